What follows belongs to an exercise in optimizing a design on an open flow for a short achievable clock period and few clock cycles per item; a production flow would make more cautious choices. Only simulation tests tie the RTL to the original design; equivalence was not proved. Order is by start time. A run may have started before the one above it ended, and the first run may already hold edits. The series may have gaps, and a smaller design here may also do less where the tests do not look. Power figures rest on the tool's default switching activity, not on a simulated workload.

==> design/flow/config.mk <==
export PLATFORM = sky130hd
export DESIGN_NAME = rvCore
export DESIGN_NICKNAME = rvCore
export VERILOG_FILES = /design/flow/design.v
export SDC_FILE = /design/flow/constraint.sdc
export NUM_CORES = 4
export LEC_CHECK = 0
export CAP_MARGIN = 20
export CORE_MARGIN = 2
export CORE_UTILIZATION = 25
export PLACE_DENSITY = 0.4
export SLEW_MARGIN = 20
==> design/flow/constraint.sdc <==
create_clock -name core_clock -period 8.0 [get_ports {clk}]
set_input_delay 1.6000 -clock core_clock [delete_from_list [all_inputs] [get_ports {clk}]]
set_output_delay 1.6000 -clock core_clock [all_outputs]
set_load 0.01 [all_outputs]
==> design/flow/design.v <==
`timescale 1ns/100ps
module regFile (
    input  logic        clk,
    input  logic        arstN,
    input  logic [4:0]  rs1Addr,
    input  logic [4:0]  rs2Addr,
    input  logic        wrEn,
    input  logic [4:0]  wrAddr,
    input  logic [31:0] wrData,
    output logic [31:0] rs1Data,
    output logic [31:0] rs2Data
);
    logic [31:0] regs [32];
    assign regs[0] = '0;
    for (genvar i = 1; i < 32; i++)
    begin : gReg
        always_ff @(posedge clk or negedge arstN)
        begin
            if (!arstN)
                regs[i] <= '0;
            else if (wrEn && (wrAddr == 5'(i)))
                regs[i] <= wrData;
        end
    end
    assign rs1Data = regs[rs1Addr];
    assign rs2Data = regs[rs2Addr];
endmodule
`timescale 1ns/100ps
module rvCore #(
    parameter int unsigned DMEM_BYTES = 256,
    parameter logic [31:0] RESET_PC   = 32'h0000_0000
) (
    input  logic        clk,
    input  logic        arstN,
    output logic [31:0] fetchPc,
    input  logic [31:0] instr,
    input  logic        instrValid,
    output logic        instrReady,
    output logic        retireValid,
    input  logic        retireReady,
    output logic [31:0] retirePc,
    output logic        retireWe,
    output logic [4:0]  retireRd,
    output logic [31:0] retireData,
    output logic [31:0] retireNextPc
);
    localparam logic [6:0] OP_BRANCH = 7'b1100011;
    localparam logic [6:0] OP_IMM    = 7'b0010011;
    localparam logic [6:0] OP_REG    = 7'b0110011;
    localparam logic [6:0] OP_JAL    = 7'b1101111;
    localparam logic [6:0] OP_JALR   = 7'b1100111;
    localparam logic [6:0] OP_LUI    = 7'b0110111;
    localparam logic [6:0] OP_STORE  = 7'b0100011;
    localparam logic [6:0] OP_LOAD   = 7'b0000011;
    localparam logic [1:0] ALU_ADD = 2'd0;
    localparam logic [1:0] ALU_SUB = 2'd1;
    localparam logic [1:0] ALU_AND = 2'd2;
    localparam logic [1:0] ALU_XOR = 2'd3;
    localparam int unsigned ADDR_W = $clog2(DMEM_BYTES);
    logic [31:0] pcF;
    logic        hazF;       
    logic        validD;
    logic [31:0] irD;
    logic [31:0] pcD;
    logic        predTD;     
    logic [31:0] predTgtD;
    logic        validE;
    logic [31:0] pcE;
    logic [31:0] pc4E;
    logic [31:0] opAE;
    logic [31:0] opBE;
    logic [1:0]  aluOpE;
    logic [31:0] rs1E;
    logic [31:0] rs2E;
    logic [31:0] immE;
    logic [31:0] tgtE;       
    logic        predTE;
    logic        tgtOkE;     
    logic        isBranchE;
    logic        isBneE;
    logic        isJalE;
    logic        isJalrE;
    logic        isLoadE;
    logic        isStoreE;
    logic        weE;        
    logic        fwdE;       
    logic [4:0]  rdE;
    logic        validM;
    logic [31:0] pcM;
    logic [31:0] nextPcM;
    logic [31:0] resM;
    logic [7:0]  stDataM;
    logic        isLoadM;
    logic        isStoreM;
    logic        weM;
    logic        fwdM;
    logic [4:0]  rdM;
    logic        qValid;
    logic [31:0] qPc;
    logic        qWe;
    logic [4:0]  qRd;
    logic [31:0] qData;
    logic [31:0] qNext;
    logic        sValid;
    logic [31:0] sPc;
    logic        sWe;
    logic [4:0]  sRd;
    logic [31:0] sData;
    logic [31:0] sNext;
    logic [7:0]  dmem [DMEM_BYTES];
    localparam int BTB_N = 8;
    logic        btbV   [BTB_N];
    logic [31:0] btbPc  [BTB_N];
    logic [31:0] btbTgt [BTB_N];
    logic [$clog2(BTB_N)-1:0] btbPtr;
    logic frz;       
    logic adv;       
    logic take;      
    logic redirE;
    logic redirD;
    logic [31:0] tgtRedirE;
    assign frz        = sValid;
    assign adv        = ~hazF & ~frz;
    assign instrReady = adv;
    assign take       = instrValid & adv;
    logic [6:0]  opD;
    logic [4:0]  rs1D;
    logic [4:0]  rs2D;
    logic [4:0]  rdD;
    logic [2:0]  f3D;
    logic [31:0] immID;
    logic [31:0] immSD;
    logic [31:0] immBD;
    logic [31:0] immJD;
    logic [31:0] immUD;
    logic        isRegD, isImmD, isLuiD, isBrD, isJalD, isJalrD, isStD, isLdD;
    logic        weD;
    logic [31:0] rfA;
    logic [31:0] rfB;
    logic [31:0] rs1V;
    logic [31:0] rs2V;
    logic [31:0] aluOutE;
    logic [31:0] resMfull;
    logic [31:0] tgtD;
    logic [31:0] pc4D;
    assign opD  = irD[6:0];
    assign rdD  = irD[11:7];
    assign f3D  = irD[14:12];
    assign rs1D = irD[19:15];
    assign rs2D = irD[24:20];
    assign immID = {{20{irD[31]}}, irD[31:20]};
    assign immSD = {{20{irD[31]}}, irD[31:25], irD[11:7]};
    assign immBD = {{19{irD[31]}}, irD[31], irD[7], irD[30:25], irD[11:8], 1'b0};
    assign immJD = {{11{irD[31]}}, irD[31], irD[19:12], irD[20], irD[30:21], 1'b0};
    assign immUD = {irD[31:12], 12'h000};
    assign isRegD  = (opD == OP_REG);
    assign isImmD  = (opD == OP_IMM);
    assign isLuiD  = (opD == OP_LUI);
    assign isBrD   = (opD == OP_BRANCH);
    assign isJalD  = (opD == OP_JAL);
    assign isJalrD = (opD == OP_JALR);
    assign isStD   = (opD == OP_STORE);
    assign isLdD   = (opD == OP_LOAD);
    assign weD     = isRegD | isImmD | isLuiD | isJalD | isJalrD | isLdD;
    regFile uRegFile (
        .clk     (clk),
        .arstN   (arstN),
        .rs1Addr (rs1D),
        .rs2Addr (rs2D),
        .wrEn    (validM & fwdM & ~frz),
        .wrAddr  (rdM),
        .wrData  (resMfull),
        .rs1Data (rfA),
        .rs2Data (rfB)
    );
    always_comb
    begin
        if (validE && fwdE && rdE == rs1D)
            rs1V = aluOutE;
        else if (validM && fwdM && rdM == rs1D)
            rs1V = resMfull;
        else
            rs1V = rfA;
        if (validE && fwdE && rdE == rs2D)
            rs2V = aluOutE;
        else if (validM && fwdM && rdM == rs2D)
            rs2V = resMfull;
        else
            rs2V = rfB;
    end
    assign tgtD = pcD + (isJalD ? immJD : immBD);
    assign pc4D = pcD + 32'd4;
    assign redirD = validD & isJalD & ~predTD & ~hazF;
    logic        hitF;
    logic [31:0] hitTgtF;
    logic [31:0] predNextF;
    always_comb
    begin
        hitF    = 1'b0;
        hitTgtF = '0;
        for (int i = 0; i < BTB_N; i++)
        begin
            if (btbV[i] && btbPc[i] == pcF)
            begin
                hitF    = 1'b1;
                hitTgtF = hitTgtF | btbTgt[i];
            end
        end
    end
    assign predNextF = hitF ? hitTgtF : pcF + 32'd4;
    always_ff @(posedge clk or negedge arstN)
    begin
        if (!arstN)
        begin
            pcF    <= RESET_PC;
            hazF   <= 1'b0;
            validD <= 1'b0;
        end
        else if (!frz)
        begin
            if (redirE)
                pcF <= tgtRedirE;
            else if (hazF)
                pcF <= pcF;
            else if (redirD)
                pcF <= tgtD;
            else if (instrValid)
                pcF <= predNextF;
            if (redirE)
                validD <= 1'b0;
            else if (hazF)
                validD <= validD;
            else
                validD <= instrValid & ~redirD;
            hazF <= take & ~redirE & ~redirD & validD & isLdD & (rdD != 5'd0) &
                    (((instr[19:15] == rdD) &
                      (instr[6:0] == OP_REG || instr[6:0] == OP_IMM ||
                       instr[6:0] == OP_BRANCH || instr[6:0] == OP_JALR ||
                       instr[6:0] == OP_STORE || instr[6:0] == OP_LOAD)) |
                     ((instr[24:20] == rdD) &
                      (instr[6:0] == OP_REG || instr[6:0] == OP_BRANCH ||
                       instr[6:0] == OP_STORE)));
        end
    end
    always_ff @(posedge clk)
    begin
        if (take)
        begin
            irD      <= instr;
            pcD      <= pcF;
            predTD   <= hitF;
            predTgtD <= hitTgtF;
        end
    end
    assign fetchPc = pcF;
    always_ff @(posedge clk or negedge arstN)
    begin
        if (!arstN)
            validE <= 1'b0;
        else if (!frz)
            validE <= validD & ~hazF & ~redirE;
    end
    always_ff @(posedge clk)
    begin
        if (!frz && !hazF)
        begin
            pcE       <= pcD;
            pc4E      <= pc4D;
            rdE       <= rdD;
            rs1E      <= rs1V;
            rs2E      <= rs2V;
            immE      <= immID;
            tgtE      <= tgtD;
            predTE    <= predTD;
            tgtOkE    <= (predTgtD == tgtD);
            isBranchE <= isBrD;
            isBneE    <= (f3D == 3'b001);
            isJalE    <= isJalD;
            isJalrE   <= isJalrD;
            isLoadE   <= isLdD;
            isStoreE  <= isStD;
            weE       <= weD;
            fwdE      <= weD & (rdD != 5'd0);
            if (isLuiD)
                opAE <= 32'd0;
            else if (isJalD || isJalrD)
                opAE <= pcD;
            else
                opAE <= rs1V;
            if (isRegD || isBrD)
                opBE <= rs2V;
            else if (isLuiD)
                opBE <= immUD;
            else if (isJalD || isJalrD)
                opBE <= 32'd4;
            else if (isStD)
                opBE <= immSD;
            else
                opBE <= immID;
            if (isRegD && f3D == 3'b000 && irD[30])
                aluOpE <= ALU_SUB;
            else if (isRegD && f3D == 3'b111)
                aluOpE <= ALU_AND;
            else if (isRegD && f3D == 3'b100)
                aluOpE <= ALU_XOR;
            else
                aluOpE <= ALU_ADD;
        end
    end
    logic        takenE;
    logic [31:0] jalrSum;
    logic [31:0] nextPcE;
    always_comb
    begin
        case (aluOpE)
            ALU_SUB: aluOutE = opAE - opBE;
            ALU_AND: aluOutE = opAE & opBE;
            ALU_XOR: aluOutE = opAE ^ opBE;
            default: aluOutE = opAE + opBE;
        endcase
    end
    logic        toTgtE;     
    logic        predOkE;    
    logic        btbIns;
    logic        btbDel;
    assign jalrSum   = rs1E + immE;
    assign takenE    = isBranchE & ((rs1E == rs2E) ^ isBneE);
    assign toTgtE    = takenE | isJalE;
    assign predOkE   = predTE & tgtOkE;
    assign nextPcE   = isJalrE ? {jalrSum[31:1], 1'b0} : toTgtE ? tgtE : pc4E;
    assign redirE    = validE & ~frz &
                       (isJalrE | (takenE & ~predOkE) | (isJalE & predTE & ~tgtOkE) |
                        (~toTgtE & predTE));
    assign tgtRedirE = nextPcE;
    assign btbIns    = validE & ~frz & toTgtE & ~predOkE;
    assign btbDel    = validE & ~frz & ~toTgtE & predTE;
    always_ff @(posedge clk or negedge arstN)
    begin
        if (!arstN)
        begin
            for (int i = 0; i < BTB_N; i++)
                btbV[i] <= 1'b0;
            btbPtr <= '0;
        end
        else
        begin
            for (int i = 0; i < BTB_N; i++)
            begin
                if ((btbIns || btbDel) && btbPc[i] == pcE)
                    btbV[i] <= 1'b0;
            end
            if (btbIns)
            begin
                btbV[btbPtr] <= 1'b1;
                btbPtr       <= btbPtr + 1'b1;
            end
        end
    end
    always_ff @(posedge clk)
    begin
        if (btbIns)
        begin
            btbPc[btbPtr]  <= pcE;
            btbTgt[btbPtr] <= tgtE;
        end
    end
    always_ff @(posedge clk or negedge arstN)
    begin
        if (!arstN)
            validM <= 1'b0;
        else if (!frz)
            validM <= validE;
    end
    always_ff @(posedge clk)
    begin
        if (!frz)
        begin
            pcM      <= pcE;
            nextPcM  <= nextPcE;
            resM     <= aluOutE;
            stDataM  <= rs2E[7:0];
            isLoadM  <= isLoadE;
            isStoreM <= isStoreE;
            weM      <= weE;
            fwdM     <= fwdE;
            rdM      <= rdE;
        end
    end
    logic [ADDR_W-1:0] addrM;
    assign addrM    = resM[ADDR_W-1:0];
    assign resMfull = isLoadM ? {24'h000000, dmem[addrM]} : resM;
    always_ff @(posedge clk)
    begin
        if (validM && isStoreM && !frz)
            dmem[addrM] <= stDataM;
    end
    logic pushQ;
    logic popQ;
    assign pushQ = validM & ~frz;
    assign popQ  = qValid & retireReady;
    always_ff @(posedge clk or negedge arstN)
    begin
        if (!arstN)
        begin
            qValid <= 1'b0;
            sValid <= 1'b0;
        end
        else
        begin
            if (!qValid || popQ)
                qValid <= sValid | pushQ;
            if (qValid && !popQ && pushQ)
                sValid <= 1'b1;
            else if (popQ)
                sValid <= 1'b0;
        end
    end
    always_ff @(posedge clk)
    begin
        if (!qValid || popQ)
        begin
            if (sValid)
            begin
                qPc   <= sPc;
                qWe   <= sWe;
                qRd   <= sRd;
                qData <= sData;
                qNext <= sNext;
            end
            else
            begin
                qPc   <= pcM;
                qWe   <= weM;
                qRd   <= rdM;
                qData <= resMfull;
                qNext <= nextPcM;
            end
        end
        if (qValid && !popQ && pushQ)
        begin
            sPc   <= pcM;
            sWe   <= weM;
            sRd   <= rdM;
            sData <= resMfull;
            sNext <= nextPcM;
        end
    end
    assign retireValid  = qValid;
    assign retirePc     = qPc;
    assign retireWe     = qWe;
    assign retireRd     = qRd;
    assign retireData   = qData;
    assign retireNextPc = qNext;
endmodule
==> design/flow/run.sh <==
#!/bin/bash
# synth_recipe.tcl (not shown) runs the flow's synth.tcl, then flattens the netlist and writes it again
# the make line also repeats each setting of config.mk as NAME=value (left out here)
make -C /OpenROAD-flow-scripts/flow DESIGN_CONFIG=/design/flow/config.mk WORK_HOME=/design/flow/orfs CLKGATE_MAP_FILE= SYNTH_SCRIPT=/design/flow/synth_recipe.tcl finish
==> results of run 1 <==
## final cells by class
class | count | area, sq um | share of cell area, %
inverter | 101 | 384 | 0.179
clock buffer | 626 | 12800 | 5.93
antenna | 22 | 55.1 | 0.0256
timing repair buffer | 627 | 5900 | 2.74
tap | 9827 | 12300 | 5.72
multi-input combinational | 7725 | 58300 | 27.1
clock inverter | 228 | 2460 | 1.15
sequential | 4265 | 123000 | 57.1
## per-stage QoR
step / setup WS [ns] / utilization, %
global route: 2.03 / 29.2
finish: 2.17 / 29.3
detailed placement: 2.32 / 27.2
global placement: 2.04 / 27.1
floorplan: 0.527 / -
CTS: 2.32 / 29.2
## cell families after synthesis
family	count (synthesis)	synth area share, %
AO/OA/AOI/OAI	2887	10.3
multiplexers	958	9.00
buffers and inverters	1016	2.29
XOR/XNOR	755	3.60
flip-flops	4265	66.6
AND/OR/NAND/NOR	2990	7.25
adder cells (fa/ha/maj)	135	0.929
## worst register-to-register path: stages, from the launching register on
cell and delay (ns):
edfxtp_1 0.84, nor2b_1 0.58, buf_4 0.28, mux2i_1 0.30, ha_1 0.28, nor2b_1 0.14, o31a_1 0.29, o21ai_0 0.71
nand4_1 0.33, a41o_1 0.36, xor2_1 0.16, o21ai_0 0.64, a21oi_1 0.41, nand3_1 0.19, nand2_1 0.08
## state kept, by name, indices dropped and copies added, names as in the netlist, 30 cells and up, named ones only
| name | flops |
|---|---|
| pcD | 32 |
| opAE | 32 |
| pcE | 32 |
| irD | 32 |
| rs1E | 32 |
| pcF | 32 |
| dmem | 2048 |
| sNext | 32 |
| sData | 32 |
| pcM | 32 |
| qNext | 32 |
| nextPcM | 32 |
| qData | 32 |
| tgtE | 31 |
| predTgtD | 32 |
| pc4E | 30 |
| opBE | 32 |
| qPc | 32 |
| btbTgt | 248 |
| rs2E | 32 |
| sPc | 32 |
| resM | 32 |
| btbPc | 256 |
| uRegFile.regs | 992 |
## power breakdown
part           switching [mW]  leakage, nW  total, mW  internal (mW)
combinational            17.3         23.4       25.7           8.41
sequential               3.93         44.2       33.4           29.4
clock                    9.47         7.44       21.9           12.5
total                    30.7         75.1       81.1           50.3
## how the worst max path moves through the flow
| stage | slack [ns] | cells past startpoint | to | from |
|---|---|---|---|---|
| 2_1_floorplan | 0.53 | 11 | btbPc[4][0]$_DFFE_PP_ | rs1E[1]$_DFFE_PP_ |
| 3_3_place_gp | 2.04 | 18 | tgtOkE$_DFFE_PP_ | irD[4]$_DFFE_PP_ |
| 3_5_place_dp | 2.32 | 14 | opAE[25]$_SDFFCE_PP0P_ | aluOpE[0]$_SDFFCE_PP1P_ |
| 4_1_cts | 2.32 | 14 | opAE[25]$_SDFFCE_PP0P_ | aluOpE[0]$_SDFFCE_PP1P_ |
| 5_1_grt | 2.03 | 17 | tgtOkE$_DFFE_PP_ | irD[4]$_DFFE_PP_ |
| 6_report | 2.17 | 14 | opAE[25]$_SDFFCE_PP0P_ | aluOpE[0]$_SDFFCE_PP1P_ |
## layer usage
metal  vias to the layer above  track usage [%]
met4                         8             6.24
met2                      5626             31.6
met5                         -                0
li1                      50500                -
met3                      1302             3.73
met1                     64300             28.4
## synth_stat cells, drive strengths merged (37+ instances only)
| cell | count | area, sq um |
|---|---|---|
| nand2 | 1458 | 5470 |
| a22oi | 1104 | 8290 |
| mux4 | 527 | 11900 |
| a222oi | 55 | 551 |
| mux2 | 314 | 3540 |
| buf | 170 | 1050 |
| nand2b | 39 | 244 |
| clkbuf | 745 | 2800 |
| dfrtp | 1041 | 26000 |
| edfxtp | 3216 | 96600 |
| a21oi | 282 | 1410 |
| a21o | 55 | 413 |
| o21ai | 975 | 4880 |
| mux2i | 117 | 1170 |
| o22ai | 37 | 231 |
| nand3 | 222 | 1110 |
| nor2b | 37 | 231 |
| inv | 98 | 368 |
| nor4 | 145 | 907 |
| nand4 | 181 | 1130 |
| a211oi | 47 | 363 |
| nor2 | 544 | 2040 |
| ha | 132 | 1650 |
| nor3 | 184 | 926 |
| xor2 | 325 | 2850 |
| xnor2 | 428 | 3750 |
| a22o | 61 | 534 |
==> impl_metrics.ini, run 1 <==
[placement]
gp_congestion = 0.883
detailed_place.area_sq_um = 200000
dp_cells = 22500
hpwl_microns = 482000
numPortBuffers = 171

[timing]
finalCriticalPeriod_ns = 5.83
rsz0062_at_grt = no
period_share_pct = 72.8
maxSlewViolCount = 0
hold_slack_ns = 0.407
final-hold-violation-count = 0
fin_skew_ns = 0.0938
setup_viol = 0
fin_setup_tns_ns = 0
tightest_slew_ns = 1.31
relSlewSlack_pct = 11.9
fmax_mhz = 172

[floorplanning]
dieArea_sq_um = 744000
coreArea_sq_um = 735000
die_x_microns = 862
die_h_microns = 862
initial_core_util_pct = 25.1
ios = 172
rows = 315

[global_route]
grtUsageTotal_pct = 20.2
grt_max_degree = 177
grt_overflow = 0
antenna_found_initial = 50
grt_pass1_vias = 119000
grt_pass1_wl_microns = 1050000

[logic_synthesis]
yosys_warnings = 4
synth_area_sq_um = 184000
synth-seq-area-share_pct = 66.6
ys_async_sr_fraction_pct = 24.4
yosys_most_used_dff = edfxtp_1
syn_avg_cell_area_sq_um = 14.2
ys_seq_elements = 4265
synth_cell_types = 93
synthCells = 13000
syn-num-nets = 13200
synth_edf_count = 3216

[finish]
syn2layout_area_growth_pct = 16.7
final_common_cell = edfxtp_1
fillCellCount = 73900
drive_gt1_share_pct = 16.3
final_cell_area_sq_um = 215000
instances_no_fill = 23400
layout_common_cells = edfxtp_1 (3216), nand2_1 (1420), a22oi_1 (1104)
fin_nets = 13300

[min_path]
hold_path.class = reg2reg
min_from = isLoadE$_DFFE_PP_
holdPathEnd = isLoadM$_DFFE_PN_
hold_depth = 0

[cts]
root_buffer = clkbuf_16
clk_pin_slew_ns = 0.06
clock_sinks = 4265
ctsHoldBuffers = 0
clkLatencyLatePin_ns = 1.09
clockBufferDepth = 4
cts-resized-gates = 0
cts-htree-levels = 5
cts_made_buffers = 458
post_cts_buffers = 0
cts_tree = built

[routing]
highest_layer = met5
num_vias = 122000
routed_wl_microns = 777000
drc_errors = 0
wl_met2_microns = 349000
wl_per_cell_microns = 33.2
first_iter_violations = 16000
first_pass_iters = 9
wl_met3_microns = 57900
wl_met1_microns = 342000
vias_per_cell = 5.20
antenna_left = 0

[power]
p_per_area_nw_per_um2 = 377
vdd_ir_drop_max_uv = 321
finalPower_mw = 81.1
p_leak_nw = 75.1

[critical_path]
end_kind = flip-flop
crit_type = reg2reg
slowest_delay_ns = 0.84
crit_chain = nor2b_1 > buf_4 > mux2i_1 > ha_1 > nor2b_1 > o31a_1 > o21ai_0 > nand4_1 > a41o_1 > xor2_1 > o21ai_0 > a21oi_1 > nand3_1 > nand2_1
worstReg2RegEnd = opAE[25]$_SDFFCE_PP0P_
cp.arrival_ns = 6.65
path_buf_inv = 1
worstRegToRegCells = 14
rrSetupSlack_ns = 2.17
worstPathMaxFanout = 14
slowest_stage = edfxtp_1
rr_startpoint = aluOpE[0]$_SDFFCE_PP1P_
path_delay_family = compound AO/OA/AOI/OAI gates
required_ns = 8.82
cp-start-kind = flip-flop

[run]
cap_violations = 0

[status]
status = no timing/DRC/antenna violations
Testbench counts, summed over its fixed seeds: cycles 24,263, instrs 24,000.
==> run 2, diff against run 1 <==
==> design/flow/design.v (replaced) <==
`timescale 1ns/100ps
module regFile (
    input  logic        clk,
    input  logic        arstN,
    input  logic [31:0] rs1Sel,
    input  logic [31:0] rs2Sel,
    input  logic        wrEn,
    input  logic [4:0]  wrAddr,
    input  logic [31:0] wrData,
    output logic [31:0] rs1Data,
    output logic [31:0] rs2Data
);
    logic [31:0] regs [32];
    assign regs[0] = '0;
    for (genvar i = 1; i < 32; i++)
    begin : gReg
        always_ff @(posedge clk or negedge arstN)
        begin
            if (!arstN)
                regs[i] <= '0;
            else if (wrEn && (wrAddr == 5'(i)))
                regs[i] <= wrData;
        end
    end
    always_comb
    begin
        rs1Data = '0;
        rs2Data = '0;
        for (int i = 1; i < 32; i++)
        begin
            rs1Data = rs1Data | (regs[i] & {32{rs1Sel[i]}});
            rs2Data = rs2Data | (regs[i] & {32{rs2Sel[i]}});
        end
    end
endmodule
`timescale 1ns/100ps
module ksAdd #(
    parameter int W = 32
) (
    input  logic [W-1:0] a,
    input  logic [W-1:0] b,
    input  logic         cin,
    output logic [W-1:0] s
);
    localparam int L = $clog2(W);
    logic [(L+1)*W-1:0] g;
    logic [(L+1)*W-1:0] p;
    logic [W-1:0]       c;
    for (genvar i = 0; i < W; i++)
    begin : gBit
        assign g[i] = a[i] & b[i];
        assign p[i] = a[i] ^ b[i];
    end
    for (genvar l = 0; l < L; l++)
    begin : gLevel
        for (genvar i = 0; i < W; i++)
        begin : gNode
            if (i >= (1 << l))
            begin : gMerge
                assign g[(l+1)*W + i] = g[l*W + i] | (p[l*W + i] & g[l*W + i - (1 << l)]);
                assign p[(l+1)*W + i] = p[l*W + i] & p[l*W + i - (1 << l)];
            end
            else
            begin : gPass
                assign g[(l+1)*W + i] = g[l*W + i];
                assign p[(l+1)*W + i] = p[l*W + i];
            end
        end
    end
    assign c[0] = cin;
    for (genvar i = 1; i < W; i++)
    begin : gCarry
        assign c[i] = g[L*W + i - 1] | (p[L*W + i - 1] & cin);
    end
    assign s = p[W-1:0] ^ c;
endmodule
`timescale 1ns/100ps
module rvCore #(
    parameter int unsigned DMEM_BYTES = 256,
    parameter logic [31:0] RESET_PC   = 32'h0000_0000
) (
    input  logic        clk,
    input  logic        arstN,
    output logic [31:0] fetchPc,
    input  logic [31:0] instr,
    input  logic        instrValid,
    output logic        instrReady,
    output logic        retireValid,
    input  logic        retireReady,
    output logic [31:0] retirePc,
    output logic        retireWe,
    output logic [4:0]  retireRd,
    output logic [31:0] retireData,
    output logic [31:0] retireNextPc
);
    localparam logic [6:0] OP_BRANCH = 7'b1100011;
    localparam logic [6:0] OP_IMM    = 7'b0010011;
    localparam logic [6:0] OP_REG    = 7'b0110011;
    localparam logic [6:0] OP_JAL    = 7'b1101111;
    localparam logic [6:0] OP_JALR   = 7'b1100111;
    localparam logic [6:0] OP_LUI    = 7'b0110111;
    localparam logic [6:0] OP_STORE  = 7'b0100011;
    localparam logic [6:0] OP_LOAD   = 7'b0000011;
    localparam int unsigned ADDR_W = $clog2(DMEM_BYTES);
    localparam int BTB_N = 4;
    logic [31:0] pcF;
    logic [31:0] pcOutF;     
    logic        rdyF;       
    logic        rdyQ;       
    logic        hazF;       
    logic        btbV   [BTB_N];
    logic [31:0] btbPc  [BTB_N];
    logic [31:0] btbTgt [BTB_N];
    logic [$clog2(BTB_N)-1:0] btbPtr;
    logic        validD;
    logic [31:0] pcD;
    logic        predTD;     
    logic [31:0] predTgtD;
    logic [31:0] rfAD;       
    logic [31:0] rfBD;
    logic [4:0]  rs1D;
    logic [4:0]  rs2D;
    logic [4:0]  rdD;
    logic [31:0] immOpD;     
    logic [31:0] immTD;      
    logic [31:0] immID;      
    logic [ADDR_W-1:0] immMD;  
    logic        useRs2D;    
    logic        zeroAD;     
    logic        pcAD;       
    logic        subD;
    logic        logicD;
    logic        xorD;
    logic        bneD;
    logic        isBrD;
    logic        isJalD;
    logic        isJalrD;
    logic        isStD;
    logic        isLdD;
    logic        weD;        
    logic        fwdD;       
    logic        jalRedirD;  
    logic        validE;
    logic [31:0] pcE;
    logic [31:0] pc4E;
    logic [31:0] opAE;
    logic [31:0] opBE;       
    logic        subE;
    logic        logicE;     
    logic        xorE;
    logic [31:0] rs1E;
    logic [31:0] rs2E;
    logic [31:0] immE;
    logic [31:0] tgtE;       
    logic        predTE;
    logic [31:0] predTgtE;
    logic [ADDR_W-1:0] maddrE;
    logic [15:0] loE;        
    logic [15:0] stLoE;      
    logic        isBranchE;
    logic        isBneE;
    logic        isJalE;
    logic        isJalrE;
    logic        isLoadE;
    logic        isStoreE;
    logic        weE;
    logic        fwdE;
    logic [4:0]  rdE;
    logic        validM;
    logic [31:0] pcM;
    logic [31:0] nextPcM;
    logic [31:0] resM;
    logic        isLoadM;
    logic [127:0] memLoM;    
    logic [15:0] memHiM;     
    logic        weM;
    logic        fwdM;
    logic [4:0]  rdM;
    logic        insM;       
    logic        delM;       
    localparam int QN = 5;
    logic [QN-1:0]    qv;        
    logic [QN*32-1:0] qPc;
    logic [QN-1:0]    qWe;
    logic [QN*5-1:0]  qRd;
    logic [QN*32-1:0] qData;
    logic [QN*32-1:0] qNext;
    logic [8*DMEM_BYTES-1:0] dmem;
    logic        take;       
    logic        redirE;
    logic        redirD;
    logic [31:0] nextPcE;
    assign instrReady = rdyF;
    assign take       = instrValid & ~hazF & rdyQ;
    logic        hitF;
    logic [31:0] hitTgtF;
    logic [31:0] pc4F;
    logic [31:0] predNextF;
    always_comb
    begin
        hitF    = 1'b0;
        hitTgtF = '0;
        for (int i = 0; i < BTB_N; i++)
        begin
            if (btbV[i] && btbPc[i] == pcF)
            begin
                hitF    = 1'b1;
                hitTgtF = hitTgtF | btbTgt[i];
            end
        end
    end
    ksAdd #(.W(32)) uPc4F (
        .a   (pcF),
        .b   (32'd4),
        .cin (1'b0),
        .s   (pc4F)
    );
    assign predNextF = hitF ? hitTgtF : pc4F;
    logic [31:0] selAF;      
    logic [31:0] selBF;
    logic [31:0] rfAF;
    logic [31:0] rfBF;
    logic        wrM;        
    logic        wrE;        
    logic [31:0] resMfull;
    always_comb
    begin
        for (int i = 0; i < 32; i++)
        begin
            selAF[i] = (i != 0) && (instr[19:15] == 5'(i));
            selBF[i] = (i != 0) && (instr[24:20] == 5'(i));
        end
    end
    regFile uRegFile (
        .clk     (clk),
        .arstN   (arstN),
        .rs1Sel  (selAF),
        .rs2Sel  (selBF),
        .wrEn    (wrM),
        .wrAddr  (rdM),
        .wrData  (resMfull),
        .rs1Data (rfAF),
        .rs2Data (rfBF)
    );
    assign wrM = validM & fwdM;
    assign wrE = validE & fwdE & ~isLoadE;
    logic [6:0]  opF;
    logic [2:0]  f3F;
    logic        isRegF, isImmF, isLuiF, isBrF, isJalF, isJalrF, isStF, isLdF;
    logic        weF;
    logic        usesRs1F;
    logic        usesRs2F;
    logic [31:0] immIF;
    logic [31:0] immSF;
    logic [31:0] immBF;
    logic [31:0] immJF;
    logic [31:0] immUF;
    assign opF = instr[6:0];
    assign f3F = instr[14:12];
    assign immIF = {{20{instr[31]}}, instr[31:20]};
    assign immSF = {{20{instr[31]}}, instr[31:25], instr[11:7]};
    assign immBF = {{19{instr[31]}}, instr[31], instr[7], instr[30:25], instr[11:8], 1'b0};
    assign immJF = {{11{instr[31]}}, instr[31], instr[19:12], instr[20], instr[30:21], 1'b0};
    assign immUF = {instr[31:12], 12'h000};
    assign isRegF  = (opF == OP_REG);
    assign isImmF  = (opF == OP_IMM);
    assign isLuiF  = (opF == OP_LUI);
    assign isBrF   = (opF == OP_BRANCH);
    assign isJalF  = (opF == OP_JAL);
    assign isJalrF = (opF == OP_JALR);
    assign isStF   = (opF == OP_STORE);
    assign isLdF   = (opF == OP_LOAD);
    assign weF     = isRegF | isImmF | isLuiF | isJalF | isJalrF | isLdF;
    assign usesRs1F = isRegF | isImmF | isBrF | isJalrF | isStF | isLdF;
    assign usesRs2F = isRegF | isBrF | isStF;
    logic hazNextF;
    logic rdyQNext;
    assign hazNextF = hazF ? (validE & isLoadE & fwdE & (isStD | isLdD) & (rdE == rs1D)) :
                      (take & ~redirE & ~redirD &
                       ((validD & isLdD & (rdD != 5'd0) &
                         ((usesRs1F & (instr[19:15] == rdD)) |
                          (usesRs2F & (instr[24:20] == rdD)))) |
                        (validE & isLoadE & fwdE & (isStF | isLdF) &
                         (instr[19:15] == rdE))));
    always_ff @(posedge clk or negedge arstN)
    begin
        if (!arstN)
        begin
            pcF    <= RESET_PC;
            pcOutF <= RESET_PC;
            hazF   <= 1'b0;
            rdyF   <= 1'b1;
            rdyQ   <= 1'b1;
            validD <= 1'b0;
        end
        else
        begin
            hazF <= hazNextF;
            rdyQ <= rdyQNext;
            rdyF <= ~hazNextF & rdyQNext;
            if (redirE)
                pcF <= nextPcE;
            else if (hazF)
                pcF <= pcF;
            else if (redirD)
                pcF <= tgtD;
            else if (take)
                pcF <= predNextF;
            if (redirE)
                pcOutF <= nextPcE;
            else if (hazF)
                pcOutF <= pcOutF;
            else if (redirD)
                pcOutF <= tgtD;
            else if (take)
                pcOutF <= predNextF;
            if (redirE)
                validD <= 1'b0;
            else if (hazF)
                validD <= validD;
            else
                validD <= take & ~redirD;
        end
    end
    always_ff @(posedge clk)
    begin
        if (take)
        begin
            pcD       <= pcF;
            predTD    <= hitF;
            predTgtD  <= hitTgtF;
            rs1D      <= instr[19:15];
            rs2D      <= instr[24:20];
            rdD       <= instr[11:7];
            if (isLuiF)
                immOpD <= immUF;
            else if (isJalF || isJalrF)
                immOpD <= 32'd4;
            else
                immOpD <= immIF;
            immTD     <= isJalF ? immJF : immBF;
            immID     <= immIF;
            immMD     <= isStF ? immSF[ADDR_W-1:0] : immIF[ADDR_W-1:0];
            useRs2D   <= isRegF;
            zeroAD    <= isLuiF;
            pcAD      <= isJalF | isJalrF;
            subD      <= isRegF & (f3F == 3'b000) & instr[30];
            logicD    <= isRegF & ((f3F == 3'b111) | (f3F == 3'b100));
            xorD      <= (f3F == 3'b100);
            bneD      <= (f3F == 3'b001);
            isBrD     <= isBrF;
            isJalD    <= isJalF;
            isJalrD   <= isJalrF;
            isStD     <= isStF;
            isLdD     <= isLdF;
            weD       <= weF;
            fwdD      <= weF & (instr[11:7] != 5'd0);
            jalRedirD <= isJalF & ~hitF;
        end
    end
    always_ff @(posedge clk)
    begin
        if (take)
        begin
            rfAD <= (wrE && rdE == instr[19:15]) ? aluOutE :
                    (wrM && rdM == instr[19:15]) ? resMfull : rfAF;
            rfBD <= (wrE && rdE == instr[24:20]) ? aluOutE :
                    (wrM && rdM == instr[24:20]) ? resMfull : rfBF;
        end
        else
        begin
            if (wrE && rdE == rs1D)
                rfAD <= aluOutE;
            else if (wrM && rdM == rs1D)
                rfAD <= resMfull;
            if (wrE && rdE == rs2D)
                rfBD <= aluOutE;
            else if (wrM && rdM == rs2D)
                rfBD <= resMfull;
        end
    end
    assign fetchPc = pcOutF;
    logic [31:0] aluOutE;
    logic [31:0] tgtD;
    logic [31:0] pc4D;
    logic        eA, eB;
    logic [31:0] baseA;
    logic [31:0] baseB;
    logic [31:0] rs1V;
    logic [31:0] rs2V;
    logic [31:0] opAOther;
    logic [31:0] opBOther;
    assign eA    = validE & fwdE & (rdE == rs1D);
    assign eB    = validE & fwdE & (rdE == rs2D);
    assign baseA = (validM & isLoadM & fwdM & (rdM == rs1D)) ? resMfull : rfAD;
    assign baseB = (validM & isLoadM & fwdM & (rdM == rs2D)) ? resMfull : rfBD;
    assign rs1V  = eA ? aluOutE : baseA;
    assign rs2V  = eB ? aluOutE : baseB;
    assign opAOther = zeroAD ? 32'd0 : pcAD ? pcD : baseA;
    assign opBOther = useRs2D ? (baseB ^ {32{subD}}) : immOpD;
    ksAdd #(.W(32)) uTgtAdd (
        .a   (pcD),
        .b   (immTD),
        .cin (1'b0),
        .s   (tgtD)
    );
    ksAdd #(.W(32)) uPc4D (
        .a   (pcD),
        .b   (32'd4),
        .cin (1'b0),
        .s   (pc4D)
    );
    logic [ADDR_W-1:0] maddrD;
    logic [ADDR_W-1:0] mbaseD;
    logic [ADDR_W-1:0] maddrRegD;
    logic [ADDR_W-1:0] csX;
    logic [ADDR_W-1:0] csY;
    logic [ADDR_W-1:0] maddrSumE;
    logic [ADDR_W-1:0] maddrLogicE;
    assign mbaseD      = rfAD[ADDR_W-1:0];
    ksAdd #(.W(ADDR_W)) uMaddrReg (
        .a   (mbaseD),
        .b   (immMD),
        .cin (1'b0),
        .s   (maddrRegD)
    );
    assign csX         = opAE[ADDR_W-1:0] ^ opBE[ADDR_W-1:0] ^ immMD;
    assign csY         = ((opAE[ADDR_W-1:0] & opBE[ADDR_W-1:0]) |
                          (opAE[ADDR_W-1:0] & immMD) |
                          (opBE[ADDR_W-1:0] & immMD)) << 1;
    ksAdd #(.W(ADDR_W)) uMaddrSum (
        .a   (csX),
        .b   (csY),
        .cin (subE),
        .s   (maddrSumE)
    );
    ksAdd #(.W(ADDR_W)) uMaddrLogic (
        .a   (aluOutE[ADDR_W-1:0]),
        .b   (immMD),
        .cin (1'b0),
        .s   (maddrLogicE)
    );
    assign maddrD      = ~eA ? maddrRegD : logicE ? maddrLogicE : maddrSumE;
    assign redirD = validD & jalRedirD & ~hazF;
    always_ff @(posedge clk or negedge arstN)
    begin
        if (!arstN)
            validE <= 1'b0;
        else
            validE <= validD & ~hazF & ~redirE;
    end
    always_ff @(posedge clk)
    begin
        begin
            pcE       <= pcD;
            pc4E      <= pc4D;
            rdE       <= rdD;
            rs1E      <= rs1V;
            rs2E      <= rs2V;
            immE      <= immID;
            tgtE      <= tgtD;
            predTE    <= predTD;
            predTgtE  <= predTgtD;
            maddrE    <= maddrD;
            for (int i = 0; i < 16; i++)
            begin
                loE[i]   <= (maddrD[3:0] == 4'(i));
                stLoE[i] <= isStD & (maddrD[3:0] == 4'(i));
            end
            isBranchE <= isBrD;
            isBneE    <= bneD;
            isJalE    <= isJalD;
            isJalrE   <= isJalrD;
            isLoadE   <= isLdD;
            isStoreE  <= isStD;
            weE       <= weD;
            fwdE      <= fwdD;
            opAE      <= (eA & ~zeroAD & ~pcAD) ? aluOutE : opAOther;
            opBE      <= (eB & useRs2D) ? (aluOutE ^ {32{subD}}) : opBOther;
            subE      <= subD;
            logicE    <= logicD;
            xorE      <= xorD;
        end
    end
    logic [31:0] sumE;
    logic [31:0] opBTrueE;   
    logic [31:0] jalrSum;
    logic        takenE;
    logic        toTgtE;     
    logic        predOkE;    
    logic        tgtOkE;
    ksAdd #(.W(32)) uAlu (
        .a   (opAE),
        .b   (opBE),
        .cin (subE),
        .s   (sumE)
    );
    assign opBTrueE = opBE;
    assign aluOutE  = logicE ? (xorE ? (opAE ^ opBTrueE) : (opAE & opBTrueE)) : sumE;
    ksAdd #(.W(32)) uJalr (
        .a   (rs1E),
        .b   (immE),
        .cin (1'b0),
        .s   (jalrSum)
    );
    logic [15:0]  hiE;
    logic [127:0] memLoE;
    logic         stE;
    logic [15:0]  stHiE;
    always_comb
    begin
        for (int i = 0; i < 16; i++)
            hiE[i] = (maddrE[7:4] == 4'(i));
    end
    always_comb
    begin
        memLoE = '0;
        for (int k = 0; k < 16; k++)
            for (int j = 0; j < 16; j++)
                memLoE[8*k +: 8] = memLoE[8*k +: 8] | (dmem[8*(16*k+j) +: 8] & {8{loE[j]}});
    end
    assign stE   = validE;
    assign stHiE = hiE & {16{stE}};
    for (genvar i = 0; i < DMEM_BYTES; i++)
    begin : gMem
        always_ff @(posedge clk)
        begin
            if (stHiE[i / 16] && stLoE[i % 16])
                dmem[8*i +: 8] <= rs2E[7:0];
        end
    end
    assign tgtOkE  = (predTgtE == tgtE);
    assign takenE  = isBranchE & ((rs1E == rs2E) ^ isBneE);
    assign toTgtE  = takenE | isJalE;
    assign predOkE = predTE & tgtOkE;
    assign nextPcE = isJalrE ? {jalrSum[31:1], 1'b0} : toTgtE ? tgtE : pc4E;
    assign redirE  = validE &
                     (isJalrE | (takenE & ~predOkE) | (isJalE & predTE & ~tgtOkE) |
                      (~toTgtE & predTE));
    always_ff @(posedge clk or negedge arstN)
    begin
        if (!arstN)
            validM <= 1'b0;
        else
            validM <= validE;
    end
    always_ff @(posedge clk)
    begin
        begin
            pcM     <= pcE;
            nextPcM <= nextPcE;
            resM    <= aluOutE;
            isLoadM <= isLoadE;
            memLoM  <= memLoE;
            memHiM  <= hiE;
            weM     <= weE;
            fwdM    <= fwdE;
            rdM     <= rdE;
            insM    <= toTgtE & ~predOkE;
            delM    <= ~toTgtE & predTE;
        end
    end
    logic [7:0] memByteM;
    always_comb
    begin
        memByteM = '0;
        for (int k = 0; k < 16; k++)
            memByteM = memByteM | (memLoM[8*k +: 8] & {8{memHiM[k]}});
    end
    assign resMfull = isLoadM ? {24'h000000, memByteM} : resM;
    logic btbIns;
    logic btbDel;
    assign btbIns = validM & insM;
    assign btbDel = validM & delM;
    always_ff @(posedge clk or negedge arstN)
    begin
        if (!arstN)
        begin
            for (int i = 0; i < BTB_N; i++)
                btbV[i] <= 1'b0;
            btbPtr <= '0;
        end
        else
        begin
            for (int i = 0; i < BTB_N; i++)
            begin
                if ((btbIns || btbDel) && btbPc[i] == pcM)
                    btbV[i] <= 1'b0;
            end
            if (btbIns)
            begin
                btbV[btbPtr] <= 1'b1;
                btbPtr       <= btbPtr + 1'b1;
            end
        end
    end
    always_ff @(posedge clk)
    begin
        if (btbIns)
        begin
            btbPc[btbPtr]  <= pcM;
            btbTgt[btbPtr] <= nextPcM;
        end
    end
    logic          pushQ;
    logic          popQ;
    logic [QN-1:0] shV;      
    logic [QN-1:0] putQ;     
    logic [QN-1:0] qvNext;
    assign pushQ = validM;
    assign popQ  = qv[0] & retireReady;
    always_comb
    begin
        for (int i = 0; i < QN; i++)
        begin
            shV[i]  = popQ ? ((i + 1 < QN) ? qv[(i + 1) % QN] : 1'b0) : qv[i];
        end
        for (int i = 0; i < QN; i++)
        begin
            putQ[i]   = pushQ & ~shV[i] & ((i == 0) ? 1'b1 : shV[(i + QN - 1) % QN]);
            qvNext[i] = shV[i] | putQ[i];
        end
    end
    assign rdyQNext = ~qvNext[1];
    always_ff @(posedge clk or negedge arstN)
    begin
        if (!arstN)
            qv <= '0;
        else
            qv <= qvNext;
    end
    for (genvar i = 0; i < QN; i++)
    begin : gQueue
        always_ff @(posedge clk)
        begin
            if (putQ[i])
            begin
                qPc[32*i +: 32]   <= pcM;
                qWe[i]            <= weM;
                qRd[5*i +: 5]     <= rdM;
                qData[32*i +: 32] <= resMfull;
                qNext[32*i +: 32] <= nextPcM;
            end
            else if (popQ && i + 1 < QN)
            begin
                qPc[32*i +: 32]   <= qPc[32*((i + 1) % QN) +: 32];
                qWe[i]            <= qWe[(i + 1) % QN];
                qRd[5*i +: 5]     <= qRd[5*((i + 1) % QN) +: 5];
                qData[32*i +: 32] <= qData[32*((i + 1) % QN) +: 32];
                qNext[32*i +: 32] <= qNext[32*((i + 1) % QN) +: 32];
            end
        end
    end
    assign retireValid  = qv[0];
    assign retirePc     = qPc[31:0];
    assign retireWe     = qWe[0];
    assign retireRd     = qRd[4:0];
    assign retireData   = qData[31:0];
    assign retireNextPc = qNext[31:0];
endmodule
==> design/flow/config.mk (replaced) <==
export PLATFORM = sky130hd
export DESIGN_NAME = rvCore
export DESIGN_NICKNAME = rvCore
export VERILOG_FILES = /design/flow/design.v
export SDC_FILE = /design/flow/constraint.sdc
export NUM_CORES = 4
export LEC_CHECK = 0
export ABC_CLOCK_PERIOD_IN_PS = 2000
export CAP_MARGIN = 20
export CORE_MARGIN = 2
export CORE_UTILIZATION = 35
export PLACE_DENSITY = 0.5
export SETUP_SLACK_MARGIN = 5
export SLEW_MARGIN = 20
export TNS_END_PERCENT = 100
==> run 2 against run 1 <==
Compared with the run above: count of clock-buffer cells in the layout grew 128; largest cell class unchanged; synthesized cell count grew 9.9%; sequential power grew 6.0%; synthesized area grew 2.2%; register-to-register slack gained 2.5 ns; critical path type is now reg2out; cell count shrank 3.7%; largest power group unchanged; final area grew 6.6%; combinational power grew 2%; fmax grew 67%; still clean.
==> impl_metrics.ini, run 2 <==
[status]
status = no timing/DRC/antenna violations

[timing]
fin_setup_tns_ns = 0
relSlewSlack_pct = 18.4
fin_ws_ns = 4.51
fmax_mhz = 287
finalCriticalPeriod_ns = 3.49
setup_viol = 0
rsz0062_at_grt = yes
period_share_pct = 43.6
final-hold-violation-count = 0
hold_slack_ns = 0.322
tightest_slew_ns = 1.22
maxSlewViolCount = 0
fin_skew_ns = 0.0902

[cts]
clk_pin_slew_ns = 0.06
clock_sinks = 4638
clockBufferDepth = 4
clkLatencyLatePin_ns = 1.12
ctsHoldBuffers = 0
cts-htree-levels = 6
root_buffer = clkbuf_16
cts_tree = built
cts_made_buffers = 520

[logic_synthesis]
syn_avg_cell_area_sq_um = 13.2
synthCells = 14300
ys_top_cells_by_area = edfxtp_1 (48%), dfrtp_1 (14%), dfxtp_1 (6.0%), a22oi_1 (3.8%), o21ai_0 (3.4%)
yosys_most_used_dff = edfxtp_1
synth_area_sq_um = 188000
ys_async_sr_fraction_pct = 22.4
synth-seq-area-share_pct = 68.2
synthTopCellsByCount = edfxtp_1 (3030), nand2_1 (1624), o21ai_0 (1271)
synth_cell_types = 99
ys_seq_elements = 4638
yosysMostFrequentCell = edfxtp_1
yosys.area.top_type = edfxtp_1
syn-num-nets = 14500
synth_edf_count = 3030
synth_top_area_share_pct = 48.3
yosys_warnings = 4

[finish]
largest_register_ffs = 2048
drive_gt1_share_pct = 21.2
syn2layout_area_growth_pct = 21.7
fillCellCount = 49100
instances_no_fill = 22600
final_cell_area_sq_um = 229000
final_common_cell = edfxtp_1
top_register = dmem
seqCellArea_sq_um = 129000
reg_top3 = dmem (2048), uRegFile.regs (992)
utilization_pct = 42.7
layout_common_cells = edfxtp_1 (3030), nand2_1 (1542), o21ai_0 (1176)
fin_nets = 15100
multi_input_area_sq_um = 60200

[global_route]
grt_max_degree = 214
grt_pass1_wl_microns = 1120000
antenna_found_initial = 68
grtUsageTotal_pct = 29.4
grt_pass1_vias = 128000
grt_overflow = 0

[power]
p_per_area_nw_per_um2 = 374
sequentialPowerShare_pct = 41.4
p_leak_nw = 83.4
vdd_ir_drop_max_uv = 305
switching_share_pct = 37.3
p_comb_share_pct = 30.7
power.switching_mw = 31.9
p_int_mw = 53.7
finalPower_mw = 85.6
pwr-share-clk_pct = 27.9

[critical_path]
worstPathMaxFanout = 1
crit_type = reg2out
end_kind = output port
required_ns = 6.40
cp-start-kind = flip-flop
slowest_delay_ns = 0.59
cp.arrival_ns = 1.89
rrSetupSlack_ns = 4.66
path_buf_inv = 1
crit_chain = buf_2
path_delay_family = flip-flops
slowest_stage = edfxtp_1

[run]
cap_violations = 0

[routing]
wl_met3_microns = 99500
first_iter_violations = 21300
wl_met2_microns = 351000
num_vias = 138000
drc_errors = 0
first_pass_iters = 15
antenna_left = 0
routed_wl_microns = 836000
highest_layer = met5
wl_met1_microns = 348000
wl_per_cell_microns = 37.1
vias_per_cell = 6.14

[placement]
pre_cts_slack_ns = 1.87
gp_congestion = 0.965
numPortBuffers = 171
detailed_place.area_sq_um = 199000
dp_cells = 20800
hpwl_microns = 490000

[min_path]
hold_path.class = reg2reg

[floorplanning]
rows = 269
die_h_microns = 737
coreArea_sq_um = 536000
ios = 172
dieArea_sq_um = 544000
die_x_microns = 737
initial_core_util_pct = 35.1
-- run 2: cell type report --
type	count	share of cell area [%]
Antenna cell	32	0.0349
Clock buffer	754	6.45
Clock inverter	196	0.927
Inverter	108	0.194
Multi-Input combinational cell	8386	26.2
Sequential cell	4638	56.1
Tap cell	7181	3.92
Timing Repair Buffer	1255	6.09
Timing Repair inverter	1	0.00382
-- run 2: timing repair --
item	CTS	global route
setup buffers	473	178
pin swaps	312	361
endpoints found under the setup margin	2219	505
gates cloned	47	20
gates resized for setup	1630	657
-- run 2: worst paths after layout --
path                                                     end  cells past startpoint           startpoint
max                                           retireData[18]                      1  qData[18]$_DFFE_PP_
min                                          pcM[21]$_DFF_P_                      0      pcE[21]$_DFF_P_
max reg2reg                                 opBE[31]$_DFF_P_                     15      opBE[0]$_DFF_P_
min reg2reg                                  pcM[21]$_DFF_P_                      0      pcE[21]$_DFF_P_
max in group asynchronous    uRegFile.regs[8][9]$_DFFE_PN0P_                      3                arstN
min in group asynchronous  uRegFile.regs[17][29]$_DFFE_PN0P_                      1                arstN
-- run 2: per-layer routing --
layer / global-route usage [%] / vias to the layer above
met4: 10.0 / 38
met5: 0.271 / -
met1: 41.6 / 71300
li1: - / 55900
met3: 9.16 / 2027
met2: 42.7 / 9139
-- run 2: cell families (layout without fill, tap and decap cells) --
family | count (synthesis) | after routing | synth area share [%]
flip-flops | 4638 | 4638 | 68.2
AO/OA/AOI/OAI | 4078 | 4083 | 15.2
AND/OR/NAND/NOR | 3186 | 3204 | 7.80
buffers and inverters | 1297 | 2314 | 2.84
XOR/XNOR | 530 | 530 | 2.47
multiplexers | 438 | 438 | 2.54
adder cells (fa/ha/maj) | 131 | 131 | 0.918
other | 0 | 32 | 0
-- run 2: power by group through the flow --
stage / combinational, mW / clock, mW / sequential [mW]
6_report: 26.2 / 23.9 / 35.4
5_1_grt: 27.4 / 25.1 / 35.5
4_1_cts: 24.5 / 24.1 / 35.2
3_5_place_dp: 21.2 / 0 / 36.0
3_3_place_gp: 21.2 / 0 / 36.1
2_1_floorplan: 12.1 / 0 / 33.3
Testbench counts for the RTL of run 2, summed over its fixed seeds: cycles 24,274, instrs 24,000.
==> run 3, diff against run 2 <==
--- a/design/flow/design.v
+++ b/design/flow/design.v
@@ -106,7 +106,6 @@
     logic [31:0] pcF;
     logic [31:0] pcOutF;     
     logic        rdyF;       
-    logic        rdyQ;       
     logic        hazF;       
     logic        btbV   [BTB_N];
     logic [31:0] btbPc  [BTB_N];
@@ -178,20 +177,29 @@
     logic [4:0]  rdM;
     logic        insM;       
     logic        delM;       
-    localparam int QN = 5;
-    logic [QN-1:0]    qv;        
-    logic [QN*32-1:0] qPc;
-    logic [QN-1:0]    qWe;
-    logic [QN*5-1:0]  qRd;
-    logic [QN*32-1:0] qData;
-    logic [QN*32-1:0] qNext;
+    logic        qValid;
+    logic [31:0] qPc;
+    logic        qWe;
+    logic [4:0]  qRd;
+    logic [31:0] qData;
+    logic [31:0] qNext;
+    logic        sValid;
+    logic [31:0] sPc;
+    logic        sWe;
+    logic [4:0]  sRd;
+    logic [31:0] sData;
+    logic [31:0] sNext;
     logic [8*DMEM_BYTES-1:0] dmem;
+    logic        frz;        
+    logic        adv;        
     logic        take;       
     logic        redirE;
     logic        redirD;
     logic [31:0] nextPcE;
+    assign frz        = sValid;
+    assign adv        = ~hazF & ~frz;
     assign instrReady = rdyF;
-    assign take       = instrValid & ~hazF & rdyQ;
+    assign take       = instrValid & adv;
     logic        hitF;
     logic [31:0] hitTgtF;
     logic [31:0] pc4F;
@@ -242,8 +250,8 @@
         .rs1Data (rfAF),
         .rs2Data (rfBF)
     );
-    assign wrM = validM & fwdM;
-    assign wrE = validE & fwdE & ~isLoadE;
+    assign wrM = validM & fwdM & ~frz;
+    assign wrE = validE & fwdE & ~isLoadE & ~frz;
     logic [6:0]  opF;
     logic [2:0]  f3F;
     logic        isRegF, isImmF, isLuiF, isBrF, isJalF, isJalrF, isStF, isLdF;
@@ -274,8 +282,9 @@
     assign usesRs1F = isRegF | isImmF | isBrF | isJalrF | isStF | isLdF;
     assign usesRs2F = isRegF | isBrF | isStF;
     logic hazNextF;
-    logic rdyQNext;
-    assign hazNextF = hazF ? (validE & isLoadE & fwdE & (isStD | isLdD) & (rdE == rs1D)) :
+    logic sValidNext;
+    assign hazNextF = frz  ? hazF :
+                      hazF ? (validE & isLoadE & fwdE & (isStD | isLdD) & (rdE == rs1D)) :
                       (take & ~redirE & ~redirD &
                        ((validD & isLdD & (rdD != 5'd0) &
                          ((usesRs1F & (instr[19:15] == rdD)) |
@@ -290,36 +299,37 @@
             pcOutF <= RESET_PC;
             hazF   <= 1'b0;
             rdyF   <= 1'b1;
-            rdyQ   <= 1'b1;
             validD <= 1'b0;
         end
         else
         begin
             hazF <= hazNextF;
-            rdyQ <= rdyQNext;
-            rdyF <= ~hazNextF & rdyQNext;
-            if (redirE)
-                pcF <= nextPcE;
-            else if (hazF)
-                pcF <= pcF;
-            else if (redirD)
-                pcF <= tgtD;
-            else if (take)
-                pcF <= predNextF;
-            if (redirE)
-                pcOutF <= nextPcE;
-            else if (hazF)
-                pcOutF <= pcOutF;
-            else if (redirD)
-                pcOutF <= tgtD;
-            else if (take)
-                pcOutF <= predNextF;
-            if (redirE)
-                validD <= 1'b0;
-            else if (hazF)
-                validD <= validD;
-            else
-                validD <= take & ~redirD;
+            rdyF <= ~hazNextF & ~sValidNext;
+            if (!frz)
+            begin
+                if (redirE)
+                    pcF <= nextPcE;
+                else if (hazF)
+                    pcF <= pcF;
+                else if (redirD)
+                    pcF <= tgtD;
+                else if (instrValid)
+                    pcF <= predNextF;
+                if (redirE)
+                    pcOutF <= nextPcE;
+                else if (hazF)
+                    pcOutF <= pcOutF;
+                else if (redirD)
+                    pcOutF <= tgtD;
+                else if (instrValid)
+                    pcOutF <= predNextF;
+                if (redirE)
+                    validD <= 1'b0;
+                else if (hazF)
+                    validD <= validD;
+                else
+                    validD <= instrValid & ~redirD;
+            end
         end
     end
     always_ff @(posedge clk)
@@ -446,11 +456,12 @@
     begin
         if (!arstN)
             validE <= 1'b0;
-        else
+        else if (!frz)
             validE <= validD & ~hazF & ~redirE;
     end
     always_ff @(posedge clk)
     begin
+        if (!frz && !hazF)
         begin
             pcE       <= pcD;
             pc4E      <= pc4D;
@@ -519,7 +530,7 @@
             for (int j = 0; j < 16; j++)
                 memLoE[8*k +: 8] = memLoE[8*k +: 8] | (dmem[8*(16*k+j) +: 8] & {8{loE[j]}});
     end
-    assign stE   = validE;
+    assign stE   = validE & ~frz;
     assign stHiE = hiE & {16{stE}};
     for (genvar i = 0; i < DMEM_BYTES; i++)
     begin : gMem
@@ -534,18 +545,19 @@
     assign toTgtE  = takenE | isJalE;
     assign predOkE = predTE & tgtOkE;
     assign nextPcE = isJalrE ? {jalrSum[31:1], 1'b0} : toTgtE ? tgtE : pc4E;
-    assign redirE  = validE &
+    assign redirE  = validE & ~frz &
                      (isJalrE | (takenE & ~predOkE) | (isJalE & predTE & ~tgtOkE) |
                       (~toTgtE & predTE));
     always_ff @(posedge clk or negedge arstN)
     begin
         if (!arstN)
             validM <= 1'b0;
-        else
+        else if (!frz)
             validM <= validE;
     end
     always_ff @(posedge clk)
     begin
+        if (!frz)
         begin
             pcM     <= pcE;
             nextPcM <= nextPcE;
@@ -570,8 +582,8 @@
     assign resMfull = isLoadM ? {24'h000000, memByteM} : resM;
     logic btbIns;
     logic btbDel;
-    assign btbIns = validM & insM;
-    assign btbDel = validM & delM;
+    assign btbIns = validM & ~frz & insM;
+    assign btbDel = validM & ~frz & delM;
     always_ff @(posedge clk or negedge arstN)
     begin
         if (!arstN)
@@ -602,59 +614,59 @@
             btbTgt[btbPtr] <= nextPcM;
         end
     end
-    logic          pushQ;
-    logic          popQ;
-    logic [QN-1:0] shV;      
-    logic [QN-1:0] putQ;     
-    logic [QN-1:0] qvNext;
-    assign pushQ = validM;
-    assign popQ  = qv[0] & retireReady;
-    always_comb
+    logic pushQ;
+    logic popQ;
+    assign pushQ = validM & ~frz;
+    assign popQ  = qValid & retireReady;
+    assign sValidNext = (qValid && !popQ && pushQ) ? 1'b1 : popQ ? 1'b0 : sValid;
+    always_ff @(posedge clk or negedge arstN)
     begin
-        for (int i = 0; i < QN; i++)
+        if (!arstN)
         begin
-            shV[i]  = popQ ? ((i + 1 < QN) ? qv[(i + 1) % QN] : 1'b0) : qv[i];
+            qValid <= 1'b0;
+            sValid <= 1'b0;
         end
-        for (int i = 0; i < QN; i++)
+        else
         begin
-            putQ[i]   = pushQ & ~shV[i] & ((i == 0) ? 1'b1 : shV[(i + QN - 1) % QN]);
-            qvNext[i] = shV[i] | putQ[i];
+            if (!qValid || popQ)
+                qValid <= sValid | pushQ;
+            sValid <= sValidNext;
         end
     end
-    assign rdyQNext = ~qvNext[1];
-    always_ff @(posedge clk or negedge arstN)
+    always_ff @(posedge clk)
     begin
-        if (!arstN)
-            qv <= '0;
-        else
-            qv <= qvNext;
-    end
-    for (genvar i = 0; i < QN; i++)
-    begin : gQueue
-        always_ff @(posedge clk)
+        if (!qValid || popQ)
         begin
-            if (putQ[i])
+            if (sValid)
             begin
-                qPc[32*i +: 32]   <= pcM;
-                qWe[i]            <= weM;
-                qRd[5*i +: 5]     <= rdM;
-                qData[32*i +: 32] <= resMfull;
-                qNext[32*i +: 32] <= nextPcM;
+                qPc   <= sPc;
+                qWe   <= sWe;
+                qRd   <= sRd;
+                qData <= sData;
+                qNext <= sNext;
             end
-            else if (popQ && i + 1 < QN)
+            else
             begin
-                qPc[32*i +: 32]   <= qPc[32*((i + 1) % QN) +: 32];
-                qWe[i]            <= qWe[(i + 1) % QN];
-                qRd[5*i +: 5]     <= qRd[5*((i + 1) % QN) +: 5];
-                qData[32*i +: 32] <= qData[32*((i + 1) % QN) +: 32];
-                qNext[32*i +: 32] <= qNext[32*((i + 1) % QN) +: 32];
+                qPc   <= pcM;
+                qWe   <= weM;
+                qRd   <= rdM;
+                qData <= resMfull;
+                qNext <= nextPcM;
             end
         end
+        if (qValid && !popQ && pushQ)
+        begin
+            sPc   <= pcM;
+            sWe   <= weM;
+            sRd   <= rdM;
+            sData <= resMfull;
+            sNext <= nextPcM;
+        end
     end
-    assign retireValid  = qv[0];
-    assign retirePc     = qPc[31:0];
-    assign retireWe     = qWe[0];
-    assign retireRd     = qRd[4:0];
-    assign retireData   = qData[31:0];
-    assign retireNextPc = qNext[31:0];
+    assign retireValid  = qValid;
+    assign retirePc     = qPc;
+    assign retireWe     = qWe;
+    assign retireRd     = qRd;
+    assign retireData   = qData;
+    assign retireNextPc = qNext;
 endmodule
==> run 3 against run 2 <==
Compared with the run above: utilization rose by 0.55 points; critical path depth up 2; global-route usage fell by 0.58 points; fmax rose by 2.4%; first-iteration DRC count down 6.3%; sequential power shrank 3%; clock power fell by about 10%; power is 1.2% higher; worst setup slack gained 0.082 ns.
==> impl_metrics.ini, run 3 <==
[status]
status = no timing/DRC/antenna violations

[logic_synthesis]
ys_top_cells_by_area = edfxtp_1 (55%), dfrtp_1 (14%), a22oi_1 (4.2%), o21ai_0 (3.3%), nand2_1 (3.3%)
synth-seq-area-share_pct = 69.3
yosys_most_used_dff = edfxtp_1
synth_top_area_share_pct = 54.9
synthCells = 13400
yosysMostFrequentCell = edfxtp_1
yosys_warnings = 4
syn_avg_cell_area_sq_um = 13.4
syn-num-nets = 13600
ys_async_sr_fraction_pct = 24.0
synth_cell_types = 87
synth_edf_count = 3291
yosys.area.top_type = edfxtp_1
ys_seq_elements = 4328
synth_area_sq_um = 180000
synthTopCellsByCount = edfxtp_1 (3291), nand2_1 (1562), o21ai_0 (1186)

[critical_path]
worstRegToRegCells = 11
worstReg2RegEnd = opBE[25]$_DFFE_PP_
crit_start = pcOutF[10]$_DFFE_PN0P_
rrSetupSlack_ns = 4.61
crit_type = reg2out
cp-start-kind = flip-flop
cp.arrival_ns = 1.81
end_kind = output port
crit_chain = buf_12 > buf_12 > buf_6
slowest_delay_ns = 0.39
rr_startpoint = opAE[9]$_DFFE_PP_
critPathCapture = fetchPc[10]
path_buf_inv = 3
slowest_stage = dfrtp_1
worstPathMaxFanout = 2
path_delay_family = flip-flops
cp_num_cells = 3
required_ns = 6.40
cpMostUsedCell = buf_12

[timing]
final-hold-violation-count = 0
setup_viol = 0
relSlewSlack_pct = 11.7
maxSlewViolCount = 0
fin_ws_ns = 4.59
rsz0062_at_grt = yes
finalCriticalPeriod_ns = 3.41
period_share_pct = 42.6
fin_skew_ns = 0.0607
fin_setup_tns_ns = 0
tightest_slew_ns = 1.32
fmax_mhz = 293

[routing]
first_pass_iters = 10
antenna_left = 0
num_vias = 132000
vias_per_cell = 6.16
first_iter_violations = 20000
wl_per_cell_microns = 36.3
drc_errors = 0
routed_wl_microns = 780000

[floorplanning]
dieArea_sq_um = 520000
die_x_microns = 721
ios = 172
coreArea_sq_um = 513000
rows = 263
die_h_microns = 721
initial_core_util_pct = 35.1

[finish]
top_register = dmem
fin_nets = 14500
final_common_cell = edfxtp_1
syn2layout_area_growth_pct = 23.3
multi_input_area_sq_um = 57600
layout_common_cells = edfxtp_1 (3291), nand2_1 (1466), o21ai_0 (1060)
largest_register_ffs = 2048
reg_top3 = dmem (2048), uRegFile.regs (992)
fillCellCount = 46600
utilization_pct = 43.3
drive_gt1_share_pct = 22.6
seqCellArea_sq_um = 125000

[placement]
numPortBuffers = 171
pre_cts_slack_ns = 1.88
gp_congestion = 0.949
hpwl_microns = 452000

[cts]
clockBufferDepth = 4
clkLatencyLatePin_ns = 1.07
cts_tree = built
clk_pin_slew_ns = 0.07
cts-htree-levels = 5
ctsHoldBuffers = 0
cts_made_buffers = 453
root_buffer = clkbuf_16
clock_sinks = 4328

[power]
p_leak_nw = 80.2
switching_share_pct = 38.0
p_int_mw = 53.7
p_comb_share_pct = 35.4
vdd_ir_drop_max_uv = 402
p_per_area_nw_per_um2 = 390
power.switching_mw = 32.9
sequentialPowerShare_pct = 39.7
pwr-share-clk_pct = 24.8

[global_route]
grt_max_degree = 221
grtUsageTotal_pct = 28.9
grt_pass1_wl_microns = 1060000
antenna_found_initial = 82
grt_overflow = 0
grt_pass1_vias = 123000

[run]
cap_violations = 0

[min_path]
hold_path.class = reg2reg
==> run 3: cell count changes after synthesis, moves of 38 or more <==
cell      change
a22oi_1      +43
nand2_1      -62
a21oi_1      +38
buf_2        -40
clkbuf_1     -47
nand2b_1     -40
edfxtp_1    +261
xor2_1       +47
buf_4       -100
dfxtp_1     -567
o21ai_0      -85
mux2_2      -200
==> run 3: worst min-delay path by stage <==
stage / start / endpoint / depth (start not counted)
finish: isJalD$_DFFE_PP_ / isJalE$_DFFE_PP_ / 0
global route: pcE[3]$_DFFE_PP_ / pcM[3]$_DFFE_PN_ / 0
CTS: predTgtD[4]$_DFFE_PP_ / predTgtE[4]$_DFFE_PP_ / 0
detailed placement: pcE[23]$_DFFE_PP_ / pcM[23]$_DFFE_PN_ / 0
global placement: pcE[20]$_DFFE_PP_ / pcM[20]$_DFFE_PN_ / 0
floorplan: fwdD$_DFFE_PP_ / fwdE$_DFFE_PP_ / 0
==> run 3: repair_timing <==
item | CTS | global route
pin swaps | 357 | 362
setup buffers | 611 | 187
endpoints found under the setup margin | 4216 | 1337
cloned | 55 | 10
gates resized for setup | 1927 | 657
endpoints found under the hold margin | 0 | 0
==> run 3: power groups by stage <==
stage          clock network [mW]  registers, mW  logic, mW
3_3_place_gp                    0           34.9       22.9
3_5_place_dp                    0           34.8       23.0
4_1_cts                      21.7           34.2       28.3
5_1_grt                      22.6           34.5       32.0
2_1_floorplan                   0           33.8       12.1
6_report                     21.5           34.4       30.7
==> run 3: cell type report <==
class / count / area share (%)
diodes: 34 / 0.0383
inverters: 106 / 0.206
clock inverters: 254 / 1.05
flip-flops and latches: 4328 / 56.3
well taps: 6757 / 3.81
multi-input cells: 7979 / 26.0
clock buffers: 581 / 5.65
repair buffers: 1419 / 7.04
==> run 3: routing by layer <==
layer	vias up	routed length [microns]	track usage, %
met5	-	363	0.139
met4	42	42700	12.5
met3	2140	84100	7.48
met2	8357	333000	42.3
met1	68000	320000	40.3
li1	53700	-	-
==> run 3: stage by stage <==
stage	power, mW	cells	cell area, sq um	hold WS (ns)
floorplan	45.8	13400	180000	0.400
global route	89.2	21400	222000	0.418
finish	86.6	21500	222000	0.416
global placement	57.7	19700	191000	0.400
CTS	84.2	21200	217000	0.407
detailed placement	57.8	19700	191000	0.405
==> run 3: kinds of logic after synthesis <==
family                   after synthesis  share of synthesized area [%]
AO/OA/AOI/OAI                       3960                           15.5
XOR/XNOR                             545                           2.65
buffers and inverters               1128                           2.38
AND/OR/NAND/NOR                     3114                           7.92
adder cells (fa/ha/maj)              131                          0.961
flip-flops                          4328                           69.3
multiplexers                         214                           1.28
Testbench counts for the RTL of run 3, summed over its fixed seeds: cycles 24,274, instrs 24,000.
==> run 4, diff against run 3 <==
--- a/design/flow/design.v
+++ b/design/flow/design.v
@@ -104,8 +104,9 @@
     localparam int unsigned ADDR_W = $clog2(DMEM_BYTES);
     localparam int BTB_N = 4;
     logic [31:0] pcF;
-    logic [31:0] pcOutF;     
+    logic [31:0] pcOutNF;    
     logic        rdyF;       
+    logic        rdyQ;       
     logic        hazF;       
     logic        btbV   [BTB_N];
     logic [31:0] btbPc  [BTB_N];
@@ -177,29 +178,21 @@
     logic [4:0]  rdM;
     logic        insM;       
     logic        delM;       
-    logic        qValid;
-    logic [31:0] qPc;
-    logic        qWe;
-    logic [4:0]  qRd;
-    logic [31:0] qData;
-    logic [31:0] qNext;
-    logic        sValid;
-    logic [31:0] sPc;
-    logic        sWe;
-    logic [4:0]  sRd;
-    logic [31:0] sData;
-    logic [31:0] sNext;
+    localparam int QN = 5;
+    logic [QN-1:0]    qv;        
+    logic             qv0NF;     
+    logic [QN*32-1:0] qPc;
+    logic [QN-1:0]    qWe;
+    logic [QN*5-1:0]  qRd;
+    logic [QN*32-1:0] qData;
+    logic [QN*32-1:0] qNext;
     logic [8*DMEM_BYTES-1:0] dmem;
-    logic        frz;        
-    logic        adv;        
     logic        take;       
     logic        redirE;
     logic        redirD;
     logic [31:0] nextPcE;
-    assign frz        = sValid;
-    assign adv        = ~hazF & ~frz;
     assign instrReady = rdyF;
-    assign take       = instrValid & adv;
+    assign take       = instrValid & ~hazF & rdyQ;
     logic        hitF;
     logic [31:0] hitTgtF;
     logic [31:0] pc4F;
@@ -250,8 +243,8 @@
         .rs1Data (rfAF),
         .rs2Data (rfBF)
     );
-    assign wrM = validM & fwdM & ~frz;
-    assign wrE = validE & fwdE & ~isLoadE & ~frz;
+    assign wrM = validM & fwdM;
+    assign wrE = validE & fwdE & ~isLoadE;
     logic [6:0]  opF;
     logic [2:0]  f3F;
     logic        isRegF, isImmF, isLuiF, isBrF, isJalF, isJalrF, isStF, isLdF;
@@ -282,9 +275,8 @@
     assign usesRs1F = isRegF | isImmF | isBrF | isJalrF | isStF | isLdF;
     assign usesRs2F = isRegF | isBrF | isStF;
     logic hazNextF;
-    logic sValidNext;
-    assign hazNextF = frz  ? hazF :
-                      hazF ? (validE & isLoadE & fwdE & (isStD | isLdD) & (rdE == rs1D)) :
+    logic rdyQNext;
+    assign hazNextF = hazF ? (validE & isLoadE & fwdE & (isStD | isLdD) & (rdE == rs1D)) :
                       (take & ~redirE & ~redirD &
                        ((validD & isLdD & (rdD != 5'd0) &
                          ((usesRs1F & (instr[19:15] == rdD)) |
@@ -296,40 +288,39 @@
         if (!arstN)
         begin
             pcF    <= RESET_PC;
-            pcOutF <= RESET_PC;
+            pcOutNF <= ~RESET_PC;
             hazF   <= 1'b0;
             rdyF   <= 1'b1;
+            rdyQ   <= 1'b1;
             validD <= 1'b0;
         end
         else
         begin
             hazF <= hazNextF;
-            rdyF <= ~hazNextF & ~sValidNext;
-            if (!frz)
-            begin
-                if (redirE)
-                    pcF <= nextPcE;
-                else if (hazF)
-                    pcF <= pcF;
-                else if (redirD)
-                    pcF <= tgtD;
-                else if (instrValid)
-                    pcF <= predNextF;
-                if (redirE)
-                    pcOutF <= nextPcE;
-                else if (hazF)
-                    pcOutF <= pcOutF;
-                else if (redirD)
-                    pcOutF <= tgtD;
-                else if (instrValid)
-                    pcOutF <= predNextF;
-                if (redirE)
-                    validD <= 1'b0;
-                else if (hazF)
-                    validD <= validD;
-                else
-                    validD <= instrValid & ~redirD;
-            end
+            rdyQ <= rdyQNext;
+            rdyF <= ~hazNextF & rdyQNext;
+            if (redirE)
+                pcF <= nextPcE;
+            else if (hazF)
+                pcF <= pcF;
+            else if (redirD)
+                pcF <= tgtD;
+            else if (take)
+                pcF <= predNextF;
+            if (redirE)
+                pcOutNF <= ~nextPcE;
+            else if (hazF)
+                pcOutNF <= pcOutNF;
+            else if (redirD)
+                pcOutNF <= ~tgtD;
+            else if (take)
+                pcOutNF <= ~predNextF;
+            if (redirE)
+                validD <= 1'b0;
+            else if (hazF)
+                validD <= validD;
+            else
+                validD <= take & ~redirD;
         end
     end
     always_ff @(posedge clk)
@@ -389,7 +380,7 @@
                 rfBD <= resMfull;
         end
     end
-    assign fetchPc = pcOutF;
+    assign fetchPc = ~pcOutNF;
     logic [31:0] aluOutE;
     logic [31:0] tgtD;
     logic [31:0] pc4D;
@@ -456,12 +447,11 @@
     begin
         if (!arstN)
             validE <= 1'b0;
-        else if (!frz)
+        else
             validE <= validD & ~hazF & ~redirE;
     end
     always_ff @(posedge clk)
     begin
-        if (!frz && !hazF)
         begin
             pcE       <= pcD;
             pc4E      <= pc4D;
@@ -530,7 +520,7 @@
             for (int j = 0; j < 16; j++)
                 memLoE[8*k +: 8] = memLoE[8*k +: 8] | (dmem[8*(16*k+j) +: 8] & {8{loE[j]}});
     end
-    assign stE   = validE & ~frz;
+    assign stE   = validE;
     assign stHiE = hiE & {16{stE}};
     for (genvar i = 0; i < DMEM_BYTES; i++)
     begin : gMem
@@ -545,19 +535,18 @@
     assign toTgtE  = takenE | isJalE;
     assign predOkE = predTE & tgtOkE;
     assign nextPcE = isJalrE ? {jalrSum[31:1], 1'b0} : toTgtE ? tgtE : pc4E;
-    assign redirE  = validE & ~frz &
+    assign redirE  = validE &
                      (isJalrE | (takenE & ~predOkE) | (isJalE & predTE & ~tgtOkE) |
                       (~toTgtE & predTE));
     always_ff @(posedge clk or negedge arstN)
     begin
         if (!arstN)
             validM <= 1'b0;
-        else if (!frz)
+        else
             validM <= validE;
     end
     always_ff @(posedge clk)
     begin
-        if (!frz)
         begin
             pcM     <= pcE;
             nextPcM <= nextPcE;
@@ -582,8 +571,8 @@
     assign resMfull = isLoadM ? {24'h000000, memByteM} : resM;
     logic btbIns;
     logic btbDel;
-    assign btbIns = validM & ~frz & insM;
-    assign btbDel = validM & ~frz & delM;
+    assign btbIns = validM & insM;
+    assign btbDel = validM & delM;
     always_ff @(posedge clk or negedge arstN)
     begin
         if (!arstN)
@@ -614,59 +603,92 @@
             btbTgt[btbPtr] <= nextPcM;
         end
     end
-    logic pushQ;
-    logic popQ;
-    assign pushQ = validM & ~frz;
-    assign popQ  = qValid & retireReady;
-    assign sValidNext = (qValid && !popQ && pushQ) ? 1'b1 : popQ ? 1'b0 : sValid;
+    logic          pushQ;
+    logic          popQ;
+    logic [QN-1:0] shV;      
+    logic [QN-1:0] putQ;     
+    logic [QN-1:0] qvNext;
+    assign pushQ = validM;
+    assign popQ  = qv[0] & retireReady;
+    always_comb
+    begin
+        for (int i = 0; i < QN; i++)
+        begin
+            shV[i]  = popQ ? ((i + 1 < QN) ? qv[(i + 1) % QN] : 1'b0) : qv[i];
+        end
+        for (int i = 0; i < QN; i++)
+        begin
+            putQ[i]   = pushQ & ~shV[i] & ((i == 0) ? 1'b1 : shV[(i + QN - 1) % QN]);
+            qvNext[i] = shV[i] | putQ[i];
+        end
+    end
+    assign rdyQNext = ~qvNext[1];
     always_ff @(posedge clk or negedge arstN)
     begin
         if (!arstN)
         begin
-            qValid <= 1'b0;
-            sValid <= 1'b0;
+            qv    <= '0;
+            qv0NF <= 1'b1;
         end
         else
         begin
-            if (!qValid || popQ)
-                qValid <= sValid | pushQ;
-            sValid <= sValidNext;
+            qv    <= qvNext;
+            qv0NF <= ~qvNext[0];
         end
     end
-    always_ff @(posedge clk)
+    always_ff @(posedge clk or negedge arstN)
     begin
-        if (!qValid || popQ)
+        if (!arstN)
         begin
-            if (sValid)
+            qPc[31:0]   <= '0;
+            qWe[0]      <= 1'b0;
+            qRd[4:0]    <= '0;
+            qData[31:0] <= '0;
+            qNext[31:0] <= '0;
+        end
+        else if (putQ[0])
+        begin
+            qPc[31:0]   <= pcM;
+            qWe[0]      <= weM;
+            qRd[4:0]    <= rdM;
+            qData[31:0] <= resMfull;
+            qNext[31:0] <= nextPcM;
+        end
+        else if (popQ)
+        begin
+            qPc[31:0]   <= qPc[63:32];
+            qWe[0]      <= qWe[1];
+            qRd[4:0]    <= qRd[9:5];
+            qData[31:0] <= qData[63:32];
+            qNext[31:0] <= qNext[63:32];
+        end
+    end
+    for (genvar i = 1; i < QN; i++)
+    begin : gQueue
+        always_ff @(posedge clk)
+        begin
+            if (putQ[i])
             begin
-                qPc   <= sPc;
-                qWe   <= sWe;
-                qRd   <= sRd;
-                qData <= sData;
-                qNext <= sNext;
+                qPc[32*i +: 32]   <= pcM;
+                qWe[i]            <= weM;
+                qRd[5*i +: 5]     <= rdM;
+                qData[32*i +: 32] <= resMfull;
+                qNext[32*i +: 32] <= nextPcM;
             end
-            else
+            else if (popQ && i + 1 < QN)
             begin
-                qPc   <= pcM;
-                qWe   <= weM;
-                qRd   <= rdM;
-                qData <= resMfull;
-                qNext <= nextPcM;
+                qPc[32*i +: 32]   <= qPc[32*((i + 1) % QN) +: 32];
+                qWe[i]            <= qWe[(i + 1) % QN];
+                qRd[5*i +: 5]     <= qRd[5*((i + 1) % QN) +: 5];
+                qData[32*i +: 32] <= qData[32*((i + 1) % QN) +: 32];
+                qNext[32*i +: 32] <= qNext[32*((i + 1) % QN) +: 32];
             end
         end
-        if (qValid && !popQ && pushQ)
-        begin
-            sPc   <= pcM;
-            sWe   <= weM;
-            sRd   <= rdM;
-            sData <= resMfull;
-            sNext <= nextPcM;
-        end
     end
-    assign retireValid  = qValid;
-    assign retirePc     = qPc;
-    assign retireWe     = qWe;
-    assign retireRd     = qRd;
-    assign retireData   = qData;
-    assign retireNextPc = qNext;
+    assign retireValid  = ~qv0NF;
+    assign retirePc     = qPc[31:0];
+    assign retireWe     = qWe[0];
+    assign retireRd     = qRd[4:0];
+    assign retireData   = qData[31:0];
+    assign retireNextPc = qNext[31:0];
 endmodule
==> run 4 against run 3 <==
Compared with the run above: still clean; combinational power is about 10% lower; via count up 5.4%; synthesized area increased by 5.4%; non-clock buffer count fell by 59; sequential share of layout area fell by 0.51 points; synthesized cell count rose by 9.5%; first-iteration DRC count rose by 4.1%; largest power group unchanged.
==> impl_metrics.ini, run 4 <==
[status]
status = no timing/DRC/antenna violations

[global_route]
grt_overflow = 0
grt_pass1_vias = 130000
antenna_found_initial = 80
grt_pass1_wl_microns = 1140000
grt_max_degree = 179
grtUsageTotal_pct = 29.7

[critical_path]
required_ns = 6.40
crit_type = reg2out
crit_start = pcOutNF[7]$_DFFE_PN1P_
worstReg2RegEnd = rfAD[27]$_DFFE_PP_
critPathCapture = fetchPc[7]
rr_startpoint = opAE[0]$_DFF_P_
rrSetupSlack_ns = 4.56
end_kind = output port
cp.arrival_ns = 2.13
worstPathMaxFanout = 2
cp-start-kind = flip-flop
worstRegToRegCells = 15

[routing]
vias_per_cell = 6.05
wl_per_cell_microns = 36.7
num_vias = 139000
first_iter_violations = 20800
antenna_left = 0
drc_errors = 0
routed_wl_microns = 846000
first_pass_iters = 10

[logic_synthesis]
syn-num-nets = 14900
yosys.area.top_type = edfxtp_1
synth_top_area_share_pct = 46.3
yosys_warnings = 4
yosys_most_used_dff = edfxtp_1
synth-seq-area-share_pct = 67.8
synthCells = 14700
synth-xor-area-share_pct = 2.46
syn_avg_cell_area_sq_um = 12.9
yosysMostFrequentCell = edfxtp_1
synth_area_sq_um = 190000
ys_top_cells_by_area = edfxtp_1 (46%), dfrtp_1 (15%), dfxtp_1 (6.0%), a22oi_1 (3.8%), o21ai_0 (3.6%)
synthTopCellsByCount = edfxtp_1 (2928), nand2_1 (1739), o21ai_0 (1352)
synth_compound_area_share_pct = 15.3
yosys.area_share.adder_pct = 0.911
synth_simple_gate_area_share_pct = 8.11
ys_seq_elements = 4671
synth_comb_area_leader = compound AO/OA/AOI/OAI gates
synth_edf_count = 2928
synth_mux_area_share_pct = 2.45
synth_cell_types = 91
ys_async_sr_fraction_pct = 25.2

[timing]
tightest_slew_ns = 1.29
maxSlewViolCount = 0
fmax_mhz = 268
rsz0062_at_grt = yes
finalCriticalPeriod_ns = 3.73
period_share_pct = 46.6
final-hold-violation-count = 0
relSlewSlack_pct = 13.9
fin_setup_tns_ns = 0
setup_viol = 0
fin_skew_ns = 0.0913

[finish]
final_cell_area_sq_um = 231000
reg_top3 = dmem (2048), uRegFile.regs (992)
largest_register_ffs = 2048
fin_nets = 15500
layout_common_cells = edfxtp_1 (2928), nand2_1 (1648), o21ai_0 (1250)
top_register = dmem
final_common_cell = edfxtp_1
utilization_pct = 42.8
syn2layout_area_growth_pct = 21.9
drive_gt1_share_pct = 21.8

[placement]
numPortBuffers = 171
hpwl_microns = 523000
detailed_place.area_sq_um = 201000
gp_congestion = 0.983

[power]
p_leak_nw = 85.6
vdd_ir_drop_max_uv = 277
switching_share_pct = 37.8
pwr-share-clk_pct = 26.9
p_int_mw = 54.2
p_comb_share_pct = 31.5
sequentialPowerShare_pct = 41.5
p_per_area_nw_per_um2 = 376
power.switching_mw = 32.9

[cts]
clk_pin_slew_ns = 0.07
clkLatencyLatePin_ns = 1.07
cts_made_buffers = 480
root_buffer = clkbuf_16
clock_sinks = 4671
clockBufferDepth = 4
cts-htree-levels = 5
ctsHoldBuffers = 0
cts_tree = built

[floorplanning]
rows = 270
coreArea_sq_um = 541000
die_h_microns = 740
ios = 172
dieArea_sq_um = 548000
initial_core_util_pct = 35.1
die_x_microns = 740

[min_path]
hold_path.class = reg2reg

[run]
cap_violations = 0
## run 4: cell count changes after synthesis, moves of 29 or more
cell and change:
dfrtp_1 +105, edfxtp_1 -363, mux2_2 +126, mux2i_1 +93, dfstp_2 +34, nand2_1 +177, dfxtp_1 +567, clkbuf_1 +154
buf_4 +101, o21ai_0 +166, inv_1 +31, a22oi_1 -32, o21ai_1 +29
## run 4: area by class of cell
cell class                 instances  area (sq um)
multi-input combinational       8680         61800
inverter                         140           618
tap                             7208          9020
clock buffer                     655         13600
timing repair buffer            1360         14400
sequential                      4671        129000
fill                           49600        309000
antenna                           55           138
clock inverter                   256          2800
## run 4: routing by layer
layer  global-route usage [%]  up-vias  share of wire (%)
met5                        0        -              0.017
met4                     11.9       18                5.1
met3                     7.50     1964                 11
met2                     43.2     8419                 42
met1                     42.3    71900                 42
li1                         -    57100                  -
## run 4: cells by family (layout without fill, tap and decap cells)
| group | count (synthesis) | in the layout |
|---|---|---|
| simple gates | 3371 | 3386 |
| mux | 433 | 433 |
| buf+inv | 1364 | 2411 |
| xor+xnor | 534 | 534 |
| fa+ha+maj | 131 | 131 |
| compound gates | 4191 | 4196 |
| other cells | 0 | 55 |
| flops | 4671 | 4671 |
## run 4: stage by stage
| step | power [mW] | worst slack (ns) | hold slack, ns | std cells |
|---|---|---|---|---|
| after detailed placement | 58.5 | 1.69 | 0.312 | 21300 |
| after floorplan | 46.0 | 4.40 | 0.310 | 14700 |
| final | 87.1 | 4.27 | 0.297 | 23000 |
| after global routing | 89.6 | 4.24 | 0.308 | 23000 |
| after global placement | 58.4 | 1.70 | 0.311 | 21300 |
| after CTS | 85.4 | 4.18 | 0.302 | 22800 |
## run 4: worst min-delay path by stage
stage / start / endpoint / slack (ns) / cells past startpoint
after floorplan: pcE[10]$_DFF_P_ / pcM[10]$_DFF_P_ / 0.31 / 0
final: isJalD$_DFFE_PP_ / isJalE$_DFF_P_ / 0.30 / 0
after global placement: pcE[31]$_DFF_P_ / pcM[31]$_DFF_P_ / 0.31 / 0
after detailed placement: pcE[27]$_DFF_P_ / pcM[27]$_DFF_P_ / 0.31 / 0
after global routing: pcE[4]$_DFF_P_ / pcM[4]$_DFF_P_ / 0.31 / 0
after CTS: isJalD$_DFFE_PP_ / isJalE$_DFF_P_ / 0.30 / 0
## run 4: power by group through the flow
stage / logic, mW / clock network, mW / registers (mW)
4_1_cts: 25.8 / 23.7 / 35.9
3_3_place_gp: 21.8 / 0 / 36.6
6_report: 27.5 / 23.5 / 36.2
2_1_floorplan: 12.5 / 0 / 33.5
3_5_place_dp: 21.9 / 0 / 36.6
5_1_grt: 28.7 / 24.6 / 36.2
## run 4: what timing repair did
action,in CTS,in global routing
pin swaps,353,312
endpoints found under the setup margin,2775,969
gates resized for setup,1802,455
gates cloned,39,5
hold endpoints to repair,0,0
setup buffers,600,157
## run 4: critical path, stage by stage (launching register included)
cell and delay [ns]:
dfstp_2 0.56, clkinvlp_4 0.27, buf_6 0.24
Testbench counts for the RTL of run 4, summed over its fixed seeds: cycles 24,274, instrs 24,000.

static timing again, ports no longer ideal:
Ports are ideal in the flow. The routed layouts listed here were re-timed in OpenROAD.
Step 1 assumes that a clkbuf_16 drives the clock port and a buf_2 every other input.
Step 2 adds t to the input delays and takes it off the output delays; t is the mean of the earliest and latest rising clock arrival at the registers after step 1. Input paths then give back, and output paths get back, about the clock's delay inside the block.
Slacks: ideal ports / drivers / drivers and shift; pairs: ideal ports / drivers.
run | shift t [ns] | slack for setup (ns) | worst hold slack (ns) | latest minus earliest clock arrival (ns)
run 1 | 1.194 | 2.174 / 2.174 / 2.174 | 0.407 / 0.407 / 0.407 | 0.104 / 0.104
run 2 | 1.192 | 4.511 / 4.389 / 3.408 | 0.322 / 0.322 / 0.322 | 0.106 / 0.107
run 3 | 1.159 | 4.593 / 4.474 / 3.573 | 0.416 / 0.416 / 0.416 | 0.066 / 0.066
run 4 | 1.170 | 4.271 / 4.137 / 3.335 | 0.297 / 0.297 / 0.297 | 0.122 / 0.123
After both steps every run listed still meets setup and hold. For run 2, which loses most, drivers alone change the setup slack by -0.122 ns; drivers and shift together by -1.103 ns.
